This design comes from an exercise in tuning for small area on the open sky130 flow, not from production work.
At most, simulation tests tie the RTL to the original design; equivalence was not proved.
Order is by start time. A run may have started before the one above it ended, and the first run may already hold edits.
Some runs may be left out. An edit can pass the tests and still lose a function that they never use.
Only the layout flow was run in runs 2 and 11; the RTL was not checked for function there.

File: design/flow/run.sh
#!/bin/bash
# synth_recipe.tcl (not shown) runs the flow's synth.tcl, then flattens the netlist and writes it again
# the make line also repeats each setting of config.mk as NAME=value (left out here)
make -C /OpenROAD-flow-scripts/flow DESIGN_CONFIG=/design/flow/config.mk WORK_HOME=/design/flow/orfs CLKGATE_MAP_FILE= SYNTH_SCRIPT=/design/flow/synth_recipe.tcl finish
File: design/flow/design.v
package ex_pkg;
    localparam int XLEN     = 32;
    localparam int REG_AW   = 5;
    localparam int SHAMT_W  = 5;
    localparam int ALU_OP_W = 5;
    typedef enum logic [6:0] {
        OPC_OP_IMM = 7'h13,
        OPC_OP     = 7'h33,
        OPC_BRANCH = 7'h63
    } opcode_e;
    localparam logic [2:0] F3_ADD  = 3'b000;  
    localparam logic [2:0] F3_SLL  = 3'b001;
    localparam logic [2:0] F3_SLT  = 3'b010;
    localparam logic [2:0] F3_SLTU = 3'b011;
    localparam logic [2:0] F3_XOR  = 3'b100;
    localparam logic [2:0] F3_SR   = 3'b101;  
    localparam logic [2:0] F3_OR   = 3'b110;
    localparam logic [2:0] F3_AND  = 3'b111;
    localparam logic [2:0] F3_BEQ  = 3'b000;
    localparam logic [2:0] F3_BNE  = 3'b001;
    localparam logic [2:0] F3_BLT  = 3'b100;
    localparam logic [2:0] F3_BGE  = 3'b101;
    localparam logic [2:0] F3_BLTU = 3'b110;
    localparam logic [2:0] F3_BGEU = 3'b111;
    typedef enum logic [ALU_OP_W-1:0] {
        OP_ADD, OP_SUB, OP_SLL, OP_SLT, OP_SLTU, OP_XOR, OP_SRL, OP_SRA,
        OP_OR, OP_AND,
        OP_BEQ, OP_BNE, OP_BLT, OP_BGE, OP_BLTU, OP_BGEU,
        OP_NOP
    } alu_op_e;
    localparam int ENTRY_W = ALU_OP_W + 2 * XLEN + REG_AW + 1 + XLEN;
    localparam int QUEUE_DEPTH = 2;
    localparam int QPTR_W      = $clog2(QUEUE_DEPTH);
    localparam int QCNT_W      = $clog2(QUEUE_DEPTH + 1);
endpackage
import ex_pkg::*;
module ex_decode
(
    input  logic              clk,
    input  logic              rst_n_i,
    input  logic              in_valid_i,
    output logic              in_ready_o,
    input  logic [XLEN-1:0]   inst_i,
    input  logic [XLEN-1:0]   inst_addr_i,
    input  logic [XLEN-1:0]   op1_i,
    input  logic [XLEN-1:0]   op2_i,
    output logic              dec_valid_o,
    input  logic              dec_ready_i,
    output logic [ALU_OP_W-1:0] dec_op_o,
    output logic [XLEN-1:0]   dec_op1_o,
    output logic [XLEN-1:0]   dec_op2_o,
    output logic [REG_AW-1:0] dec_rd_o,
    output logic              dec_wb_en_o,
    output logic [XLEN-1:0]   dec_target_o
);
    logic [6:0]      opcode;
    logic [2:0]      funct3;
    logic            f7_b5;
    logic [XLEN-1:0] b_imm;
    logic [ALU_OP_W-1:0] op_nxt;
    logic            wb_nxt;
    logic            load;
    assign opcode = inst_i[6:0];
    assign funct3 = inst_i[14:12];
    assign f7_b5  = inst_i[30];
    assign b_imm  = {{(XLEN-12){inst_i[31]}}, inst_i[7], inst_i[30:25], inst_i[11:8], 1'b0};
    assign in_ready_o = !dec_valid_o || dec_ready_i;  
    assign load       = in_valid_i && in_ready_o;
    always_comb begin
        op_nxt = OP_NOP;
        wb_nxt = 1'b0;
        case (opcode)
            OPC_OP, OPC_OP_IMM: begin
                wb_nxt = 1'b1;
                case (funct3)
                    F3_ADD:  op_nxt = (f7_b5 && opcode == OPC_OP) ? OP_SUB : OP_ADD;
                    F3_SLL:  op_nxt = OP_SLL;
                    F3_SLT:  op_nxt = OP_SLT;
                    F3_SLTU: op_nxt = OP_SLTU;
                    F3_XOR:  op_nxt = OP_XOR;
                    F3_SR:   op_nxt = f7_b5 ? OP_SRA : OP_SRL;
                    F3_OR:   op_nxt = OP_OR;
                    F3_AND:  op_nxt = OP_AND;
                endcase
            end
            OPC_BRANCH: begin
                case (funct3)
                    F3_BEQ:  op_nxt = OP_BEQ;
                    F3_BNE:  op_nxt = OP_BNE;
                    F3_BLT:  op_nxt = OP_BLT;
                    F3_BGE:  op_nxt = OP_BGE;
                    F3_BLTU: op_nxt = OP_BLTU;
                    F3_BGEU: op_nxt = OP_BGEU;
                    default: op_nxt = OP_NOP;  
                endcase
            end
            default: ;
        endcase
    end
    always_ff @(posedge clk or negedge rst_n_i) begin
        if (!rst_n_i) begin
            dec_valid_o <= 1'b0;
        end else if (in_ready_o) begin
            dec_valid_o <= in_valid_i;
        end
    end
    always_ff @(posedge clk) begin
        if (load) begin
            dec_op_o     <= op_nxt;
            dec_op1_o    <= op1_i;
            dec_op2_o    <= op2_i;
            dec_rd_o     <= wb_nxt ? inst_i[11:7] : '0;  
            dec_wb_en_o  <= wb_nxt;
            dec_target_o <= inst_addr_i + b_imm;
        end
    end
endmodule
import ex_pkg::*;
module ex_queue
(
    input  logic               clk,
    input  logic               rst_n_i,
    input  logic               wr_valid_i,
    output logic               wr_ready_o,
    input  logic [ENTRY_W-1:0] wr_data_i,
    output logic               rd_valid_o,
    input  logic               rd_ready_i,
    output logic [ENTRY_W-1:0] rd_data_o
);
    logic [ENTRY_W-1:0] mem [QUEUE_DEPTH];
    logic [QPTR_W-1:0]  wr_ptr;
    logic [QPTR_W-1:0]  rd_ptr;
    logic [QCNT_W-1:0]  count;
    logic               wr_en;
    logic               rd_en;
    assign wr_ready_o = count < QUEUE_DEPTH;
    assign rd_valid_o = count != '0;
    assign rd_data_o  = mem[rd_ptr];
    assign wr_en = wr_valid_i && wr_ready_o;
    assign rd_en = rd_valid_o && rd_ready_i;
    always_ff @(posedge clk or negedge rst_n_i) begin
        if (!rst_n_i) begin
            wr_ptr <= '0;
            rd_ptr <= '0;
            count  <= '0;
        end else begin
            if (wr_en) begin
                wr_ptr <= (wr_ptr == QPTR_W'(QUEUE_DEPTH - 1)) ? '0 : wr_ptr + 1'b1;
            end
            if (rd_en) begin
                rd_ptr <= (rd_ptr == QPTR_W'(QUEUE_DEPTH - 1)) ? '0 : rd_ptr + 1'b1;
            end
            case ({wr_en, rd_en})
                2'b10:   count <= count + 1'b1;
                2'b01:   count <= count - 1'b1;
                default: ;  
            endcase
        end
    end
    always_ff @(posedge clk) begin
        if (wr_en) begin
            mem[wr_ptr] <= wr_data_i;
        end
    end
endmodule
import ex_pkg::*;
module ex_alu
(
    input  logic              clk,
    input  logic              rst_n_i,
    input  logic              op_valid_i,
    output logic              op_ready_o,
    input  logic [ALU_OP_W-1:0] op_i,
    input  logic [XLEN-1:0]   op1_i,
    input  logic [XLEN-1:0]   op2_i,
    input  logic [REG_AW-1:0] rd_i,
    input  logic              wb_en_i,
    input  logic [XLEN-1:0]   target_i,
    output logic              res_valid_o,
    input  logic              res_ready_i,
    output logic [XLEN-1:0]   res_data_o,
    output logic [REG_AW-1:0] res_rd_o,
    output logic              res_wb_en_o,
    output logic              jump_en_o,
    output logic [XLEN-1:0]   jump_addr_o
);
    logic [SHAMT_W-1:0] shamt;
    logic               eq;
    logic               lt_s;
    logic               lt_u;
    logic [XLEN-1:0]    data_nxt;
    logic               take;
    logic               load;
    assign shamt = op2_i[SHAMT_W-1:0];
    assign eq    = op1_i == op2_i;
    assign lt_s  = $signed(op1_i) < $signed(op2_i);
    assign lt_u  = op1_i < op2_i;
    assign op_ready_o = !res_valid_o || res_ready_i;
    assign load       = op_valid_i && op_ready_o;
    always_comb begin
        data_nxt = '0;
        take     = 1'b0;
        case (op_i)
            OP_ADD:  data_nxt = op1_i + op2_i;
            OP_SUB:  data_nxt = op1_i - op2_i;
            OP_SLL:  data_nxt = op1_i << shamt;
            OP_SLT:  data_nxt = {{(XLEN-1){1'b0}}, lt_s};
            OP_SLTU: data_nxt = {{(XLEN-1){1'b0}}, lt_u};
            OP_XOR:  data_nxt = op1_i ^ op2_i;
            OP_SRL:  data_nxt = op1_i >> shamt;
            OP_SRA:  data_nxt = $signed(op1_i) >>> shamt;
            OP_OR:   data_nxt = op1_i | op2_i;
            OP_AND:  data_nxt = op1_i & op2_i;
            OP_BEQ:  take = eq;
            OP_BNE:  take = !eq;
            OP_BLT:  take = lt_s;
            OP_BGE:  take = !lt_s;
            OP_BLTU: take = lt_u;
            OP_BGEU: take = !lt_u;
            default: ;  
        endcase
    end
    always_ff @(posedge clk or negedge rst_n_i) begin
        if (!rst_n_i) begin
            res_valid_o <= 1'b0;
        end else if (op_ready_o) begin
            res_valid_o <= op_valid_i;
        end
    end
    always_ff @(posedge clk) begin
        if (load) begin
            res_data_o  <= data_nxt;
            res_rd_o    <= rd_i;
            res_wb_en_o <= wb_en_i;
            jump_en_o   <= take;
            jump_addr_o <= take ? target_i : '0;  
        end
    end
endmodule
import ex_pkg::*;
module ex_top
(
    input  logic              clk,
    input  logic              rst_n_i,
    input  logic              in_valid_i,
    output logic              in_ready_o,
    input  logic [XLEN-1:0]   inst_i,
    input  logic [XLEN-1:0]   inst_addr_i,
    input  logic [XLEN-1:0]   op1_i,
    input  logic [XLEN-1:0]   op2_i,
    output logic              res_valid_o,
    input  logic              res_ready_i,
    output logic [XLEN-1:0]   res_data_o,
    output logic [REG_AW-1:0] res_rd_o,
    output logic              res_wb_en_o,
    output logic              jump_en_o,
    output logic [XLEN-1:0]   jump_addr_o
);
    logic                dec_valid;
    logic [ALU_OP_W-1:0] dec_op;
    logic [XLEN-1:0]     dec_op1;
    logic [XLEN-1:0]     dec_op2;
    logic [REG_AW-1:0]   dec_rd;
    logic                dec_wb_en;
    logic [XLEN-1:0]     dec_target;
    logic                q_in_ready;
    logic [ENTRY_W-1:0]  q_wr_data;
    logic                q_valid;
    logic                q_ready;
    logic [ENTRY_W-1:0]  q_data;
    logic [ALU_OP_W-1:0] q_op_bits;
    logic [ALU_OP_W-1:0] q_op;
    logic [XLEN-1:0]     q_op1;
    logic [XLEN-1:0]     q_op2;
    logic [REG_AW-1:0]   q_rd;
    logic                q_wb_en;
    logic [XLEN-1:0]     q_target;
    assign q_wr_data = {dec_op, dec_op1, dec_op2, dec_rd, dec_wb_en, dec_target};
    assign {q_op_bits, q_op1, q_op2, q_rd, q_wb_en, q_target} = q_data;
    assign q_op = q_op_bits;
    ex_decode u_decode (
        .clk          (clk),
        .rst_n_i      (rst_n_i),
        .in_valid_i   (in_valid_i),
        .in_ready_o   (in_ready_o),
        .inst_i       (inst_i),
        .inst_addr_i  (inst_addr_i),
        .op1_i        (op1_i),
        .op2_i        (op2_i),
        .dec_valid_o  (dec_valid),
        .dec_ready_i  (q_in_ready),
        .dec_op_o     (dec_op),
        .dec_op1_o    (dec_op1),
        .dec_op2_o    (dec_op2),
        .dec_rd_o     (dec_rd),
        .dec_wb_en_o  (dec_wb_en),
        .dec_target_o (dec_target)
    );
    ex_queue u_queue (
        .clk        (clk),
        .rst_n_i    (rst_n_i),
        .wr_valid_i (dec_valid),
        .wr_ready_o (q_in_ready),
        .wr_data_i  (q_wr_data),
        .rd_valid_o (q_valid),
        .rd_ready_i (q_ready),
        .rd_data_o  (q_data)
    );
    ex_alu u_alu (
        .clk         (clk),
        .rst_n_i     (rst_n_i),
        .op_valid_i  (q_valid),
        .op_ready_o  (q_ready),
        .op_i        (q_op),
        .op1_i       (q_op1),
        .op2_i       (q_op2),
        .rd_i        (q_rd),
        .wb_en_i     (q_wb_en),
        .target_i    (q_target),
        .res_valid_o (res_valid_o),
        .res_ready_i (res_ready_i),
        .res_data_o  (res_data_o),
        .res_rd_o    (res_rd_o),
        .res_wb_en_o (res_wb_en_o),
        .jump_en_o   (jump_en_o),
        .jump_addr_o (jump_addr_o)
    );
endmodule
File: design/flow/constraint.sdc
create_clock -name core_clock -period 5.5 [get_ports {clk}]
set_input_delay 1.1000 -clock core_clock [delete_from_list [all_inputs] [get_ports {clk}]]
set_output_delay 1.1000 -clock core_clock [all_outputs]
set_load 0.01 [all_outputs]
File: design/flow/config.mk
export PLATFORM = sky130hd
export DESIGN_NAME = ex_top
export DESIGN_NICKNAME = ex_top
export VERILOG_FILES = /design/flow/design.v
export SDC_FILE = /design/flow/constraint.sdc
export NUM_CORES = 4
export LEC_CHECK = 0
export CAP_MARGIN = 20
export CORE_MARGIN = 2
export CORE_UTILIZATION = 40
export SLEW_MARGIN = 20
==> flow_metrics.tcl, run 1 <==
set metrics [dict create \
    synth_warnings 3 \
    vias_per_cell 5.85 \
    synth_cell_types 97 \
    num_vias 18800 \
    pin_count 205 \
    ys_ff_latch 398 \
    status "finished clean" \
    min_to "u_queue.mem[1][84]$_DFFE_PP_" \
    antenna_found_initial 4 \
    startpoint_type "flop" \
    setup_ws_ns 0.390 \
    die_w_um 249 \
    worstHoldStart "u_decode.dec_op1_o[14]$_DFFE_PP_" \
    timing.final.crit_share_pct 92.9 \
    r2r_cells 16 \
    drt-pass1-iter-count 6 \
    area_growth_pct 18.9 \
    clkSinkCount 398 \
    ant_nets 0 \
    wl_per_cell_um 24.5 \
    die_h_um 249 \
    worstPathArrival_ns 5.43 \
    core_sq_um 59200 \
    synth_edf_count 392 \
    setup_violations 0 \
    nNetsFinal 2672 \
    synth_top_flop_cell "edfxtp_1" \
    ys_async_sr_fraction_pct 1.51 \
    r2r_start "u_queue.rd_ptr$_DFFE_PN0P_" \
    multi_input_area_sq_um 11100 \
    initialDrtViolationCount 1701 \
    rsz0062_at_grt "false" \
    grt_overflow_total 0 \
    row_count 89 \
    worstSetupPathType "flop to flop" \
    numCtsBuffers 43 \
    slew_headroom_pct 31.7 \
    grt_max_degree 108 \
    fillers 5446 \
    place_area_sq_um 27200 \
    port-buffer-count 194 \
    cts-root-buf "clkbuf_16" \
    syn_area_sq_um 24000 \
    clk_pin_slew_worst_paths_ns 0.06 \
    tightest_slew_ns 1.02 \
    cp_top_family "compound AO/OA/AOI/OAI gates" \
    dp_slack_ns 0.292 \
    seq_area_frac_synth_pct 49.6 \
    crit_path_end_kind "flop" \
    grt_use_total_pct 24.8 \
    fin_area_sq_um 28600 \
    cts_tree "built" \
    clkLatencyLatePin_ns 0.58 \
    finalSetupTns_ns 0 \
    gp_congestion 0.970 \
    crit_buf_inv 4 \
    fin_skew_ns 0.0202 \
    worstPathRequired_ns 5.82 \
    path_max_fanout 33 \
    grt_pass1_vias 18600 \
    syn_area_per_cell_sq_um 11.0 \
    drive_gt1_share_pct 11.0 \
    cts_max_path_buffers 3 \
    post-dp-hpwl_mm 58.9 \
    drc 0 \
    grt_pass1_wl_mm 117 \
    routed_wirelength_mm 78.7 \
    r2r_end "u_alu.jump_addr_o[4]$_SDFFCE_PN0P_" \
    hp-class "flop to flop" \
    ff_latch_area_sq_um 11900 \
    max_freq_mhz 196 \
    die_area_sq_um 62100 \
    cts_max_level 2 \
    maxSlewViolCount 0 \
    initial_core_util_pct 40.6 \
    critical_path.cell_chain "mux2i_4 -> inv_2 -> ha_1 -> fa_1 -> o21bai_1 -> a211oi_1 -> nor4_1 -> buf_4 -> o311ai_1 -> buf_4 -> a31oi_1 -> a211o_1 -> mux2_2 -> a22oi_4 -> buf_12 -> nor2_1" \
    hold_path_depth 0 \
    slowest_stage "dfrtp_4" \
    cp_common_cell "buf_4" \
    max_cap_violations 0 \
    post-route-min-period_ns 5.11 \
    hold_viol_final 0 \
    max_stage_delay_ns 0.78 \
    synthCells 2188 \
    r2r_setup_slack_ns 0.39 \
]
worst max-delay path by stage:
| stage | from | endpoint | slack (ns) | cells after the start |
|---|---|---|---|---|
| floorplan | u_queue.count[1]$_DFFE_PN0P_ | u_queue.mem[0][0]$_DFFE_PP_ | -0.14 | 2 |
| global placement | u_queue.rd_ptr$_DFFE_PN0P_ | u_alu.jump_addr_o[2]$_SDFFCE_PN0P_ | 0.32 | 16 |
| detailed placement | u_queue.rd_ptr$_DFFE_PN0P_ | u_alu.jump_addr_o[4]$_SDFFCE_PN0P_ | 0.29 | 16 |
| CTS | u_queue.rd_ptr$_DFFE_PN0P_ | u_alu.jump_addr_o[4]$_SDFFCE_PN0P_ | 0.27 | 16 |
| global route | u_queue.rd_ptr$_DFFE_PN0P_ | u_alu.res_data_o[27]$_DFFE_PP_ | 0.17 | 13 |
| finish | u_queue.rd_ptr$_DFFE_PN0P_ | u_alu.jump_addr_o[4]$_SDFFCE_PN0P_ | 0.39 | 16 |
Yosys cell counts, drive strengths merged (14+ instances only):
cell,instances,area (sq um)
nand4,15,93.8
xnor2,27,236
nand2,151,569
mux2i,190,2070
ha,130,1630
clkbuf,59,221
a31oi,16,106
o21bai,20,150
a211oi,28,210
nor2b,17,106
nand3,35,175
o22ai,22,150
nor2,199,752
nand2b,15,93.8
a21oi,172,861
o221ai,24,216
and2,14,87.6
a21o,26,195
buf,63,410
mux2,21,240
inv,113,424
nor3,39,205
o21ai,137,686
edfxtp,392,11800
nor4,14,87.6
o211ai,29,218
a221oi,18,164
placed cells by master (no fill, tap or decap), drive strengths merged, types with 52 or more instances in the layout:
cell type / count
inv: 119
nand2: 151
nor2: 199
o21ai: 137
ha: 130
a21oi: 172
clkdlybuf4s50: 194
clkbuf: 52
edfxtp: 392
buf: 102
mux2i: 190
timing repair:
action,in CTS,in global routing
hold buffers,0,0
setup buffers,0,1
setup endpoints to repair,0,1
resized for setup,0,0
cells by family after synthesis:
family | after synthesis | share of synthesized area, %
and+or+nand+nor | 547 | 10.5
xor gates and xnor gates | 40 | 1.46
DFF | 398 | 49.6
muxes | 214 | 9.89
AOI/OAI and AO/OA | 620 | 17.1
adders and majority gates | 133 | 7.01
buffers and inverters | 236 | 4.41
flip-flops by register name, summed over array words and instances (netlist names), 5 cells and up:
register	count
u_alu.jump_addr_o	32
u_alu.res_data_o	32
u_alu.res_rd_o	5
u_decode.dec_op1_o	32
u_decode.dec_op2_o	32
u_decode.dec_op_o	5
u_decode.dec_rd_o	5
u_decode.dec_target_o	32
u_queue.mem	214
area by class of cell:
cell class                      instances  share of cell area [%]
Multi-Input combinational cell       1554                    39.0
Clock inverter                         24                   0.849
Tap cell                              773                    3.38
Timing Repair Buffer                  296                    9.69
Sequential cell                       398                    41.7
Inverter                              114                    1.50
Antenna cell                            1                 0.00875
Clock buffer                           52                    3.88
worst register-to-register path, cell delays in order, from the launching register on:
cell      delay (ns)
dfrtp_4         0.78
mux2i_4         0.43
inv_2           0.08
ha_1            0.24
fa_1            0.48
o21bai_1        0.24
a211oi_1        0.17
nor4_1          0.63
buf_4           0.23
o311ai_1        0.08
buf_4           0.17
a31oi_1         0.17
a211o_1         0.23
mux2_2          0.39
a22oi_4         0.19
buf_12          0.23
nor2_1          0.11
through the flow:
| stage | std cells | hold WS [ns] | util, % |
|---|---|---|---|
| 3_3_place_gp | 3134 | 0.423 | 45.9 |
| 4_1_cts | 3210 | 0.425 | 48.2 |
| 2_1_floorplan | 2188 | 0.421 | - |
| 5_1_grt | 3212 | 0.441 | 48.3 |
| 6_report | 3212 | 0.435 | 48.3 |
| 3_5_place_dp | 3134 | 0.429 | 45.9 |
metal layers:
layer  vias up  global-route usage, %  share of wire, %
li1       8717                      -                 -
met1      9227                   33.1                43
met2       732                   40.9                47
met3       121                   4.69               7.3
met4         4                   7.37               2.9
met5         -                      0             0.034
Power of run 1 is not shown: the default activity estimate is doubtful for this run.
==> inputs of run 2 (changes only) <==
==> design/flow/design.v (replaced) <==
package ex_pkg;
    localparam int XLEN   = 32;
    localparam int REG_AW = 5;
endpackage
import ex_pkg::*;
module ex_top
(
    input  logic              clk,
    input  logic              rst_n_i,
    input  logic              in_valid_i,
    output logic              in_ready_o,
    input  logic [XLEN-1:0]   inst_i,
    input  logic [XLEN-1:0]   inst_addr_i,
    input  logic [XLEN-1:0]   op1_i,
    input  logic [XLEN-1:0]   op2_i,
    output logic              res_valid_o,
    input  logic              res_ready_i,
    output logic [XLEN-1:0]   res_data_o,
    output logic [REG_AW-1:0] res_rd_o,
    output logic              res_wb_en_o,
    output logic              jump_en_o,
    output logic [XLEN-1:0]   jump_addr_o
);
    localparam int W = XLEN + REG_AW + 2;  
    logic [6:0]      opcode;
    logic [2:0]      f3;
    logic            is_alu;
    logic            is_br;
    logic            sub;
    logic [XLEN:0]   sum;
    logic            lt_u;
    logic            lt_s;
    logic            eq;
    logic            cond;
    logic            take;
    logic [XLEN-1:0] sh_in;
    logic [XLEN-1:0] sh_out;
    logic            fill;
    logic [XLEN-1:0] b_imm;
    logic [XLEN-1:0] target;
    logic [XLEN-1:0] res;
    logic [XLEN-1:0] val;
    logic [W-1:0]    ent_nxt;
    assign opcode = inst_i[6:0];
    assign f3     = inst_i[14:12];
    assign is_alu = (opcode == 7'h33) || (opcode == 7'h13);
    assign is_br  = (opcode == 7'h63);
    assign sub  = (f3 != 3'd0) || (inst_i[5] && inst_i[30]);
    assign sum  = {1'b0, op1_i} + {1'b0, op2_i ^ {XLEN{sub}}} + {{XLEN{1'b0}}, sub};
    assign lt_u = !sum[XLEN];
    assign lt_s = lt_u ^ op1_i[XLEN-1] ^ op2_i[XLEN-1];
    assign eq   = (op1_i == op2_i);
    assign cond = f3[2] ? (f3[1] ? lt_u : lt_s) : eq;
    assign take = is_br && (f3[2] || !f3[1]) && (cond ^ f3[0]);
    always_comb begin
        for (int i = 0; i < XLEN; i++) begin
            sh_in[i] = f3[2] ? op1_i[i] : op1_i[XLEN-1-i];
        end
    end
    assign fill   = f3[2] && inst_i[30] && op1_i[XLEN-1];
    assign sh_out = XLEN'($signed({fill, sh_in}) >>> op2_i[4:0]);
    assign b_imm  = {{(XLEN-12){inst_i[31]}}, inst_i[7], inst_i[30:25], inst_i[11:8], 1'b0};
    assign target = inst_addr_i + b_imm;
    always_comb begin
        case (f3)
            3'd0: res = sum[XLEN-1:0];
            3'd1: for (int i = 0; i < XLEN; i++) res[i] = sh_out[XLEN-1-i];
            3'd2: res = {{(XLEN-1){1'b0}}, lt_s};
            3'd3: res = {{(XLEN-1){1'b0}}, lt_u};
            3'd4: res = op1_i ^ op2_i;
            3'd5: res = sh_out;
            3'd6: res = op1_i | op2_i;
            default: res = op1_i & op2_i;
        endcase
    end
    assign val     = is_br ? target : res;
    assign ent_nxt = {~val, (is_alu ? inst_i[11:7] : 5'd0), is_alu, take};
    logic d_v, q0_v, q1_v;
    logic wr_en, q_ready, rd_en;
    assign in_ready_o = !d_v || !q1_v;
    assign wr_en      = d_v && !q1_v;
    assign q_ready    = !res_valid_o || res_ready_i;
    assign rd_en      = q0_v && q_ready;
    always_ff @(posedge clk or negedge rst_n_i) begin
        if (!rst_n_i) begin
            d_v         <= 1'b0;
            q0_v        <= 1'b0;
            q1_v        <= 1'b0;
            res_valid_o <= 1'b0;
        end else begin
            if (in_ready_o) d_v <= in_valid_i;
            if (q_ready) res_valid_o <= q0_v;
            q0_v <= wr_en || (q0_v && !rd_en) || q1_v;
            q1_v <= q1_v ? !rd_en : (wr_en && q0_v && !rd_en);
        end
    end
    logic [W-1:0] d_q, q0_q, q1_q, r_q;
    always_ff @(posedge clk) begin
        if (in_ready_o) d_q <= ent_nxt;
        if (!q1_v) q1_q <= d_q;
        if (!q0_v || rd_en) q0_q <= q1_v ? q1_q : d_q;
        if (q_ready) r_q <= q0_q;
    end
    assign res_data_o  = ~r_q[W-1 -: XLEN] & {XLEN{r_q[1]}};
    assign jump_addr_o = ~r_q[W-1 -: XLEN] & {XLEN{r_q[0]}};
    assign res_rd_o    = r_q[6:2];
    assign res_wb_en_o = r_q[1];
    assign jump_en_o   = r_q[0];
endmodule
==> run 2 against run 1 <==
- fmax is 1.8% higher
- synthesized area is 40% lower
- clock-buffer cell count is 22 lower
- wire length is 36% lower
- via count is 32% lower
- sequential cell count is 238 lower
==> flow_metrics.tcl, run 2 <==
set metrics [dict create \
    drt-pass1-iter-count 5 \
    seq_area_frac_synth_pct 30.5 \
    syn_area_per_cell_sq_um 9.20 \
    yosys.area_share.simple_pct 14.3 \
    clk_pin_slew_worst_paths_ns 0.05 \
    synth_area_leader_cell "edfxtp_1" \
    row_count 69 \
    synthTopCellsByCount "126 x a21oi_1, 125 x ha_1, 118 x nand2_1, 117 x edfxtp_1, 108 x o21ai_0" \
    drc 0 \
    nNetsFinal 2000 \
    drive_gt1_share_pct 11.8 \
    maxSlewViolCount 0 \
    cts_tree "built" \
    r2r_setup_slack_ns 3.83 \
    core_sq_um 35500 \
    gp_congestion 0.987 \
    pin_count 205 \
    synth_top_flop_cell "edfxtp_1" \
    ys_async_sr_fraction_pct 2.50 \
    port-buffer-count 194 \
    yosysMostFrequentCell "a21oi_1" \
    wl_per_cell_um 22.9 \
    fillers 3408 \
    ff_latch_area_sq_um 4390 \
    grt_use_total_pct 26.1 \
    cts_max_path_buffers 3 \
    r2r_start "q1_v$_DFF_PN0_" \
    grt_pass1_wl_mm 75.6 \
    worstPathRequired_ns 5.71 \
    min_to "r_q[19]$_DFFE_PP_" \
    status "finished clean" \
    final_common_cell "clkdlybuf4s50_1" \
    hold_viol_final 0 \
    ys_ff_latch 160 \
    cts-root-buf "clkbuf_16" \
    max_cap_violations 0 \
    ant_nets 0 \
    hold_path_depth 0 \
    post-dp-hpwl_mm 40.2 \
    r2r_cells 3 \
    r2r_end "d_q[16]$_DFFE_PP_" \
    area_growth_pct 22.2 \
    synth_cell_types 74 \
    worstHoldStart "q0_q[19]$_DFFE_PN_" \
    finalSetupTns_ns 0 \
    vias_per_cell 5.82 \
    syn_area_sq_um 14400 \
    fin_skew_ns 0.0163 \
    synth_edf_count 117 \
    worstSetupPathType "primary input to flop" \
    path_max_fanout 13 \
    synthAdderAreaFrac_pct 11.1 \
    synthCells 1565 \
    worstPathArrival_ns 5.23 \
    initial_core_util_pct 40.6 \
    hp-class "flop to flop" \
    synth_warnings 1 \
    worst_hold_slack_ns 0.412 \
    setup_violations 0 \
    die_h_um 194 \
    timing.final.crit_share_pct 91.3 \
    cts_max_level 4 \
    clkLatencyLatePin_ns 0.46 \
    clkSinkCount 160 \
    dp_slack_ns 0.0853 \
    fin_area_sq_um 17600 \
    cts_resized 0 \
    antenna_cells 0 \
    synth_area_leaders "edfxtp_1 24%, ha_1 11%, mux4_2 5.6%" \
    initialDrtViolationCount 920 \
    num_vias 12900 \
    synthMuxAreaShare_pct 13.6 \
    tightest_slew_ns 0.917 \
    numCtsBuffers 25 \
    die_area_sq_um 37500 \
    grt_overflow_total 0 \
    place_area_sq_um 16900 \
    crit_path_end_kind "flop" \
    synth_top_area_share_pct 24.4 \
    synth_compound_area_share_pct 20.1 \
    setup_ws_ns 0.479 \
    antenna_found_initial 0 \
    die_w_um 194 \
    startpoint_type "primary input" \
    layout_common_cells "191 x clkdlybuf4s50_1, 126 x a21oi_1, 125 x ha_1" \
    post_cts_buffers 0 \
    rsz0062_at_grt "false" \
    routed_wirelength_mm 50.5 \
    max_freq_mhz 199 \
    synth_comb_area_leader "compound AO/OA/AOI/OAI gates" \
    multi_input_area_sq_um 9260 \
    synth_xor_area_share_pct 5.23 \
    slew_headroom_pct 38.9 \
    post-route-min-period_ns 5.02 \
    grt_max_degree 61 \
    ctsHoldBuffers 0 \
    grt_pass1_vias 12400 \
]
run 2: worst max path at each step:
stage                     startpoint                 to  slack, ns  depth (start not counted)
final                     inst_i[30]  d_q[38]$_DFFE_PP_       0.48                         15
after global routing      inst_i[30]  d_q[38]$_DFFE_PP_       0.24                         15
after CTS                 inst_i[30]  d_q[38]$_DFFE_PP_       0.55                         15
after detailed placement  inst_i[30]  d_q[38]$_DFFE_PP_       0.09                         15
after global placement    inst_i[30]  d_q[38]$_DFFE_PP_       0.07                         15
after floorplan           inst_i[13]  d_q[35]$_DFFE_PP_       0.77                         14
run 2: layout make-up:
type | count | share of cell area, %
repair buffers | 255 | 13.6
clock inverters | 3 | 0.0996
inverters | 77 | 1.64
well taps | 461 | 3.28
flip-flops and latches | 160 | 25.0
clock buffers | 30 | 3.72
multi-input cells | 1222 | 52.6
run 2: routing by layer:
| metal | vias to the layer above | global-route usage, % | wire length [um] |
|---|---|---|---|
| met3 | 113 | 2.38 | 2810 |
| met1 | 6059 | 34.2 | 21600 |
| met4 | 0 | 11.0 | 2160 |
| li1 | 6149 | - | - |
| met5 | - | 0 | 0 |
| met2 | 539 | 44.2 | 24000 |
run 2: critical path, cell delays in order:
cell,delay [ns]
clkdlybuf4s50_1,0.56
a2111oi_4,0.47
buf_12,0.21
buf_4,0.17
xnor2_1,0.07
ha_1,0.36
nand2_1,0.09
a2111oi_0,0.48
o21ai_0,0.29
nand4_1,0.25
nand4_1,0.30
o211a_1,0.32
xor2_1,0.14
o221ai_1,0.18
and3b_1,0.20
run 2: cell families after synthesis:
| group | after synthesis |
|---|---|
| xor gates and xnor gates | 86 |
| AOI/OAI and AO/OA | 445 |
| adders and majority gates | 127 |
| DFF | 160 |
| muxes | 142 |
| and+or+nand+nor | 422 |
| buffers and inverters | 183 |
run 2: stage by stage:
step	utilization (%)	cells
CTS	49.6	2208
detailed placement	47.7	2175
finish	49.6	2208
global placement	47.7	2175
global route	49.6	2208
floorplan	-	1565
Power of run 2 is not shown: the default activity estimate is doubtful for this run.
==> inputs of run 3 (changes only) <==
--- a/design/flow/design.v
+++ b/design/flow/design.v
@@ -27,16 +27,16 @@
     logic            is_alu;
     logic            is_br;
     logic            sub;
-    logic [XLEN:0]   sum;
+    logic [XLEN-1:0] bx;
+    logic [XLEN-1:0] sum;
+    logic            cout;
     logic            lt_u;
     logic            lt_s;
     logic            eq;
     logic            cond;
     logic            take;
-    logic [XLEN-1:0] sh_in;
     logic [XLEN-1:0] sh_out;
     logic            fill;
-    logic [XLEN-1:0] b_imm;
     logic [XLEN-1:0] target;
     logic [XLEN-1:0] res;
     logic [XLEN-1:0] val;
@@ -45,36 +45,77 @@
     assign f3     = inst_i[14:12];
     assign is_alu = (opcode == 7'h33) || (opcode == 7'h13);
     assign is_br  = (opcode == 7'h63);
-    assign sub  = (f3 != 3'd0) || (inst_i[5] && inst_i[30]);
-    assign sum  = {1'b0, op1_i} + {1'b0, op2_i ^ {XLEN{sub}}} + {{XLEN{1'b0}}, sub};
-    assign lt_u = !sum[XLEN];
+    assign sub = inst_i[6] || (!f3[2] && f3[1]) ||
+                 (f3 == 3'd0 && inst_i[5] && inst_i[30]);
+    assign bx  = op2_i ^ {XLEN{sub}};
+    logic [XLEN-1:0] p, g;
+    assign p = op1_i ^ bx;
+    assign g = op1_i & bx;
+    localparam int NL = 9;
+    logic [XLEN-1:0] gl [NL+1];
+    logic [XLEN-1:0] pl [NL+1];
+    assign gl[0] = {g[XLEN-1:1], g[0] | (p[0] & sub)};
+    assign pl[0] = p;
+    for (genvar l = 0; l < NL; l++) begin : g_pfx
+        localparam int D  = (l < 5) ? (1 << l) : (1 << (8 - l));
+        localparam bit UP = (l < 5);
+        for (genvar i = 0; i < XLEN; i++) begin : g_bit
+            if (UP ? ((i % (2 * D)) == 2 * D - 1) : (i >= 3 * D - 1 && (i % (2 * D)) == D - 1)) begin : g_node
+                assign gl[l+1][i] = gl[l][i] | (pl[l][i] & gl[l][i-D]);
+                assign pl[l+1][i] = pl[l][i] & pl[l][i-D];
+            end else begin : g_pass
+                assign gl[l+1][i] = gl[l][i];
+                assign pl[l+1][i] = pl[l][i];
+            end
+        end
+    end
+    assign sum  = p ^ {gl[NL][XLEN-2:0], sub};
+    assign cout = gl[NL][XLEN-1];
+    assign lt_u = !cout;
     assign lt_s = lt_u ^ op1_i[XLEN-1] ^ op2_i[XLEN-1];
-    assign eq   = (op1_i == op2_i);
+    assign eq   = &p;  
     assign cond = f3[2] ? (f3[1] ? lt_u : lt_s) : eq;
     assign take = is_br && (f3[2] || !f3[1]) && (cond ^ f3[0]);
+    assign fill = f3[2] && inst_i[30] && op1_i[XLEN-1];
     always_comb begin
-        for (int i = 0; i < XLEN; i++) begin
-            sh_in[i] = f3[2] ? op1_i[i] : op1_i[XLEN-1-i];
+        logic [XLEN-1:0] x;
+        for (int i = 0; i < XLEN; i++) x[i] = f3[2] ? op1_i[i] : op1_i[XLEN-1-i];
+        for (int k = 0; k < 5; k++) begin
+            for (int i = 0; i < XLEN; i++) begin
+                if (op2_i[k]) x[i] = (i + (1 << k) < XLEN) ? x[i + (1 << k)] : fill;
+            end
+        end
+        sh_out = x;
+    end
+    always_comb begin
+        logic [12:0] lo;
+        logic        s;
+        logic        en;
+        logic [XLEN-14:0] t;
+        lo = {1'b0, inst_addr_i[12:1]} + {1'b0, inst_i[31], inst_i[7], inst_i[30:25], inst_i[11:8]};
+        s  = inst_i[31];
+        en = s ^ lo[12];
+        t  = inst_addr_i[XLEN-1:13] ^ {(XLEN-13){s}};
+        target[0]    = inst_addr_i[0];
+        target[12:1] = lo[11:0];
+        for (int i = 13; i < XLEN; i++) begin
+            target[i] = inst_addr_i[i] ^ (en && (&(t | ~((XLEN-13)'((1 << (i - 13)) - 1)))));
         end
     end
-    assign fill   = f3[2] && inst_i[30] && op1_i[XLEN-1];
-    assign sh_out = XLEN'($signed({fill, sh_in}) >>> op2_i[4:0]);
-    assign b_imm  = {{(XLEN-12){inst_i[31]}}, inst_i[7], inst_i[30:25], inst_i[11:8], 1'b0};
-    assign target = inst_addr_i + b_imm;
     always_comb begin
         case (f3)
-            3'd0: res = sum[XLEN-1:0];
+            3'd0: res = sum;
             3'd1: for (int i = 0; i < XLEN; i++) res[i] = sh_out[XLEN-1-i];
             3'd2: res = {{(XLEN-1){1'b0}}, lt_s};
             3'd3: res = {{(XLEN-1){1'b0}}, lt_u};
-            3'd4: res = op1_i ^ op2_i;
+            3'd4: res = p;
             3'd5: res = sh_out;
-            3'd6: res = op1_i | op2_i;
-            default: res = op1_i & op2_i;
+            3'd6: res = p | g;
+            default: res = g;
         endcase
     end
     assign val     = is_br ? target : res;
-    assign ent_nxt = {~val, (is_alu ? inst_i[11:7] : 5'd0), is_alu, take};
+    assign ent_nxt = {~val, (is_alu ? inst_i[11:7] : 5'd0), !is_alu, !take};
     logic d_v, q0_v, q1_v;
     logic wr_en, q_ready, rd_en;
     assign in_ready_o = !d_v || !q1_v;
@@ -101,9 +142,9 @@
         if (!q0_v || rd_en) q0_q <= q1_v ? q1_q : d_q;
         if (q_ready) r_q <= q0_q;
     end
-    assign res_data_o  = ~r_q[W-1 -: XLEN] & {XLEN{r_q[1]}};
-    assign jump_addr_o = ~r_q[W-1 -: XLEN] & {XLEN{r_q[0]}};
+    assign res_data_o  = ~(r_q[W-1 -: XLEN] | {XLEN{r_q[1]}});
+    assign jump_addr_o = ~(r_q[W-1 -: XLEN] | {XLEN{r_q[0]}});
     assign res_rd_o    = r_q[6:2];
-    assign res_wb_en_o = r_q[1];
-    assign jump_en_o   = r_q[0];
+    assign res_wb_en_o = !r_q[1];
+    assign jump_en_o   = !r_q[0];
 endmodule
==> design/flow/flow/run.sh (new file) <==
#!/bin/bash
# Standard layout, but with the smallest buffer on every input and output port.
set -euo pipefail
export BUFFER_PORTS_ARGS="-buffer_cell sky130_fd_sc_hd__buf_1"
bash standard.sh > standard.log 2>&1
==> design/flow/standard.sh (new file) <==
#!/bin/bash
# synth_recipe.tcl (not shown) runs the flow's synth.tcl, then flattens the netlist and writes it again
# the make line also repeats each setting of config.mk as NAME=value (left out here)
make -C /OpenROAD-flow-scripts/flow DESIGN_CONFIG=/design/flow/config.mk WORK_HOME=/design/flow/orfs CLKGATE_MAP_FILE= SYNTH_SCRIPT=/design/flow/synth_recipe.tcl "${@:-finish}"
--- a/design/flow/config.mk
+++ b/design/flow/config.mk
@@ -5,7 +5,9 @@
 export SDC_FILE = /design/flow/constraint.sdc
 export NUM_CORES = 4
 export LEC_CHECK = 0
+export ABC_AREA = 1
 export CAP_MARGIN = 20
 export CORE_MARGIN = 2
 export CORE_UTILIZATION = 40
+export CTS_BUF_LIST = sky130_fd_sc_hd__clkbuf_8
 export SLEW_MARGIN = 20
removed: design/flow/run.sh
==> run 3 against run 2 <==
- still clean on timing, DRC and antenna
- clock-buffer cell count down 13
- utilization is 3.8 points lower
- worst hold slack improved by 0.0070 ns
- wire length down 17%
- first-iteration DRC count up 28%
- critical path depth is 13 higher
- register-to-register slack lost 0.22 ns
- via count down 4.4%
- setup slack better by 0.0092 ns
- fmax rose by 0.18%
- sequential share of layout area grew 6.3 points
- highest routed layer unchanged
==> flow_metrics.tcl, run 3 <==
set metrics [dict create \
    grt_max_degree 48 \
    cts_max_path_buffers 2 \
    gp_congestion 0.971 \
    antenna_found_initial 0 \
    tightest_slew_ns 1.14 \
    worstSetupPathType "primary input to flop" \
    row_count 64 \
    slew_headroom_pct 23.7 \
    crit_path_end_kind "flop" \
    num_vias 12300 \
    status "finished clean" \
    synth_cell_types 49 \
    clk_pin_slew_worst_paths_ns 0.09 \
    multi_input_area_sq_um 7110 \
    post-route-min-period_ns 5.01 \
    drive_gt1_share_pct 5.48 \
    fin_skew_ns 0.00864 \
    syn_area_sq_um 12500 \
    routed_wirelength_mm 42.1 \
    finalSetupTns_ns 0 \
    max_freq_mhz 200 \
    cts_resized 0 \
    area_growth_pct 12.6 \
    synthTopCellsByCount "393 x nand3_1, 388 x nand2_1, 158 x nor2_1, 139 x inv_1, 117 x edfxtp_1" \
    die_area_sq_um 32600 \
    path_max_fanout 22 \
    nNetsFinal 2090 \
    ys_ff_latch 160 \
    rsz0062_at_grt "false" \
    grt_pass1_wl_mm 64.8 \
    clkSinkCount 160 \
    syn_area_per_cell_sq_um 7.34 \
    numCtsBuffers 17 \
    grt_overflow_total 0 \
    drc 0 \
    seq_area_frac_synth_pct 35.2 \
    synth_area_leader_cell "edfxtp_1" \
    fillers 3152 \
    die_h_um 181 \
    ant_nets 0 \
    synth_area_leaders "edfxtp_1 28%, nand3_1 16%, nand2_1 12%" \
    layout_common_cells "392 x nand3_1, 387 x nand2_1, 193 x buf_1" \
    initialDrtViolationCount 1178 \
    cts_tree "built" \
    drt-pass1-iter-count 5 \
    initial_core_util_pct 40.7 \
    cts-root-buf "clkbuf_8" \
    ys_async_sr_fraction_pct 2.50 \
    synthCells 1701 \
    die_w_um 181 \
    wl_per_cell_um 18.5 \
    antenna_cells 0 \
    post_cts_buffers 0 \
    hp-class "flop to flop" \
    cts_max_level 4 \
    worstPathRequired_ns 5.69 \
    synth_top_area_share_pct 28.1 \
    post-dp-hpwl_mm 33.3 \
    grt_pass1_vias 11600 \
    synth_top_flop_cell "edfxtp_1" \
    pin_count 205 \
    yosysMostFrequentCell "nand3_1" \
    port-buffer-count 194 \
    grt_use_total_pct 25.5 \
    ff_latch_area_sq_um 4390 \
    hold_viol_final 0 \
    final_common_cell "nand3_1" \
    synth_edf_count 117 \
    clkLatencyLatePin_ns 0.43 \
    vias_per_cell 5.41 \
    max_cap_violations 0 \
    worstPathArrival_ns 5.20 \
    timing.final.crit_share_pct 91.1 \
    setup_violations 0 \
    startpoint_type "primary input" \
    synth_warnings 3 \
    ctsHoldBuffers 0 \
    maxSlewViolCount 0 \
    core_sq_um 30700 \
]
==> run 3: changes by cell type in the layout (fill, tap and decap cells not counted), moves of 40 or more <==
cell,change
nand3_1,+367
xnor2_1,-49
mux2i_1,-43
nor2_1,+64
inv_1,+65
nor2b_1,-69
nand2_1,+270
o21ai_0,-76
clkdlybuf4s50_1,-191
buf_1,+193
mux2_2,-63
ha_1,-49
a21oi_1,-40
==> run 3: stage by stage <==
step / std cells / setup WS, ns / hold WS (ns) / util (%) / cell area [sq um]
2_1_floorplan: 1701 / 0.689 / 0.400 / - / 12500
3_3_place_gp: 2239 / 0.0681 / 0.402 / 44.4 / 13600
4_1_cts: 2271 / 0.528 / 0.418 / 45.6 / 14000
5_1_grt: 2274 / 0.205 / 0.430 / 45.8 / 14100
3_5_place_dp: 2239 / 0.0716 / 0.405 / 44.4 / 13600
6_report: 2274 / 0.488 / 0.419 / 45.8 / 14100
==> run 3: layout make-up <==
type / count / area share, %
Inverter: 143 / 3.82
Multi-Input combinational cell: 1300 / 50.6
Tap cell: 396 / 3.53
Sequential cell: 160 / 31.3
Clock inverter: 15 / 0.970
Timing Repair Buffer: 243 / 8.15
Clock buffer: 17 / 1.66
==> run 3: path summary, 6_finish.rpt <==
| check | startpoint | to | slack [ns] | cells past startpoint |
|---|---|---|---|---|
| setup / recovery | inst_i[13] | d_q[37]$_DFFE_PP_ | 0.49 | 28 |
| hold reg to reg | q0_q[29]$_DFFE_PN_ | r_q[29]$_DFFE_PP_ | 0.42 | 0 |
| setup reg to reg | q1_v$_DFF_PN0_ | q0_q[21]$_DFFE_PN_ | 3.61 | 5 |
| min in group asynchronous | rst_n_i | q0_v$_DFF_PN0_ | 0.50 | 1 |
| hold / removal | q0_q[29]$_DFFE_PN_ | r_q[29]$_DFFE_PP_ | 0.42 | 0 |
| max in group asynchronous | rst_n_i | d_v$_DFFE_PN0P_ | 4.79 | 1 |
==> run 3: critical path, stage by stage <==
cell and delay, ns:
buf_1 0.23, buf_4 0.21, inv_1 0.12, nor2_1 0.12, nor2_1 0.07, nand2_2 0.10
buf_12 0.20, xor2_1 0.22, inv_1 0.07, ha_1 0.34, nand3_1 0.11, nand3_1 0.16
nand2_1 0.10, nand2_1 0.09, nand2_1 0.08, nand2_1 0.13, a21oi_1 0.27, inv_1 0.10
a21oi_1 0.25, nor2_1 0.07, nor2_1 0.14, fa_1 0.43, nor2_1 0.11, a211oi_1 0.06
nand3_1 0.14, nand2_1 0.06, nand2_1 0.06, inv_1 0.03
==> run 3: kinds of logic (layout without fill, tap and decap cells) <==
kind of cell / after synthesis / in the layout / synth area share, %
AO/OA/AOI/OAI: 176 / 176 / 8.24
adder cells (fa/ha/maj): 93 / 93 / 10.3
buffers and inverters: 241 / 418 / 8.00
AND/OR/NAND/NOR: 976 / 976 / 34.3
XOR/XNOR: 55 / 55 / 3.98
flip-flops: 160 / 160 / 35.2
==> run 3: layer usage <==
layer | share of wire, % | wire length, um | GRT usage [%] | vias up
met5 | 0 | 0 | 0 | -
met4 | 5.0 | 2100 | 12.7 | 0
met3 | 5.7 | 2410 | 3.17 | 77
met2 | 46 | 19600 | 42.1 | 463
met1 | 43 | 18000 | 33.0 | 5706
li1 | - | - | - | 6054
Power of run 3 is not shown: the default activity estimate is doubtful for this run.
==> inputs of run 4 (changes only) <==
--- a/design/flow/config.mk
+++ b/design/flow/config.mk
@@ -6,8 +6,8 @@
 export NUM_CORES = 4
 export LEC_CHECK = 0
 export ABC_AREA = 1
-export CAP_MARGIN = 20
+export CAP_MARGIN = 0
 export CORE_MARGIN = 2
-export CORE_UTILIZATION = 40
+export CORE_UTILIZATION = 60
 export CTS_BUF_LIST = sky130_fd_sc_hd__clkbuf_8
-export SLEW_MARGIN = 20
+export SLEW_MARGIN = 0
==> run 4 against run 3 <==
- wire length decreased by 9.7%
- largest cell class unchanged
- synthesized area unchanged
- via count increased by 1.6%
==> flow_metrics.tcl, run 4 <==
set metrics [dict create \
    clkSinkCount 160 \
    cp_common_cell "nand2_1" \
    layout_common_cells "392 x nand3_1, 387 x nand2_1, 193 x buf_1" \
    startpoint_type "primary input" \
    pin_count 205 \
    grt_pass1_vias 11200 \
    maxSlewViolCount 0 \
    synth_edf_count 117 \
    synth_cell_types 49 \
    drt-pass1-iter-count 5 \
    grt_pass1_wl_mm 58.6 \
    numCtsBuffers 17 \
    ff_latch_area_sq_um 4390 \
    ant_nets 0 \
    tightest_slew_ns 1.17 \
    cts_max_level 4 \
    cts_max_path_buffers 2 \
    initialDrtViolationCount 1302 \
    crit_path_end_kind "flop" \
    hold_viol_final 0 \
    rsz0062_at_grt "false" \
    post-dp-hpwl_mm 29.7 \
    synth_top_flop_cell "edfxtp_1" \
    grt_overflow_total 0 \
    ctsHoldBuffers 0 \
    gp_congestion 1.05 \
    grt_use_total_pct 34.5 \
    die_w_um 148 \
    max_cap_violations 0 \
    synth_area_leaders "edfxtp_1 28%, nand3_1 16%, nand2_1 12%" \
    path_max_fanout 8 \
    synth_top_area_share_pct 28.1 \
    synth_warnings 3 \
    seq_area_frac_synth_pct 35.2 \
    hp-class "flop to flop" \
    syn_area_per_cell_sq_um 7.34 \
    worstPathRequired_ns 5.68 \
    max_freq_mhz 207 \
    die_area_sq_um 22000 \
    worstSetupPathType "primary input to flop" \
    synth_area_leader_cell "edfxtp_1" \
    timing.final.crit_share_pct 87.9 \
    clk_pin_slew_worst_paths_ns 0.08 \
    grt_max_degree 50 \
    port-buffer-count 194 \
    multi_input_area_sq_um 7110 \
    finalSetupTns_ns 0 \
    post-route-min-period_ns 4.83 \
    nNetsFinal 2080 \
    fin_skew_ns 0.00895 \
    num_vias 12500 \
    drive_gt1_share_pct 4.87 \
    slowest_stage "ha_1" \
    slew_headroom_pct 21.9 \
    vias_per_cell 5.85 \
    worstPathArrival_ns 5.02 \
    area_growth_pct 10.5 \
    ys_ff_latch 160 \
    post_cts_buffers 0 \
    fillers 1776 \
    row_count 52 \
    core_sq_um 20300 \
    setup_violations 0 \
    max_stage_delay_ns 0.34 \
    cts_resized 0 \
    final_common_cell "nand3_1" \
    synthCells 1701 \
    yosysMostFrequentCell "nand3_1" \
    syn_area_sq_um 12500 \
    ys_async_sr_fraction_pct 2.50 \
    antenna_cells 0 \
    synthTopCellsByCount "393 x nand3_1, 388 x nand2_1, 158 x nor2_1, 139 x inv_1, 117 x edfxtp_1" \
    cts-root-buf "clkbuf_8" \
    clkLatencyLatePin_ns 0.44 \
    routed_wirelength_mm 38.0 \
    antenna_found_initial 0 \
    wl_per_cell_um 17.8 \
    drc 0 \
    die_h_um 148 \
    cts_tree "built" \
    initial_core_util_pct 61.5 \
    status "finished clean" \
]
run 4: metrics by stage:
stage               std cells  utilization (%)  setup WS, ns  cell area (sq um)  hold WS (ns)
finish                   2138             68.0         0.667              13800         0.414
global route             2138             68.0         0.325              13800         0.425
CTS                      2138             68.0         0.790              13800         0.413
detailed placement       2106             66.1         0.313              13400         0.405
global placement         2106             66.1         0.417              13400         0.401
floorplan                1701                -         0.689              12500         0.400
run 4: cell type report:
class                   instances  share of cell area [%]
clock buffers                  17                    1.70
multi-input cells            1300                    51.5
repair buffers                233                    7.59
well taps                     270                    2.45
inverters                     143                    3.89
clock inverters                15                    1.01
flip-flops and latches        160                    31.8
run 4: cells by family (layout without fill, tap and decap cells):
kind of cell    Yosys count  in the layout  share of synthesized area, %
xor+xnor                 55             55                          3.98
compound gates          176            176                          8.24
buf+inv                 241            408                          8.00
flops                   160            160                          35.2
simple gates            976            976                          34.3
fa+ha+maj                93             93                          10.3
run 4: final timing paths:
kind / to / depth (start not counted) / startpoint / slack [ns]
setup / recovery: d_q[38]$_DFFE_PP_ / 31 / inst_i[12] / 0.67
hold / removal: r_q[11]$_DFFE_PP_ / 0 / q0_q[11]$_DFFE_PN_ / 0.41
setup reg to reg: q1_v$_DFF_PN0_ / 5 / q1_v$_DFF_PN0_ / 3.40
hold reg to reg: r_q[11]$_DFFE_PP_ / 0 / q0_q[11]$_DFFE_PN_ / 0.41
max in group asynchronous: d_v$_DFFE_PN0P_ / 1 / rst_n_i / 4.82
min in group asynchronous: res_valid_o$_DFFE_PN0P_ / 1 / rst_n_i / 0.48
run 4: worst max-delay path, delay by kind of cell:
| kind | cells | cell delay (ns) |
|---|---|---|
| XOR/XNOR | 1 | 0.20 |
| AO/OA/AOI/OAI | 7 | 0.96 |
| AND/OR/NAND/NOR | 16 | 1.58 |
| buffers and inverters | 5 | 0.66 |
| adder cells (fa/ha/maj) | 2 | 0.52 |
run 4: routing by layer:
metal	track usage, %	part of all wire (%)
met1	45.0	41
met2	56.1	45
met3	3.96	7.7
met4	20.0	6.4
met5	0	0
Power of run 4 is not shown: the default activity estimate is doubtful for this run.
==> inputs of run 5 (changes only) <==
--- a/design/flow/design.v
+++ b/design/flow/design.v
@@ -28,7 +28,6 @@
     logic            is_br;
     logic            sub;
     logic [XLEN-1:0] bx;
-    logic [XLEN-1:0] sum;
     logic            cout;
     logic            lt_u;
     logic            lt_s;
@@ -38,7 +37,6 @@
     logic [XLEN-1:0] sh_out;
     logic            fill;
     logic [XLEN-1:0] target;
-    logic [XLEN-1:0] res;
     logic [XLEN-1:0] val;
     logic [W-1:0]    ent_nxt;
     assign opcode = inst_i[6:0];
@@ -69,7 +67,6 @@
             end
         end
     end
-    assign sum  = p ^ {gl[NL][XLEN-2:0], sub};
     assign cout = gl[NL][XLEN-1];
     assign lt_u = !cout;
     assign lt_s = lt_u ^ op1_i[XLEN-1] ^ op2_i[XLEN-1];
@@ -87,34 +84,53 @@
         end
         sh_out = x;
     end
-    always_comb begin
-        logic [12:0] lo;
-        logic        s;
-        logic        en;
-        logic [XLEN-14:0] t;
-        lo = {1'b0, inst_addr_i[12:1]} + {1'b0, inst_i[31], inst_i[7], inst_i[30:25], inst_i[11:8]};
-        s  = inst_i[31];
-        en = s ^ lo[12];
-        t  = inst_addr_i[XLEN-1:13] ^ {(XLEN-13){s}};
-        target[0]    = inst_addr_i[0];
-        target[12:1] = lo[11:0];
-        for (int i = 13; i < XLEN; i++) begin
-            target[i] = inst_addr_i[i] ^ (en && (&(t | ~((XLEN-13)'((1 << (i - 13)) - 1)))));
+    logic [11:0] ta, tb, tp;
+    logic [11:0] tgl [8];
+    logic [11:0] tpl [8];
+    logic        ts, ten;
+    logic [XLEN-14:0] tt;
+    assign ta = inst_addr_i[12:1];
+    assign tb = {inst_i[31], inst_i[7], inst_i[30:25], inst_i[11:8]};
+    assign tp = ta ^ tb;
+    assign tgl[0] = ta & tb;
+    assign tpl[0] = tp;
+    for (genvar l = 0; l < 7; l++) begin : g_tpfx
+        localparam int D  = (l < 4) ? (1 << l) : (1 << (6 - l));
+        localparam bit UP = (l < 4);
+        for (genvar i = 0; i < 12; i++) begin : g_bit
+            if (UP ? ((i % (2 * D)) == 2 * D - 1) : (i >= 3 * D - 1 && (i % (2 * D)) == D - 1)) begin : g_node
+                assign tgl[l+1][i] = tgl[l][i] | (tpl[l][i] & tgl[l][i-D]);
+                assign tpl[l+1][i] = tpl[l][i] & tpl[l][i-D];
+            end else begin : g_pass
+                assign tgl[l+1][i] = tgl[l][i];
+                assign tpl[l+1][i] = tpl[l][i];
+            end
         end
     end
+    assign ts  = inst_i[31];
+    assign ten = ts ^ tgl[7][11];
+    assign tt  = inst_addr_i[XLEN-1:13] ^ {(XLEN-13){ts}};
     always_comb begin
-        case (f3)
-            3'd0: res = sum;
-            3'd1: for (int i = 0; i < XLEN; i++) res[i] = sh_out[XLEN-1-i];
-            3'd2: res = {{(XLEN-1){1'b0}}, lt_s};
-            3'd3: res = {{(XLEN-1){1'b0}}, lt_u};
-            3'd4: res = p;
-            3'd5: res = sh_out;
-            3'd6: res = p | g;
-            default: res = g;
-        endcase
+        target[0]    = inst_addr_i[0];
+        target[12:1] = tp ^ {tgl[7][10:0], 1'b0};
+        for (int i = 13; i < XLEN; i++) begin
+            target[i] = inst_addr_i[i] ^ (ten && (&(tt | ~((XLEN-13)'((1 << (i - 13)) - 1)))));
+        end
     end
-    assign val     = is_br ? target : res;
+    logic [XLEN-1:0] lu;
+    logic [XLEN-1:0] sll;
+    logic            m_p, m_c, m_g, m_l, m_r, m_t, slt;
+    assign m_p = !is_br && !f3[0] && (!f3[1] || f3[2]);
+    assign m_c = !is_br && !f3[2] && !f3[1] && !f3[0];
+    assign m_g = !is_br && f3[2] && f3[1];
+    assign m_l = !is_br && !f3[2] && !f3[1] && f3[0];
+    assign m_r = !is_br && f3[2] && !f3[1] && f3[0];
+    assign m_t = is_br;
+    assign slt = !is_br && !f3[2] && f3[1] && (f3[0] ? lt_u : lt_s);
+    assign lu  = (p & {XLEN{m_p}}) ^ ({gl[NL][XLEN-2:0], sub} & {XLEN{m_c}}) ^ (g & {XLEN{m_g}});
+    always_comb for (int i = 0; i < XLEN; i++) sll[i] = sh_out[XLEN-1-i];
+    assign val = lu | (sll & {XLEN{m_l}}) | (sh_out & {XLEN{m_r}}) | (target & {XLEN{m_t}}) |
+                 {{(XLEN-1){1'b0}}, slt};
     assign ent_nxt = {~val, (is_alu ? inst_i[11:7] : 5'd0), !is_alu, !take};
     logic d_v, q0_v, q1_v;
     logic wr_en, q_ready, rd_en;
==> design/flow/flow/run.sh (replaced) <==
#!/bin/bash
# Standard layout, but with the smallest buffer on every input and output port,
# and synthesis's buffers removed at floorplan (timing-driven placement, which
# would otherwise remove them, is off in config.mk).
set -euo pipefail
export BUFFER_PORTS_ARGS="-buffer_cell sky130_fd_sc_hd__buf_1"
export REMOVE_ABC_BUFFERS=1
bash standard.sh > standard.log 2>&1
--- a/design/flow/config.mk
+++ b/design/flow/config.mk
@@ -10,4 +10,5 @@
 export CORE_MARGIN = 2
 export CORE_UTILIZATION = 60
 export CTS_BUF_LIST = sky130_fd_sc_hd__clkbuf_8
+export GPL_TIMING_DRIVEN = 0
 export SLEW_MARGIN = 0
==> run 5 against run 4 <==
- still clean
- critical endpoint is now d_q[25]$_DFFE_PP_
- clock skew fell by 0.00059 ns
- utilization fell by 1.0 points
- wire length fell by 21%
- first-iteration DRC count fell by 48%
- highest routed layer unchanged
- register-to-register slack got worse by 0.14 ns
- clock-buffer cell count rose by 1
==> flow_metrics.tcl, run 5 <==
set metrics [dict create \
    status "finished clean" \
    timing.final.crit_share_pct 89.5 \
    cts_max_level 4 \
    row_count 50 \
    die_w_um 141 \
    synthCells 1502 \
    nNetsFinal 1819 \
    hp-class "flop to flop" \
    grt_use_total_pct 30.3 \
    drt-pass1-iter-count 5 \
    path_max_fanout 54 \
    cts_tree "built" \
    fillers 1607 \
    drc 0 \
    grt_overflow_total 0 \
    ant_nets 0 \
    crit_path_end_kind "flop" \
    grt_max_degree 55 \
    dp_slack_ns -0.0513 \
    worstPathRequired_ns 5.66 \
    max_cap_violations 0 \
    grt_pass1_wl_mm 47.2 \
    synth_comb_area_leader "simple AND/OR/NAND/NOR gates" \
    rsz0062_at_grt "false" \
    vias_per_cell 5.48 \
    synth_cell_types 58 \
    setup_ws_ns 0.576 \
    hold_viol_final 0 \
    ys_async_sr_fraction_pct 2.50 \
    synthMuxAreaShare_pct 1.15 \
    gp_congestion 0.967 \
    seq_area_frac_synth_pct 38.7 \
    synth_top_area_share_pct 31.0 \
    worst_hold_slack_ns 0.420 \
    clkLatencyLatePin_ns 0.43 \
    routed_wirelength_mm 30.1 \
    worstPathArrival_ns 5.08 \
    initial_core_util_pct 60.8 \
    clk_pin_slew_worst_paths_ns 0.08 \
    synth_xor_area_share_pct 7.34 \
    setup_violations 0 \
    area_growth_pct 10.1 \
    final_util_pct 67.0 \
    syn_area_sq_um 11300 \
    yosysMostFrequentCell "nand2_1" \
    maxSlewViolCount 0 \
    synthAdderAreaFrac_pct 5.80 \
    cts_resized 0 \
    num_vias 10300 \
    pin_count 205 \
    grt_pass1_vias 9106 \
    tightest_slew_ns 1.31 \
    post-dp-hpwl_mm 23.9 \
    ctsHoldBuffers 0 \
    cts_max_path_buffers 2 \
    die_area_sq_um 20000 \
    max_freq_mhz 203 \
    post_cts_buffers 0 \
    synth_edf_count 117 \
    slew_headroom_pct 12.6 \
    ys_ff_latch 160 \
    syn_area_per_cell_sq_um 7.55 \
    numCtsBuffers 17 \
    clkSinkCount 160 \
    die_h_um 141 \
    synth_warnings 5 \
    finalSetupTns_ns 0 \
    core_sq_um 18600 \
    synthTopCellsByCount "441 x nand2_1, 168 x nor2_1, 137 x o21ai_0, 117 x edfxtp_1, 102 x inv_1" \
    layout_common_cells "438 x nand2_1, 193 x buf_1, 167 x nor2_1" \
    port-buffer-count 194 \
    worstSetupPathType "primary input to flop" \
    fin_skew_ns 0.00836 \
    wl_per_cell_um 16.0 \
    synth_compound_area_share_pct 14.2 \
    drive_gt1_share_pct 4.60 \
    cts-root-buf "clkbuf_8" \
    initialDrtViolationCount 671 \
    startpoint_type "primary input" \
    synth_area_leaders "edfxtp_1 31%, nand2_1 15%, dfxtp_1 6.9%" \
    post-route-min-period_ns 4.92 \
    yosys.area_share.simple_pct 25.6 \
    antenna_found_initial 1 \
    final_common_cell "nand2_1" \
    synth_area_leader_cell "edfxtp_1" \
    synth_top_flop_cell "edfxtp_1" \
]
run 5: layout make-up:
class / instances / area (sq um) / share of cell area, %
multi-input cells: 1151 / 6170 / 49.4
flip-flops and latches: 160 / 4400 / 35.2
repair buffers: 196 / 767 / 6.14
inverters: 112 / 425 / 3.41
well taps: 234 / 293 / 2.34
clock buffers: 18 / 248 / 1.98
clock inverters: 14 / 189 / 1.51
diodes: 1 / 2.50 / 0.0200
run 5: layer usage:
metal	vias up	GRT usage, %	routed length, um
met1	4635	39.9	13000
li1	5254	-	-
met2	385	51.5	14200
met3	61	3.04	1680
met5	-	0	0
met4	0	12.6	1260
run 5: per-stage QoR:
stage / std cells / instance area [sq um]
2_1_floorplan: 1423 / 11000
3_3_place_gp: 1851 / 12000
3_5_place_dp: 1853 / 12000
4_1_cts: 1885 / 12500
5_1_grt: 1885 / 12500
6_report: 1886 / 12500
run 5: kinds of logic (layout without fill, tap and decap cells):
family	after synthesis	after routing
AOI/OAI and AO/OA	283	283
xor gates and xnor gates	95	95
adders and majority gates	49	49
buffers and inverters	191	340
DFF	160	160
muxes	13	13
other	0	1
and+or+nand+nor	711	711
run 5: final timing paths:
check                                         from                 end  slack [ns]  cells past startpoint
worst max-delay path                    inst_i[14]   d_q[25]$_DFFE_PP_        0.58                     17
worst max register to register      q1_v$_DFF_PN0_  q0_q[27]$_DFFE_PN_        3.26                      3
max in group asynchronous                  rst_n_i      q1_v$_DFF_PN0_        4.81                      1
worst min-delay path            q0_q[10]$_DFFE_PN_   r_q[10]$_DFFE_PP_        0.42                      0
min in group asynchronous                  rst_n_i      q1_v$_DFF_PN0_        0.49                      1
worst min register to register  q0_q[10]$_DFFE_PN_   r_q[10]$_DFFE_PP_        0.42                      0
run 5: critical path, stage by stage:
cell and delay, ns:
clkbuf_4 0.46, inv_4 0.21, a21oi_2 0.22, nand2_2 0.54, xor2_1 0.34, ha_1 0.38
inv_1 0.07, o21ai_0 0.25, nand3_1 0.14, a21oi_1 0.15, a211oi_1 0.07, nand2_2 0.13
nand2_1 0.12, o22ai_1 0.25, xor2_1 0.19, xor2_1 0.28, nor3_1 0.12
Power of run 5 is not shown: the default activity estimate is doubtful for this run.
==> inputs of run 6 (changes only) <==
==> design/flow/flow/run.sh (replaced) <==
#!/bin/bash
# Standard layout, but with the smallest buffer on every input and output port.
set -euo pipefail
export BUFFER_PORTS_ARGS="-buffer_cell sky130_fd_sc_hd__buf_1"
bash standard.sh > standard.log 2>&1
--- a/design/flow/config.mk
+++ b/design/flow/config.mk
@@ -10,5 +10,4 @@
 export CORE_MARGIN = 2
 export CORE_UTILIZATION = 60
 export CTS_BUF_LIST = sky130_fd_sc_hd__clkbuf_8
-export GPL_TIMING_DRIVEN = 0
 export SLEW_MARGIN = 0
==> run 6 against run 5 <==
- still clean on timing, DRC and antenna
- final area grew 0.12%
- fmax up 14%
- non-clock buffer count increased by 19
- sequential share of layout area decreased by 0.052 points
- sequential cell count did not move
- register-to-register slack improved by 0.53 ns
- global-route usage is essentially flat
- cell count is 0.95% higher
==> flow_metrics.tcl, run 6 <==
set metrics [dict create \
    status "finished clean" \
    num_vias 10500 \
    pin_count 205 \
    crit_path_end_kind "flop" \
    die_h_um 141 \
    rsz0062_at_grt "false" \
    synth_warnings 5 \
    globalRouteMet3Util_pct 3.81 \
    r2r_start "q0_v$_DFF_PN0_" \
    synth_area_leader_cell "edfxtp_1" \
    cp_top_family "simple AND/OR/NAND/NOR gates" \
    met2_usage_pct 51.1 \
    worstSetupPathType "primary input to flop" \
    antenna_cells 0 \
    yosysMostFrequentCell "nand2_1" \
    grt_max_degree 50 \
    post_cts_buffers 0 \
    synth_top_area_share_pct 31.0 \
    post-route-min-period_ns 4.32 \
    initialDrtViolationCount 677 \
    layout_common_cells "440 x nand2_1, 193 x buf_1, 168 x nor2_1" \
    synthTopCellsByCount "441 x nand2_1, 168 x nor2_1, 137 x o21ai_0, 117 x edfxtp_1, 102 x inv_1" \
    cts_max_path_buffers 2 \
    clk_pin_slew_worst_paths_ns 0.08 \
    maxSlewViolCount 0 \
    max_cap_violations 0 \
    timing.final.crit_share_pct 78.6 \
    drc 0 \
    syn_area_sq_um 11300 \
    setup_violations 0 \
    grt_pass1_wl_mm 47.0 \
    ys_ff_latch 160 \
    final_common_cell "nand2_1" \
    hp-class "flop to flop" \
    startpoint_type "primary input" \
    critical_path.cell_chain "clkbuf_2 -> inv_4 -> a21oi_2 -> nand2_1 -> buf_12 -> xor2_1 -> ha_1 -> inv_1 -> o21ai_0 -> nand3_1 -> a21oi_1 -> a211oi_1 -> nand2_2 -> nand2_1 -> nand2_1 -> nand2_1 -> nand2_1 -> nand2_1 -> nand2_1 -> nand2_1 -> xnor2_1 -> nor3_2" \
    cp-startpoint "inst_i[14]" \
    crit_buf_inv 4 \
    max_freq_mhz 231 \
    cts_max_level 4 \
    syn_area_per_cell_sq_um 7.55 \
    r2r_cells 1 \
    synth_top_flop_cell "edfxtp_1" \
    row_count 50 \
    grt_pass1_vias 9206 \
    finalSetupTns_ns 0 \
    crit_end "d_q[37]$_DFFE_PP_" \
    path_max_fanout 25 \
    routed_wirelength_mm 30.3 \
    cts_tree "built" \
    slowest_stage "nand2_1" \
    core_sq_um 18600 \
    synthCells 1502 \
    gp_congestion 0.964 \
    worstPathArrival_ns 4.51 \
    die_area_sq_um 20000 \
    synth_edf_count 117 \
    fin_skew_ns 0.00878 \
    die_w_um 141 \
    ys_async_sr_fraction_pct 2.50 \
    grt_overflow_total 0 \
    cp_common_cell "nand2_1" \
    post-dp-hpwl_mm 24.4 \
    clkLatencyLatePin_ns 0.43 \
    initial_core_util_pct 60.8 \
    synth_cell_types 58 \
    gr-usage-met1_pct 39.5 \
    worstPathRequired_ns 5.68 \
    synth_area_leaders "edfxtp_1 31%, nand2_1 15%, dfxtp_1 6.9%" \
    cts-root-buf "clkbuf_8" \
    vias_per_cell 5.51 \
    cts_resized 0 \
    fillers 1606 \
    clkSinkCount 160 \
    seq_area_frac_synth_pct 38.7 \
    port-buffer-count 194 \
    hold_viol_final 0 \
    drt-pass1-iter-count 7 \
    grt-busiest-layer "met2" \
    grt_use_total_pct 30.3 \
    r2r_setup_slack_ns 3.79 \
    drive_gt1_share_pct 5.51 \
    worst-path-stages 22 \
    ant_nets 0 \
    slew_headroom_pct 35.2 \
    r2r_end "q0_q[31]$_DFFE_PN_" \
    numCtsBuffers 17 \
    wl_per_cell_um 15.9 \
    max_stage_delay_ns 0.38 \
    tightest_slew_ns 0.970 \
    antenna_found_initial 1 \
    ctsHoldBuffers 0 \
    area_growth_pct 10.2 \
    nNetsFinal 1838 \
]
run 6: cell counts after synthesis:
Identical to the previous run, type by type.
run 6: how the worst min path moves through the flow:
stage	from	end	slack, ns	depth (start not counted)
2_1_floorplan	q0_q[0]$_DFFE_PN_	r_q[0]$_DFFE_PP_	0.40	0
3_3_place_gp	q0_q[3]$_DFFE_PN_	r_q[3]$_DFFE_PP_	0.40	0
3_5_place_dp	q0_q[10]$_DFFE_PN_	r_q[10]$_DFFE_PP_	0.40	0
4_1_cts	q0_q[1]$_DFFE_PN_	r_q[1]$_DFFE_PP_	0.42	0
5_1_grt	q0_q[8]$_DFFE_PN_	r_q[8]$_DFFE_PP_	0.43	0
6_report	q0_q[1]$_DFFE_PN_	r_q[1]$_DFFE_PP_	0.42	0
run 6: through the flow:
stage | util, % | instance area (sq um) | hold slack (ns) | instances | setup WS [ns]
after floorplan | - | 11300 | 0.400 | 1502 | 1.50
after global placement | 65.2 | 12200 | 0.401 | 1872 | 0.877
after detailed placement | 65.2 | 12200 | 0.405 | 1872 | 0.857
after CTS | 67.1 | 12500 | 0.420 | 1904 | 1.31
after global routing | 67.1 | 12500 | 0.433 | 1904 | 0.939
final | 67.1 | 12500 | 0.419 | 1904 | 1.18
run 6: area by class of cell:
class | count | area, sq um | share of cell area (%)
clock buffers | 17 | 234 | 1.87
clock inverters | 15 | 111 | 0.891
inverters | 112 | 425 | 3.40
multi-input cells | 1151 | 6140 | 49.1
flip-flops and latches | 160 | 4390 | 35.1
well taps | 234 | 293 | 2.34
repair buffers | 215 | 900 | 7.20
run 6: kinds of logic (layout without fill, tap and decap cells):
group | count (synthesis) | after routing | synth area share, %
AO/OA/AOI/OAI | 283 | 283 | 14.2
AND/OR/NAND/NOR | 711 | 711 | 25.6
buffers and inverters | 191 | 359 | 7.14
multiplexers | 13 | 13 | 1.15
XOR/XNOR | 95 | 95 | 7.34
adder cells (fa/ha/maj) | 49 | 49 | 5.80
flip-flops | 160 | 160 | 38.7
run 6: layer usage:
metal  vias up  part of all wire [%]
met4         2                   4.5
met3        64                   7.2
li1       5286                     -
met1      4662                    42
met5         -                 0.049
met2       478                    47
Power of run 6 is not shown: the default activity estimate is doubtful for this run.
==> inputs of run 7 (changes only) <==
--- a/design/flow/design.v
+++ b/design/flow/design.v
@@ -110,13 +110,13 @@
     assign ts  = inst_i[31];
     assign ten = ts ^ tgl[7][11];
     assign tt  = inst_addr_i[XLEN-1:13] ^ {(XLEN-13){ts}};
-    always_comb begin
-        target[0]    = inst_addr_i[0];
-        target[12:1] = tp ^ {tgl[7][10:0], 1'b0};
-        for (int i = 13; i < XLEN; i++) begin
-            target[i] = inst_addr_i[i] ^ (ten && (&(tt | ~((XLEN-13)'((1 << (i - 13)) - 1)))));
-        end
+    logic [XLEN-13:0] tc;
+    assign tc[0] = 1'b1;
+    for (genvar k = 0; k < XLEN - 13; k++) begin : g_tc
+        assign tc[k+1] = tc[k] & tt[k];
     end
+    assign target = {inst_addr_i[XLEN-1:13] ^ ({(XLEN-13){ten}} & tc[XLEN-14:0]),
+                     tp ^ {tgl[7][10:0], 1'b0}, inst_addr_i[0]};
     logic [XLEN-1:0] lu;
     logic [XLEN-1:0] sll;
     logic            m_p, m_c, m_g, m_l, m_r, m_t, slt;
--- a/design/flow/config.mk
+++ b/design/flow/config.mk
@@ -8,6 +8,6 @@
 export ABC_AREA = 1
 export CAP_MARGIN = 0
 export CORE_MARGIN = 2
-export CORE_UTILIZATION = 60
-export CTS_BUF_LIST = sky130_fd_sc_hd__clkbuf_8
+export CORE_UTILIZATION = 65
+export CTS_BUF_LIST = sky130_fd_sc_hd__clkbuf_4
 export SLEW_MARGIN = 0
==> run 7 against run 6 <==
- still clean on timing, DRC and antenna
- synthesized area decreased by 0.25%
- first-iteration DRC count increased by 39%
- clock skew increased by 0.0091 ns
- clock-buffer cell count increased by 5
- worst hold slack got worse by 0.039 ns
- die area decreased by 7.7%
- cell count increased by 0.16%
- wire length increased by 5.9%
- setup slack improved by 0.15 ns
- final area decreased by 0.94%
- critical path type unchanged
==> flow_metrics.tcl, run 7 <==
set metrics [dict create \
    status "finished clean" \
    startpoint_type "primary input" \
    routed_wirelength_mm 32.1 \
    fillers 1393 \
    ant_nets 0 \
    synth_area_leaders "edfxtp_1 31%, nand2_1 16%, dfxtp_1 6.9%" \
    max_stage_delay_ns 0.52 \
    synthTopCellsByCount "478 x nand2_1, 158 x nor2_1, 117 x edfxtp_1, 105 x o21ai_0, 96 x inv_1" \
    fin_skew_ns 0.0179 \
    die_h_um 136 \
    slowest_stage "o21ai_0" \
    slew_headroom_pct 23.1 \
    cp_common_cell "nand2_1" \
    nNetsFinal 1849 \
    grt_max_degree 49 \
    maxSlewViolCount 0 \
    hp-class "primary input to asynchronous set/reset pin" \
    drt-pass1-iter-count 7 \
    r2r_setup_slack_ns 3.41 \
    cts_max_level 4 \
    yosysMostFrequentCell "nand2_1" \
    area_growth_pct 9.48 \
    crit_path_end_kind "flop" \
    cts-root-buf "clkbuf_4" \
    numCtsBuffers 17 \
    synth_top_flop_cell "edfxtp_1" \
    vias_per_cell 5.65 \
    ys_async_sr_fraction_pct 2.50 \
    synth_warnings 5 \
    setup_ws_ns 1.33 \
    final_common_cell "nand2_1" \
    num_vias 10800 \
    synthCells 1519 \
    synthAdderAreaFrac_pct 5.82 \
    ctsHoldBuffers 0 \
    worstPathRequired_ns 5.79 \
    worstSetupPathType "primary input to flop" \
    worstPathArrival_ns 4.46 \
    initial_core_util_pct 65.9 \
    port-buffer-count 194 \
    grt_pass1_vias 9446 \
    post-route-min-period_ns 4.17 \
    synth_compound_area_share_pct 13.8 \
    drc 0 \
    grt_use_total_pct 34.9 \
    clkSinkCount 160 \
    timing.final.crit_share_pct 75.9 \
    die_w_um 136 \
    post-dp-hpwl_mm 25.3 \
    yosys.area_share.simple_pct 27.1 \
    core_sq_um 17200 \
    cts_resized 0 \
    gp_congestion 0.963 \
    layout_common_cells "477 x nand2_1, 193 x buf_1, 158 x nor2_1" \
    synthMuxAreaShare_pct 0.995 \
    synth_xor_area_share_pct 6.66 \
    path_max_fanout 28 \
    ys_ff_latch 160 \
    grt_overflow_total 0 \
    dp_slack_ns 0.930 \
    antenna_found_initial 1 \
    row_count 48 \
    pin_count 205 \
    hold_viol_final 0 \
    finalSetupTns_ns 0 \
    critical_path.cell_chain "buf_1 -> nand2_1 -> inv_1 -> nand2_1 -> nand2_1 -> buf_12 -> xor2_1 -> ha_1 -> inv_1 -> nor3_1 -> nand2_1 -> nand2_2 -> nand2_1 -> nand2_2 -> nand2_1 -> nand2_2 -> nand2_1 -> o21ai_0 -> a21oi_1 -> o211a_1" \
    initialDrtViolationCount 939 \
    rsz0062_at_grt "false" \
    wl_per_cell_um 16.8 \
    drive_gt1_share_pct 4.94 \
    cts_tree "built" \
    clkLatencyLatePin_ns 0.53 \
    max_cap_violations 0 \
    die_area_sq_um 18500 \
    r2r_cells 4 \
    setup_violations 0 \
    synth_area_leader_cell "edfxtp_1" \
    post_cts_buffers 0 \
    seq_area_frac_synth_pct 38.8 \
    cts_max_path_buffers 2 \
    synth_top_area_share_pct 31.1 \
    synth_edf_count 117 \
    syn_area_per_cell_sq_um 7.45 \
    clk_pin_slew_worst_paths_ns 0.13 \
    synth_cell_types 54 \
    max_freq_mhz 240 \
    grt_pass1_wl_mm 49.2 \
    synth_comb_area_leader "simple AND/OR/NAND/NOR gates" \
    syn_area_sq_um 11300 \
    tightest_slew_ns 1.15 \
]
[run 7: cell count changes in the layout (fill, tap and decap cells not counted), moves of 6 or more]
| cell | previous run | this run |
|---|---|---|
| inv_1 | 102 | 96 |
| xnor2_1 | 19 | 25 |
| xor2_1 | 76 | 61 |
| a21oi_1 | 45 | 59 |
| clkbuf_8 | 17 | 0 |
| clkbuf_4 | 0 | 22 |
| nor2_1 | 168 | 158 |
| nand3_1 | 44 | 55 |
| o21ai_1 | 28 | 54 |
| nand2_1 | 440 | 477 |
| clkinvlp_4 | 6 | 0 |
| o21ai_0 | 137 | 105 |
| o22ai_1 | 15 | 8 |
[run 7: per-stage QoR]
stage,util (%),hold slack [ns],std cells,instance area [sq um]
after floorplan,-,0.400,1519,11300
after global placement,70.4,0.401,1874,12100
after detailed placement,70.4,0.405,1874,12100
after CTS,72.1,0.368,1906,12400
after global routing,72.1,0.372,1907,12400
final,72.1,0.380,1907,12400
[run 7: kinds of logic (layout without fill, tap and decap cells)]
kind of cell	after synthesis	after routing
multiplexers	11	11
adder cells (fa/ha/maj)	49	49
AO/OA/AOI/OAI	279	279
XOR/XNOR	86	86
flip-flops	160	160
AND/OR/NAND/NOR	752	752
other	0	1
buffers and inverters	182	344
[run 7: final cells by class]
cell class / count / area (sq um) / area share (%)
Tap cell: 225 / 282 / 2.27
Clock inverter: 10 / 123 / 0.990
Antenna cell: 1 / 2.50 / 0.0202
Sequential cell: 160 / 4390 / 35.5
Multi-Input combinational cell: 1177 / 6170 / 49.8
Timing Repair Buffer: 211 / 870 / 7.02
Clock buffer: 22 / 165 / 1.33
Inverter: 101 / 379 / 3.06
[run 7: path summary, 6_finish.rpt]
kind | startpoint | to
worst min register to register | q0_q[35]$_DFFE_PN_ | r_q[35]$_DFFE_PP_
min in group core_clock | q0_q[35]$_DFFE_PN_ | r_q[35]$_DFFE_PP_
worst min-delay path | rst_n_i | q1_v$_DFF_PN0_
worst max-delay path | inst_i[30] | d_q[32]$_DFFE_PP_
worst max register to register | q1_v$_DFF_PN0_ | q0_q[11]$_DFFE_PN_
max in group asynchronous | rst_n_i | q0_v$_DFF_PN0_
[run 7: per-layer routing]
layer	GRT usage, %	routed length [um]
met1	45.8	13000
met2	59.3	15200
met3	3.47	2480
met4	14.3	1410
met5	0	0
[run 7: critical path, delay by kind of cell]
family | cells | cell delay (ns)
adders and majority gates | 1 | 0.33
and+or+nand+nor | 11 | 1.49
xor gates and xnor gates | 1 | 0.09
AOI/OAI and AO/OA | 3 | 0.79
buffers and inverters | 4 | 0.64
Power of run 7 is not shown: the default activity estimate is doubtful for this run.
==> inputs of run 8 (changes only) <==
==> design/flow/flow/run.sh (replaced) <==
#!/bin/bash
# Standard layout with two changes: the smallest buffer on every input and
# output port, and no dummy load cells added by clock tree synthesis.
set -euo pipefail
export BUFFER_PORTS_ARGS="-buffer_cell sky130_fd_sc_hd__buf_1"
export CTS_ARGS="-sink_clustering_enable -repair_clock_nets -buf_list sky130_fd_sc_hd__clkbuf_8 -dont_use_dummy_load"
bash standard.sh > standard.log 2>&1
--- a/design/flow/config.mk
+++ b/design/flow/config.mk
@@ -8,6 +8,6 @@
 export ABC_AREA = 1
 export CAP_MARGIN = 0
 export CORE_MARGIN = 2
-export CORE_UTILIZATION = 65
-export CTS_BUF_LIST = sky130_fd_sc_hd__clkbuf_4
+export CORE_UTILIZATION = 60
+export CTS_BUF_LIST = sky130_fd_sc_hd__clkbuf_8
 export SLEW_MARGIN = 0
==> run 8 against run 7 <==
- sequential cell count stayed put
- cell count is 0.26% lower
- wire length down 0.50%
- critical path depth did not move
- register-to-register slack better by 0.05 ns
- synthesized area is the same
- setup slack improved by 0.031 ns
- sequential share of layout area increased by 0.086 points
- non-clock buffer count rose by 2
- largest cell class unchanged
==> flow_metrics.tcl, run 8 <==
set metrics [dict create \
    row_count 50 \
    synthTopCellsByCount "478 x nand2_1, 158 x nor2_1, 117 x edfxtp_1, 105 x o21ai_0, 96 x inv_1" \
    finalSetupTns_ns 0 \
    layout_common_cells "477 x nand2_1, 193 x buf_1, 158 x nor2_1" \
    worstSetupPathType "primary input to flop" \
    grt-busiest-layer "met2" \
    grt_overflow_total 0 \
    globalRouteMet3Util_pct 3.85 \
    r2r_start "q1_v$_DFF_PN0_" \
    worstPathRequired_ns 5.65 \
    drt-pass1-iter-count 5 \
    core_sq_um 18600 \
    drive_gt1_share_pct 4.20 \
    r2r_end "q1_v$_DFF_PN0_" \
    worstPathArrival_ns 4.29 \
    seq_area_frac_synth_pct 38.8 \
    synth_warnings 5 \
    cts_max_level 4 \
    r2r_cells 5 \
    vias_per_cell 5.59 \
    tightest_slew_ns 1.18 \
    met2_usage_pct 54.9 \
    wl_per_cell_um 16.8 \
    drc 0 \
    fillers 1622 \
    syn_area_sq_um 11300 \
    ctsHoldBuffers 0 \
    setup_violations 0 \
    synth_top_flop_cell "edfxtp_1" \
    routed_wirelength_mm 32.0 \
    cts_max_path_buffers 2 \
    rsz0062_at_grt "false" \
    max_freq_mhz 241 \
    clk_pin_slew_worst_paths_ns 0.09 \
    ys_ff_latch 160 \
    crit_path_end_kind "flop" \
    clkSinkCount 160 \
    hp-class "flop to flop" \
    area_growth_pct 9.21 \
    fin_skew_ns 0.0291 \
    grt_use_total_pct 32.0 \
    cts_resized 0 \
    cts_tree "built" \
    gp_congestion 0.971 \
    timing.final.crit_share_pct 75.3 \
    hold_viol_final 0 \
    synth_area_leaders "edfxtp_1 31%, nand2_1 16%, dfxtp_1 6.9%" \
    final_util_pct 66.5 \
    r2r_setup_slack_ns 3.46 \
    port-buffer-count 194 \
    post-place-cells 1885 \
    synth_top_area_share_pct 31.1 \
    maxSlewViolCount 0 \
    num_vias 10600 \
    syn_area_per_cell_sq_um 7.45 \
    antenna_cells 0 \
    post-dp-hpwl_mm 25.9 \
    startpoint_type "primary input" \
    grt_pass1_vias 9540 \
    grt_max_degree 48 \
    post_cts_buffers 0 \
    synth_cell_types 54 \
    synth_edf_count 117 \
    nNetsFinal 1851 \
    die_area_sq_um 20000 \
    ys_async_sr_fraction_pct 2.50 \
    status "finished clean" \
    synthCells 1519 \
    antenna_found_initial 0 \
    crit_end "d_q[0]$_DFFE_PP_" \
    cp-startpoint "inst_i[30]" \
    grt_pass1_wl_mm 49.5 \
    die_w_um 141 \
    initialDrtViolationCount 605 \
    slew_headroom_pct 20.7 \
    synth_area_leader_cell "edfxtp_1" \
    finalNonFillerCells 1902 \
    path_max_fanout 29 \
    final_common_cell "nand2_1" \
    yosysMostFrequentCell "nand2_1" \
    gr-usage-met1_pct 41.6 \
    initial_core_util_pct 60.9 \
    post-route-min-period_ns 4.14 \
    numCtsBuffers 17 \
    clkLatencyLatePin_ns 0.44 \
    cts-root-buf "clkbuf_8" \
    pin_count 205 \
    die_h_um 141 \
    ant_nets 0 \
    max_cap_violations 0 \
]
[run 8: critical path, cell delays in order]
cell	delay [ns]
buf_1	0.30
nand2_1	0.10
inv_1	0.06
nand2_1	0.07
nand2_1	0.27
buf_12	0.26
xor2_1	0.18
ha_1	0.28
a21oi_1	0.24
o31ai_1	0.14
a21oi_1	0.22
o21ai_0	0.10
a21oi_1	0.27
nand2_1	0.14
xnor2_1	0.20
nand2_1	0.07
nand3_1	0.09
nand2_1	0.05
nand2_1	0.05
nand3_1	0.10
[run 8: stage by stage]
step           setup WS, ns  instance area, sq um  hold WS (ns)
2_1_floorplan          1.66                 11300         0.400
3_3_place_gp           1.07                 12100         0.401
3_5_place_dp           1.03                 12100         0.405
4_1_cts                1.46                 12400         0.398
5_1_grt                1.13                 12400         0.402
6_report               1.36                 12400         0.397
[run 8: logic make-up (layout without fill, tap and decap cells)]
logic type	Yosys count	count (layout)	share of synthesized area (%)
AND/OR/NAND/NOR	752	752	27.1
AO/OA/AOI/OAI	279	279	13.8
buffers and inverters	182	331	6.78
flip-flops	160	160	38.8
XOR/XNOR	86	86	6.66
adder cells (fa/ha/maj)	49	49	5.82
multiplexers	11	11	0.995
[run 8: area by class of cell]
class	count	area [sq um]	share of cell area, %
Clock buffer	17	234	1.89
Inverter	101	379	3.07
Multi-Input combinational cell	1177	6170	49.9
Sequential cell	160	4390	35.6
Tap cell	234	293	2.37
Timing Repair Buffer	213	885	7.16
[run 8: worst min-delay path by stage]
| stage | start | to | slack, ns | depth (start not counted) |
|---|---|---|---|---|
| 2_1_floorplan | q0_q[0]$_DFFE_PN_ | r_q[0]$_DFFE_PP_ | 0.40 | 0 |
| 3_3_place_gp | q0_q[8]$_DFFE_PN_ | r_q[8]$_DFFE_PP_ | 0.40 | 0 |
| 3_5_place_dp | q0_q[7]$_DFFE_PN_ | r_q[7]$_DFFE_PP_ | 0.41 | 0 |
| 4_1_cts | q0_q[26]$_DFFE_PN_ | r_q[26]$_DFFE_PP_ | 0.40 | 0 |
| 5_1_grt | q0_q[33]$_DFFE_PN_ | r_q[33]$_DFFE_PP_ | 0.40 | 0 |
| 6_report | q0_q[33]$_DFFE_PN_ | r_q[33]$_DFFE_PP_ | 0.40 | 0 |
[run 8: routing by layer]
layer,vias up,wire length (um)
li1,5324,-
met4,0,1210
met1,4791,13500
met5,-,0
met2,447,15200
met3,62,2010
Power of run 8 is not shown: the default activity estimate is doubtful for this run.
==> inputs of run 9 (changes only) <==
==> design/flow/flow/run.sh (replaced) <==
#!/bin/bash
# Standard layout with two changes: the smallest buffer on every input and
# output port, and no dummy load cells added by clock tree synthesis.
set -euo pipefail
export BUFFER_PORTS_ARGS="-buffer_cell sky130_fd_sc_hd__buf_1"
export CTS_ARGS="-sink_clustering_enable -repair_clock_nets -buf_list sky130_fd_sc_hd__clkbuf_4 -dont_use_dummy_load"
bash standard.sh > standard.log 2>&1
--- a/design/flow/config.mk
+++ b/design/flow/config.mk
@@ -8,6 +8,6 @@
 export ABC_AREA = 1
 export CAP_MARGIN = 0
 export CORE_MARGIN = 2
-export CORE_UTILIZATION = 60
-export CTS_BUF_LIST = sky130_fd_sc_hd__clkbuf_8
+export CORE_UTILIZATION = 65
+export CTS_BUF_LIST = sky130_fd_sc_hd__clkbuf_4
 export SLEW_MARGIN = 0
==> run 9 against run 8 <==
- sequential share of layout area increased by 0.38 points
- first-iteration DRC count increased by 62%
- clock skew decreased by 0.0048 ns
- wire length decreased by 2.5%
- sequential cell count unchanged
- die area decreased by 7.5%
- fmax decreased by 0.45%
- register-to-register slack improved by 0.02 ns
- global-route usage increased by 2.0 points
- worst hold slack improved by 0.0091 ns
==> flow_metrics.tcl, run 9 <==
set metrics [dict create \
    status "finished clean" \
    port-buffer-count 194 \
    slew_headroom_pct 25.3 \
    ys_ff_latch 160 \
    startpoint_type "primary input" \
    grt_pass1_wl_mm 48.1 \
    numCtsBuffers 17 \
    synth_area_leaders "edfxtp_1 31%, nand2_1 16%, dfxtp_1 6.9%" \
    synth_top_area_share_pct 31.1 \
    crit_path_end_kind "flop" \
    timing.final.crit_share_pct 75.7 \
    gp_congestion 0.963 \
    initialDrtViolationCount 980 \
    setup_violations 0 \
    routed_wirelength_mm 31.2 \
    maxSlewViolCount 0 \
    grt_pass1_vias 9308 \
    drive_gt1_share_pct 4.08 \
    hold_viol_final 0 \
    clkLatencyLatePin_ns 0.50 \
    synth_top_flop_cell "edfxtp_1" \
    grt_max_degree 49 \
    num_vias 10700 \
    ys_async_sr_fraction_pct 2.50 \
    worstPathRequired_ns 5.76 \
    area_growth_pct 8.06 \
    ctsHoldBuffers 0 \
    syn_area_sq_um 11300 \
    clkSinkCount 160 \
    fin_skew_ns 0.0244 \
    die_area_sq_um 18500 \
    hp-class "primary input to asynchronous set/reset pin" \
    worstPathArrival_ns 4.42 \
    syn_area_per_cell_sq_um 7.45 \
    die_h_um 136 \
    drt-pass1-iter-count 6 \
    row_count 48 \
    vias_per_cell 5.66 \
    layout_common_cells "477 x nand2_1, 193 x buf_1, 158 x nor2_1" \
    synth_area_leader_cell "edfxtp_1" \
    finalSetupTns_ns 0 \
    cts_max_path_buffers 2 \
    pin_count 205 \
    clk_pin_slew_worst_paths_ns 0.10 \
    seq_area_frac_synth_pct 38.8 \
    synthTopCellsByCount "478 x nand2_1, 158 x nor2_1, 117 x edfxtp_1, 105 x o21ai_0, 96 x inv_1" \
    synth_edf_count 117 \
    antenna_found_initial 1 \
    ant_nets 0 \
    max_freq_mhz 240 \
    grt_overflow_total 0 \
    nNetsFinal 1849 \
    cts-root-buf "clkbuf_4" \
    post-dp-hpwl_mm 25.3 \
    yosysMostFrequentCell "nand2_1" \
    cts_resized 0 \
    synthCells 1519 \
    rsz0062_at_grt "false" \
    final_common_cell "nand2_1" \
    cts_max_level 4 \
    post_cts_buffers 0 \
    cts_tree "built" \
    initial_core_util_pct 65.9 \
    synth_warnings 5 \
    wl_per_cell_um 16.5 \
    die_w_um 136 \
    synth_cell_types 54 \
    max_cap_violations 0 \
    core_sq_um 17200 \
    post-route-min-period_ns 4.16 \
    tightest_slew_ns 1.12 \
    grt_use_total_pct 34.0 \
    drc 0 \
    path_max_fanout 28 \
    worstSetupPathType "primary input to flop" \
]
-- run 9: worst max-delay path, cell delays in order --
cell	delay, ns
buf_1	0.26
nand2_1	0.12
inv_1	0.07
nand2_1	0.07
nand2_1	0.30
buf_12	0.26
xor2_1	0.10
ha_1	0.33
inv_1	0.06
nor3_1	0.33
nand2_1	0.12
nand2_2	0.11
nand2_1	0.08
nand2_2	0.12
nand2_1	0.07
nand2_2	0.09
nand2_1	0.08
o21ai_0	0.48
a21oi_1	0.13
o211a_1	0.13
-- run 9: cell families after synthesis --
| logic type | synth area share, % |
|---|---|
| muxes | 0.995 |
| xor gates and xnor gates | 6.66 |
| AOI/OAI and AO/OA | 13.8 |
| DFF | 38.8 |
| adders and majority gates | 5.82 |
| and+or+nand+nor | 27.1 |
| buffers and inverters | 6.78 |
-- run 9: path summary, 6_finish.rpt --
path	startpoint	slack, ns	cells after the start	to
hold / removal	rst_n_i	0.41	1	q0_v$_DFF_PN0_
max in group asynchronous	rst_n_i	4.91	1	d_v$_DFFE_PN0P_
min in group core_clock	q0_q[3]$_DFFE_PN_	0.41	0	r_q[3]$_DFFE_PP_
setup / recovery	inst_i[30]	1.34	20	d_q[32]$_DFFE_PP_
hold reg to reg	q0_q[3]$_DFFE_PN_	0.41	0	r_q[3]$_DFFE_PP_
setup reg to reg	q1_v$_DFF_PN0_	3.48	5	q1_v$_DFF_PN0_
-- run 9: area by class of cell --
| class | instances | area [sq um] |
|---|---|---|
| antenna | 1 | 2.50 |
| multi-input combinational | 1177 | 6170 |
| tap | 225 | 282 |
| inverter | 101 | 379 |
| fill | 1439 | 4950 |
| timing repair buffer | 211 | 870 |
| sequential | 160 | 4390 |
| clock buffer | 17 | 128 |
-- run 9: routing by layer --
layer  track usage [%]  share of wire [%]  up-vias
li1                  -                  -     5326
met1              44.7                 41     4762
met2              57.5                 48      546
met3              3.95                7.7       67
met4              13.4                3.9        0
met5                 0                  0        -
-- run 9: stage by stage --
| step | setup slack (ns) | util (%) | instance area, sq um | cells | hold WS [ns] |
|---|---|---|---|---|---|
| floorplan | 1.66 | - | 11300 | 1519 | 0.400 |
| global placement | 1.05 | 70.4 | 12100 | 1874 | 0.401 |
| detailed placement | 0.930 | 70.4 | 12100 | 1874 | 0.405 |
| CTS | 1.47 | 71.2 | 12200 | 1891 | 0.377 |
| global route | 1.07 | 71.2 | 12200 | 1892 | 0.378 |
| finish | 1.34 | 71.2 | 12200 | 1892 | 0.406 |
Power of run 9 is not shown: the default activity estimate is doubtful for this run.
==> inputs of run 10 (changes only) <==
==> design/flow/flow/run.sh (replaced) <==
#!/bin/bash
# Standard layout with three changes: the smallest buffer on every input and
# output port, no dummy load cells added by clock tree synthesis, and
# downsizing of gates off the critical paths after global routing.
set -euo pipefail
export BUFFER_PORTS_ARGS="-buffer_cell sky130_fd_sc_hd__buf_1"
export CTS_ARGS="-sink_clustering_enable -repair_clock_nets -buf_list sky130_fd_sc_hd__clkbuf_4 -dont_use_dummy_load"
export RECOVER_POWER=100
bash standard.sh > standard.log 2>&1
==> run 10 against run 9 <==
- the layout now fails its checks (capacitance limit, slew limit)
- clock-buffer cell count unchanged
- wire length grew 0.16%
- setup slack got worse by 0.58 ns
- non-clock buffer count stayed put
- synthesized cell count is the same
- via count down 0.55%
- sequential cell count unchanged
- clock skew increased by 0.0015 ns
- die area did not move
- synthesized area unchanged
==> flow_metrics.tcl, run 10 <==
set metrics [dict create \
    multi_input_area_sq_um 6140 \
    max_cap_violations 4 \
    die_area_sq_um 18500 \
    grt_pass1_vias 9308 \
    slew_headroom_pct -39.7 \
    setup_ws_ns 0.763 \
    ctsHoldBuffers 0 \
    crit_buf_inv 4 \
    cts_resized 0 \
    synth_area_leader_cell "edfxtp_1" \
    clkLatencyLatePin_ns 0.50 \
    dp_slack_ns 0.930 \
    rsz0062_at_grt "false" \
    pin_count 205 \
    cts_tree "built" \
    path_max_fanout 21 \
    wl_per_cell_um 16.5 \
    tightest_slew_ns 2.10 \
    die_w_um 136 \
    place_area_sq_um 12100 \
    final_common_cell "nand2_1" \
    grt_max_degree 49 \
    vias_per_cell 5.62 \
    clkSinkCount 160 \
    area_growth_pct 7.64 \
    grt_use_total_pct 34.0 \
    ff_latch_area_sq_um 4390 \
    synth_edf_count 117 \
    ant_nets 0 \
    cts_max_level 4 \
    hp-class "primary input to asynchronous set/reset pin" \
    layout_common_cells "479 x nand2_1, 189 x buf_1, 158 x nor2_1" \
    synthTopCellsByCount "478 x nand2_1, 158 x nor2_1, 117 x edfxtp_1, 105 x o21ai_0, 96 x inv_1" \
    seq_area_frac_synth_pct 38.8 \
    max_freq_mhz 211 \
    grt_overflow_total 0 \
    crit_path_end_kind "flop" \
    numCtsBuffers 17 \
    synthCells 1519 \
    post-route-min-period_ns 4.74 \
    worstPathArrival_ns 5.06 \
    hold_viol_final 0 \
    slowest_stage "nor3_1" \
    violations "capacitance limit, slew limit" \
    max_stage_delay_ns 1.07 \
    port-buffer-count 194 \
    post_cts_buffers 0 \
    syn_area_sq_um 11300 \
    fillers 1449 \
    worstSetupPathType "primary input to flop" \
    yosysMostFrequentCell "nand2_1" \
    antenna_found_initial 1 \
    fin_skew_ns 0.0259 \
    routed_wirelength_mm 31.2 \
    ys_ff_latch 160 \
    initial_core_util_pct 65.9 \
    drt-pass1-iter-count 5 \
    core_sq_um 17200 \
    nNetsFinal 1849 \
    startpoint_type "primary input" \
    cts_max_path_buffers 2 \
    cts-root-buf "clkbuf_4" \
    initialDrtViolationCount 925 \
    synth_top_area_share_pct 31.1 \
    timing.final.crit_share_pct 86.1 \
    status "complete, but fails checks" \
    critical_path.cell_chain "clkbuf_1 -> nand2_1 -> nor2_1 -> and2_0 -> clkbuf_1 -> nor3_1 -> clkbuf_1 -> inv_1 -> nor2_1 -> xor2_1 -> o211ai_1 -> a21oi_1" \
    fin_area_sq_um 12200 \
    maxSlewViolCount 169 \
    synth_warnings 5 \
    syn_area_per_cell_sq_um 7.45 \
    synth_area_leaders "edfxtp_1 31%, nand2_1 16%, dfxtp_1 6.9%" \
    ys_async_sr_fraction_pct 2.50 \
    drc 0 \
    cp-startpoint "inst_i[6]" \
    post-dp-hpwl_mm 25.3 \
    setup_violations 0 \
    cp_top_family "buffers and inverters" \
    row_count 48 \
    grt_pass1_wl_mm 48.1 \
    cp_common_cell "clkbuf_1" \
    synth_top_flop_cell "edfxtp_1" \
    die_h_um 136 \
    gp_congestion 0.963 \
    clk_pin_slew_worst_paths_ns 0.11 \
    num_vias 10600 \
    synth_cell_types 54 \
    worstPathRequired_ns 5.82 \
    r2r_start "q1_v$_DFF_PN0_" \
    drive_gt1_share_pct 3.36 \
    finalSetupTns_ns 0 \
]
[run 10: path summary, 6_finish.rpt]
check | slack [ns] | cells after the start | to
worst min-delay path | 0.41 | 1 | q0_v$_DFF_PN0_
min in group core_clock | 0.41 | 0 | r_q[3]$_DFFE_PP_
worst max-delay path | 0.76 | 12 | d_q[13]$_DFFE_PP_
max in group asynchronous | 4.91 | 1 | d_v$_DFFE_PN0P_
worst max register to register | 2.13 | 5 | q1_v$_DFF_PN0_
worst min register to register | 0.41 | 0 | r_q[3]$_DFFE_PP_
[run 10: metal layers]
metal,vias up,global-route usage (%),part of all wire [%]
met5,-,0,0
met4,0,13.4,3.9
met3,74,3.95,6.9
met2,519,57.5,48
met1,4722,44.7,42
li1,5327,-,-
[run 10: per-stage QoR]
| step | instances | utilization [%] | hold WS [ns] |
|---|---|---|---|
| 2_1_floorplan | 1519 | - | 0.400 |
| 3_3_place_gp | 1874 | 70.4 | 0.401 |
| 3_5_place_dp | 1874 | 70.4 | 0.405 |
| 4_1_cts | 1891 | 71.2 | 0.377 |
| 5_1_grt | 1892 | 70.9 | 0.377 |
| 6_report | 1892 | 70.9 | 0.406 |
[run 10: cell families (layout without fill, tap and decap cells)]
family	after synthesis	count (layout)	synth area share [%]
DFF	160	160	38.8
and+or+nand+nor	752	752	27.1
buffers and inverters	182	329	6.78
muxes	11	11	0.995
AOI/OAI and AO/OA	279	279	13.8
other	0	1	0
xor gates and xnor gates	86	86	6.66
adders and majority gates	49	49	5.82
[run 10: layout make-up]
class                   count  share of cell area (%)
multi-input cells        1177                    50.4
inverters                 101                    3.11
repair buffers            211                    6.99
clock buffers              17                    1.05
diodes                      1                  0.0206
flip-flops and latches    160                    36.1
well taps                 225                    2.31
Power of run 10 is not shown: the default activity estimate is doubtful for this run.
==> inputs of run 11 (changes only) <==
--- a/design/flow/design.v
+++ b/design/flow/design.v
@@ -21,7 +21,7 @@
     output logic              jump_en_o,
     output logic [XLEN-1:0]   jump_addr_o
 );
-    localparam int W = XLEN + REG_AW + 2;  
+    localparam int W = XLEN + REG_AW + 1;  
     logic [6:0]      opcode;
     logic [2:0]      f3;
     logic            is_alu;
@@ -131,7 +131,7 @@
     always_comb for (int i = 0; i < XLEN; i++) sll[i] = sh_out[XLEN-1-i];
     assign val = lu | (sll & {XLEN{m_l}}) | (sh_out & {XLEN{m_r}}) | (target & {XLEN{m_t}}) |
                  {{(XLEN-1){1'b0}}, slt};
-    assign ent_nxt = {~val, (is_alu ? inst_i[11:7] : 5'd0), !is_alu, !take};
+    assign ent_nxt = {~val, (is_alu ? inst_i[11:7] : {4'd0, take}), !is_alu};
     logic d_v, q0_v, q1_v;
     logic wr_en, q_ready, rd_en;
     assign in_ready_o = !d_v || !q1_v;
@@ -158,9 +158,9 @@
         if (!q0_v || rd_en) q0_q <= q1_v ? q1_q : d_q;
         if (q_ready) r_q <= q0_q;
     end
-    assign res_data_o  = ~(r_q[W-1 -: XLEN] | {XLEN{r_q[1]}});
-    assign jump_addr_o = ~(r_q[W-1 -: XLEN] | {XLEN{r_q[0]}});
-    assign res_rd_o    = r_q[6:2];
-    assign res_wb_en_o = !r_q[1];
-    assign jump_en_o   = !r_q[0];
+    assign res_wb_en_o = !r_q[0];
+    assign jump_en_o   = r_q[0] && r_q[1];
+    assign res_rd_o    = r_q[5:1] & {REG_AW{!r_q[0]}};
+    assign res_data_o  = ~(r_q[W-1 -: XLEN] | {XLEN{r_q[0]}});
+    assign jump_addr_o = ~(r_q[W-1 -: XLEN] | {XLEN{!jump_en_o}});
 endmodule
==> design/flow/flow/run.sh (replaced) <==
#!/bin/bash
# Standard layout with two changes: the smallest buffer on every input and
# output port, and no dummy load cells added by clock tree synthesis.
set -euo pipefail
export BUFFER_PORTS_ARGS="-buffer_cell sky130_fd_sc_hd__buf_1"
export CTS_ARGS="-sink_clustering_enable -repair_clock_nets -buf_list sky130_fd_sc_hd__clkbuf_4 -dont_use_dummy_load"
bash standard.sh > standard.log 2>&1
==> run 11 against run 10 <==
- now clean on timing, DRC and antenna
- non-clock buffer count stayed put
- final area rose by 0.78%
- first-iteration DRC count is 17% lower
- synthesized cell count rose by 0.99%
- clock skew grew 0.0091 ns
- fmax increased by 11%
- worst hold slack worse by 0.018 ns
==> flow_metrics.tcl, run 11 <==
set metrics [dict create \
    antenna_found_initial 1 \
    grt_use_total_pct 33.7 \
    synth_top_flop_cell "edfxtp_1" \
    gp_congestion 1.01 \
    fin_skew_ns 0.0350 \
    worstSetupPathType "primary input to flop" \
    num_vias 10700 \
    initialDrtViolationCount 772 \
    cts_tree "built" \
    synthCells 1534 \
    startpoint_type "primary input" \
    nNetsFinal 1874 \
    synthTopCellsByCount "455 x nand2_1, 191 x nor2_1, 121 x inv_1, 114 x edfxtp_1, 102 x o21ai_0" \
    maxSlewViolCount 0 \
    synth_cell_types 58 \
    cts_max_level 4 \
    synth_area_leader_cell "edfxtp_1" \
    clkLatencyLatePin_ns 0.52 \
    grt_max_degree 43 \
    crit_buf_inv 2 \
    worstPathRequired_ns 5.86 \
    hold_viol_final 0 \
    grt-busiest-layer "met2" \
    path_max_fanout 18 \
    area_growth_pct 8.74 \
    ys_async_sr_fraction_pct 2.56 \
    drt-pass1-iter-count 7 \
    cts_max_path_buffers 2 \
    post_cts_buffers 0 \
    pin_count 205 \
    globalRouteMet3Util_pct 4.68 \
    max_cap_violations 0 \
    cts-root-buf "clkbuf_4" \
    routed_wirelength_mm 30.9 \
    clk_pin_slew_worst_paths_ns 0.11 \
    syn_area_per_cell_sq_um 7.36 \
    die_area_sq_um 18400 \
    seq_area_frac_synth_pct 38.0 \
    slowest_stage "clkinv_1" \
    port-buffer-count 194 \
    clkSinkCount 156 \
    layout_common_cells "455 x nand2_1, 193 x buf_1, 191 x nor2_1" \
    synth_top_area_share_pct 30.3 \
    grt_overflow_total 0 \
    setup_violations 0 \
    post-route-min-period_ns 4.25 \
    cp_top_family "simple AND/OR/NAND/NOR gates" \
    max_stage_delay_ns 0.81 \
    numCtsBuffers 17 \
    die_w_um 136 \
    rsz0062_at_grt "false" \
    place_area_sq_um 12100 \
    drive_gt1_share_pct 4.73 \
    tightest_slew_ns 1.07 \
    timing.final.crit_share_pct 77.3 \
    yosysMostFrequentCell "nand2_1" \
    synth_warnings 5 \
    critical_path.cell_chain "buf_1 -> nand4_2 -> nand2_1 -> nor2_1 -> clkinv_1 -> o21ai_1 -> xor2_1 -> nand2_1 -> o21ai_0 -> o211ai_1 -> nor2_1" \
    ys_ff_latch 156 \
    ctsHoldBuffers 0 \
    drc 0 \
    initial_core_util_pct 65.9 \
    row_count 48 \
    worst-path-stages 11 \
    finalSetupTns_ns 0 \
    ant_nets 0 \
    worstPathArrival_ns 4.61 \
    post-dp-hpwl_mm 24.9 \
    fin_area_sq_um 12300 \
    grt_pass1_vias 9451 \
    r2r_cells 5 \
    die_h_um 136 \
    max_freq_mhz 235 \
    status "finished clean" \
    gr-usage-met1_pct 42.9 \
    wl_per_cell_um 16.1 \
    slew_headroom_pct 28.5 \
    syn_area_sq_um 11300 \
    met2_usage_pct 56.2 \
    vias_per_cell 5.60 \
    synth_edf_count 114 \
    synth_area_leaders "edfxtp_1 30%, nand2_1 15%, dfxtp_1 6.7%" \
    final_common_cell "nand2_1" \
    core_sq_um 17100 \
    crit_path_end_kind "flop" \
    hp-class "primary input to asynchronous set/reset pin" \
    cts_resized 0 \
    grt_pass1_wl_mm 47.9 \
]
run 11: cell types whose count changed after synthesis, moves of 5 or more:
| cell | change |
|---|---|
| a21oi_1 | -18 |
| buf_6 | -5 |
| inv_1 | +25 |
| mux2i_1 | +6 |
| nand2_1 | -23 |
| nand2_2 | +6 |
| nand3_1 | -6 |
| nor2_1 | +33 |
| o21ai_1 | +12 |
| or2_1 | -6 |
| xnor2_1 | -6 |
run 11: logic make-up after synthesis:
group	after synthesis	synth area share, %
AO/OA/AOI/OAI	274	13.8
XOR/XNOR	81	6.29
adder cells (fa/ha/maj)	49	5.83
buffers and inverters	200	6.96
flip-flops	156	38.0
multiplexers	17	1.53
AND/OR/NAND/NOR	757	27.6
run 11: worst reg2reg max path, cell delays in order, from the launching register on:
cell and delay (ns):
dfrtp_1 0.37, buf_4 0.26, inv_1 0.84, o21ai_0 0.20, o21ai_0 0.14, inv_1 0.06
run 11: metal layers:
metal	up-vias	routed length [um]
met2	551	14200
li1	5361	-
met1	4745	12400
met5	-	0
met4	0	1630
met3	85	2670
run 11: per-stage QoR:
step                      setup WS [ns]  hold slack, ns  utilization, %  instances
after floorplan                    1.34           0.400               -       1534
after global placement            0.883           0.400            70.9       1899
after detailed placement          0.859           0.405            70.9       1899
after CTS                          1.41           0.373            71.7       1916
after global routing               1.08           0.379            71.7       1917
final                              1.25           0.388            71.7       1917
run 11: cell type report:
type | instances | area, sq um
Antenna cell | 1 | 2.50
Timing Repair Buffer | 211 | 870
Clock buffer | 17 | 128
Fill cell | 1419 | 4840
Sequential cell | 156 | 4280
Inverter | 129 | 485
Multi-Input combinational cell | 1178 | 6220
Tap cell | 225 | 282
run 11: path summary, 6_finish.rpt:
check | startpoint | end | slack [ns]
max | inst_i[6] | d_q[13]$_DFFE_PP_ | 1.25
min | rst_n_i | d_v$_DFFE_PN0P_ | 0.39
max reg2reg | q1_v$_DFF_PN0_ | q1_v$_DFF_PN0_ | 3.52
min reg2reg | q0_q[10]$_DFFE_PN_ | r_q[10]$_DFFE_PP_ | 0.42
max in group asynchronous | rst_n_i | q0_v$_DFF_PN0_ | 4.89
min in group core_clock | q0_q[10]$_DFFE_PN_ | r_q[10]$_DFFE_PP_ | 0.42
Power of run 11 is not shown: the default activity estimate is doubtful for this run.

## what the ideal ports hide
How much do the figures lean on ideal ports? The routed layouts below were timed once more, with nothing changed but the port constraints. Step 1 (the two cells are an assumption about what drives the block):
set clk [get_ports {clk}]
set_driving_cell -lib_cell sky130_fd_sc_hd__clkbuf_16 $clk
set_driving_cell -lib_cell sky130_fd_sc_hd__buf_2 [delete_from_list [all_inputs] $clk]
Step 2 also shifts input and output timing later by t, the mid clock arrival at the registers, as if the neighbouring blocks saw the same clock. Three values: ideal, step 1, step 2; two values: the first two.
run | t (ns) | slack for setup (ns) | hold slack, ns
run 1 | 0.625 | 0.390 / 0.390 / 0.390 | 0.435 / 0.435 / 0.435
run 2 | 0.502 | 0.479 / 0.498 / -0.004 | 0.412 / 0.412 / 0.412
run 3 | 0.457 | 0.488 / 0.488 / 0.031 | 0.419 / 0.419 / 0.419
run 4 | 0.473 | 0.667 / 0.682 / 0.209 | 0.414 / 0.414 / 0.414
run 5 | 0.453 | 0.576 / 0.582 / 0.129 | 0.420 / 0.420 / 0.420
run 6 | 0.462 | 1.176 / 1.184 / 0.722 | 0.419 / 0.419 / 0.419
run 7 | 0.550 | 1.327 / 1.324 / 0.774 | 0.380 / 0.377 / 0.428
run 8 | 0.463 | 1.358 / 1.356 / 0.893 | 0.397 / 0.397 / 0.397
run 9 | 0.526 | 1.339 / 1.339 / 0.812 | 0.406 / 0.399 / 0.407
run 10 | 0.527 | 0.763 / 0.780 / 0.253 | 0.406 / 0.399 / 0.408
run 11 | 0.534 | 1.251 / 1.261 / 0.727 | 0.388 / 0.381 / 0.420
With both steps, setup timing fails in run 2, where it was met with ideal ports. For run 7, which loses most, drivers alone change the setup slack by -0.003 ns; drivers and shift together by -0.553 ns.
